This is an optimization exercise on Yosys and OpenROAD, whose aim is small area, not a production implementation.
The RTL was checked by simulation tests, not by an equivalence proof against the original design.
Order is by start time. A run may have started before the one above it ended, and the first run may already hold edits.
Some runs may be left out. An edit can pass the tests and still lose a function that they never use.
No activity file was given, so power comes from the tool's default toggle rates.

<file path="design/flow/config.mk">
export PLATFORM = sky130hd
export DESIGN_NAME = id_issue_stage
export DESIGN_NICKNAME = id_issue_stage
export VERILOG_FILES = /design/flow/design.v
export SDC_FILE = /design/flow/constraint.sdc
export NUM_CORES = 4
export LEC_CHECK = 0
export CAP_MARGIN = 20
export CORE_MARGIN = 2
export CORE_UTILIZATION = 50
export CTS_BUF_LIST = sky130_fd_sc_hd__clkbuf_4 sky130_fd_sc_hd__clkbuf_8
export PLACE_DENSITY = 0.6
export SLEW_MARGIN = 20
export SYNTH_HIERARCHICAL = 1
</file>
<file path="design/flow/run.sh">
#!/bin/bash
# synth_recipe.tcl (not shown) runs the flow's synth.tcl, then flattens the netlist and writes it again
# the make line also repeats each setting of config.mk as NAME=value (left out here)
make -C /OpenROAD-flow-scripts/flow DESIGN_CONFIG=/design/flow/config.mk WORK_HOME=/design/flow/orfs CLKGATE_MAP_FILE= SYNTH_SCRIPT=/design/flow/synth_recipe.tcl finish
</file>
<file path="design/flow/design.v">
package cpu_pkg;
    localparam logic [5:0] OP_RTYPE = 6'b000000;
    localparam logic [5:0] OP_ADDIU = 6'b001001;
    localparam logic [5:0] OP_ANDI  = 6'b001100;
    localparam logic [5:0] OP_LW    = 6'b100011;
    localparam logic [5:0] OP_SW    = 6'b101011;
    localparam logic [5:0] OP_BEQ   = 6'b000100;
    localparam logic [5:0] OP_BNE   = 6'b000101;
    localparam int OP_HI  = 31;
    localparam int OP_LO  = 26;
    localparam int RS_HI  = 25;
    localparam int RS_LO  = 21;
    localparam int RT_HI  = 20;
    localparam int RT_LO  = 16;
    localparam int RD_HI  = 15;
    localparam int RD_LO  = 11;
    localparam int SH_HI  = 10;
    localparam int SH_LO  = 6;
    localparam int IMM_HI = 15;
    localparam int IMM_LO = 0;
    typedef enum logic [1:0] {
        BSEL_RT   = 2'd0,
        BSEL_SEXT = 2'd1,
        BSEL_ZEXT = 2'd2
    } bsel_e;
    typedef struct packed {
        logic [4:0] rs;
        logic [4:0] rt;
        logic [4:0] dest;
        logic       wen;
        bsel_e      bsel;
    } decode_t;
endpackage
module rf_aoi3 (
    input  logic [2:0] a,
    input  logic [2:0] b,
    output logic       y
);
    assign y = ~|(a & b);
endmodule
module rf_aoi2 (
    input  logic [1:0] a,
    input  logic [1:0] b,
    output logic       y
);
    assign y = ~|(a & b);
endmodule
module rf_nand11 (
    input  logic [10:0] x,
    output logic        y
);
    assign y = ~&x;
endmodule
module rf_read_bit (
    input  logic [31:0] sel,
    input  logic [31:0] d,
    output logic        y
);
    logic [10:0] g;
    for (genvar k = 0; k < 10; k++) begin : grp
        rf_aoi3 u_g (.a(sel[3*k+2:3*k]), .b(d[3*k+2:3*k]), .y(g[k]));
    end
    rf_aoi2 u_g10 (.a(sel[31:30]), .b(d[31:30]), .y(g[10]));
    rf_nand11 u_or (.x(g), .y(y));
endmodule
module reg_file_2r1w #(
    parameter int XLEN  = 32,
    parameter int NREGS = 32
) (
    input  logic [4:0]            ra,
    output logic [XLEN-1:0]       rd,
    input  logic [(NREGS-1)*XLEN-1:0] regs,
    input  logic [NREGS-1:0]      vld,
    input  logic                  we,
    input  logic [4:0]            wa,
    input  logic [XLEN-1:0]       wd
);
    logic [NREGS-1:0] sel;
    logic             byp;
    assign byp = we && (wa == ra) && (ra != 5'd0);
    always_comb begin
        sel    = '0;
        sel[0] = byp;
        for (int i = 1; i < NREGS; i++) sel[i] = (ra == i[4:0]) && vld[i] && !byp;
    end
    for (genvar j = 0; j < XLEN; j++) begin : bit_g
        logic [NREGS-1:0] col;
        always_comb begin
            col[0] = wd[j];
            for (int i = 1; i < NREGS; i++) col[i] = regs[(i-1)*XLEN + j];
        end
        rf_read_bit u_rb (.sel(sel), .d(col), .y(rd[j]));
    end
endmodule
module id_issue_stage
#(
    parameter int XLEN  = 32,
    parameter int NREGS = 32
) (
    input  logic            clk,
    input  logic            rst_n,
    input  logic            in_valid,
    output logic            in_ready,
    input  logic [31:0]     in_instr,
    output logic            out_valid,
    input  logic            out_ready,
    output logic [31:0]     Instruction,
    output logic [XLEN-1:0] A,
    output logic [XLEN-1:0] B,
    output logic [4:0]      shamt,
    output logic [XLEN-1:0] store_data,
    output logic [4:0]      dest,
    output logic            dest_wen,
    input  logic            wb_en,
    input  logic [4:0]      wb_addr,
    input  logic [XLEN-1:0] wb_data,
    input  logic            flush
);
    logic [4:0]      rs, rt, rd;
    logic [5:0]      op;
    logic            is_rtype, is_ifwr;
    logic            in_wen;
    logic [4:0]      in_dest;
    logic [XLEN-1:0] rs_val, rt_val;
    assign op = in_instr[cpu_pkg::OP_HI:cpu_pkg::OP_LO];
    assign rs = in_instr[cpu_pkg::RS_HI:cpu_pkg::RS_LO];
    assign rt = in_instr[cpu_pkg::RT_HI:cpu_pkg::RT_LO];
    assign rd = in_instr[cpu_pkg::RD_HI:cpu_pkg::RD_LO];
    assign is_rtype = (op == cpu_pkg::OP_RTYPE);
    assign is_ifwr  = (op == cpu_pkg::OP_ADDIU) || (op == cpu_pkg::OP_LW) ||
                      (op == cpu_pkg::OP_ANDI);
    assign in_dest  = is_rtype ? rd : (is_ifwr ? rt : 5'd0);
    assign in_wen   = (in_dest != 5'd0);
    logic [(NREGS-1)*XLEN-1:0] regs_q;
    logic [NREGS-1:1]      vld_q;
    logic [NREGS-1:0]      wsel;
    always_comb begin
        wsel = '0;
        for (int i = 1; i < NREGS; i++) wsel[i] = wb_en && (wb_addr == i[4:0]);
    end
    always_ff @(posedge clk or negedge rst_n) begin
        if (!rst_n) vld_q <= '0;
        else        vld_q <= vld_q | wsel[NREGS-1:1];
    end
    always_ff @(posedge clk) begin
        for (int i = 1; i < NREGS; i++)
            if (wsel[i]) regs_q[(i-1)*XLEN +: XLEN] <= wb_data;
    end
    reg_file_2r1w #(.XLEN(XLEN), .NREGS(NREGS)) u_rd_rs (
        .ra(rs), .rd(rs_val), .regs(regs_q), .vld({vld_q, 1'b0}),
        .we(wb_en), .wa(wb_addr), .wd(wb_data)
    );
    reg_file_2r1w #(.XLEN(XLEN), .NREGS(NREGS)) u_rd_rt (
        .ra(rt), .rd(rt_val), .regs(regs_q), .vld({vld_q, 1'b0}),
        .we(wb_en), .wa(wb_addr), .wd(wb_data)
    );
    logic [NREGS-1:1] busy_q;
    logic [NREGS-1:0] busy_d, busy_eff, wb_mask, set_mask, fl_mask;
    logic             stall, accept, load;
    logic             out_valid_q;
    logic [31:0]     instr_q;
    logic [XLEN-1:0] a_q, store_q;
    always_comb begin
        wb_mask  = '0;
        set_mask = '0;
        fl_mask  = '0;
        for (int i = 1; i < NREGS; i++) begin
            wb_mask[i]  = wb_en && (wb_addr == i[4:0]);
            set_mask[i] = accept && (in_dest == i[4:0]);
            fl_mask[i]  = flush && out_valid_q && (dest == i[4:0]);
        end
    end
    assign busy_eff = {busy_q, 1'b0} & ~wb_mask;
    assign stall    = in_valid & (busy_eff[rs] | busy_eff[rt] | (is_rtype & busy_eff[rd]));
    assign in_ready = (!out_valid_q | out_ready) & !stall & !flush;
    assign accept   = in_valid & in_ready;
    assign busy_d   = (busy_eff & ~fl_mask) | set_mask;
    always_ff @(posedge clk or negedge rst_n) begin
        if (!rst_n) begin
            out_valid_q <= 1'b0;
            busy_q      <= '0;
        end else begin
            out_valid_q <= accept | (out_valid_q & !out_ready & !flush);
            busy_q      <= busy_d[NREGS-1:1];
        end
    end
    assign load = !out_valid_q | out_ready;
    always_ff @(posedge clk) begin
        if (load) begin
            instr_q <= in_instr;
            a_q     <= rs_val;
            store_q <= rt_val;
        end
    end
    logic [5:0] op_q;
    logic       q_rtype, q_ifwr, q_sext, q_zext;
    assign op_q    = instr_q[cpu_pkg::OP_HI:cpu_pkg::OP_LO];
    assign q_rtype = (op_q == cpu_pkg::OP_RTYPE);
    assign q_ifwr  = (op_q == cpu_pkg::OP_ADDIU) || (op_q == cpu_pkg::OP_LW) ||
                     (op_q == cpu_pkg::OP_ANDI);
    assign q_sext  = (op_q == cpu_pkg::OP_ADDIU) || (op_q == cpu_pkg::OP_LW) ||
                     (op_q == cpu_pkg::OP_SW);
    assign q_zext  = (op_q == cpu_pkg::OP_ANDI);
    assign out_valid   = out_valid_q;
    assign Instruction = instr_q;
    assign A           = a_q;
    assign store_data  = store_q;
    assign shamt       = instr_q[cpu_pkg::SH_HI:cpu_pkg::SH_LO];
    assign dest        = q_rtype ? instr_q[cpu_pkg::RD_HI:cpu_pkg::RD_LO] :
                         (q_ifwr ? instr_q[cpu_pkg::RT_HI:cpu_pkg::RT_LO] : 5'd0);
    assign dest_wen    = (dest != 5'd0);
    assign B = (q_sext | q_zext) ?
               {{(XLEN-16){q_sext & instr_q[15]}}, instr_q[cpu_pkg::IMM_HI:cpu_pkg::IMM_LO]} :
               store_q;
endmodule
</file>
<file path="design/flow/constraint.sdc">
create_clock -name core_clock -period 10.0 [get_ports {clk}]
set_input_delay 2.0000 -clock core_clock [delete_from_list [all_inputs] [get_ports {clk}]]
set_output_delay 2.0000 -clock core_clock [all_outputs]
set_load 0.01 [all_outputs]
</file>
==> impl_results.md, run 1 <==
- Outcome: complete, no violations
- Reg-to-reg startpoint: instr_q[27]$_DFFE_PP_
- R2r setup slk: around 6300 ps
- Top Metal Used: met5
- Worst Hold Launch: vld_q[5]$_DFF_PN0_
- PD cells: about 190 mW/mm2
- Register area: 0.0342 mm2
- Die area: between 0.09 and 0.1 mm2
- Peak supply drop: about 150 uV
- First-pass GRT wire length: approximately 270000 um
- Hold Path End: vld_q[5]$_DFF_PN0_
- Crit path buffers/inverters: 2
- Placed Area: ~0.053 mm2
- Number of I/O pins: between 200 and 250
- Drt first pass iters: 13
- Root buf cell: clkbuf_8
- Worst path max stage delay: 920 ps
- Final Cycle Share: 0.844
- Drt drc: 0
- CTS Buf Count: around 190
- Routed wl met2: 87400 um
- Syn Inst Count: roughly 2800
- Vias per cell: around 8
- Data arrival, critical path: 6440 ps
- Gr ovfl total: 0
- Setup violations, final: 0
- Largest net degree at the start of global routing: 64
- Fin. Hold Viols: 0
- Critical path required time: ~8000 ps
- Crit path capture type: primary output
- Row count: about 110
- Final net count: roughly 3400
- Total power: between 10000 and 15000 uW
- Chip Width: roughly 310 um
- Die height: 312 um
- Hold Crit Class: reg2reg
- Worst setup SP type: input port
- Cell Chain, Critical Path: clkdlybuf4s50_1 -> nand2b_1 -> o21ai_0 -> o221a_2 -> o41ai_1 -> o2111ai_1 -> o2111a_1 -> a31o_2 -> clkdlybuf4s50_1
- CP delay by family, top: compound AO/OA/AOI/OAI gates
- Worst skew pair latency: ~900 ps
- Wire length on met3: ~31000 um
- Worst-path clk slew: roughly 50 ps
- Total track usage: 0.401
- Final GP Congestion: 0.922
- WL/cell: ~42 um
- Period minus WS final: approximately 8400 ps
- CTS Hold Buffers Added: 0
- Design Area, Final: 0.0564 mm2
- Post-CTS Setup Inserts: 0
- Clock Sinks: 1151
- Hold path depth: 1
- Vias after detailed routing: approximately 38000
- Critical R2R Capture: busy_q[19]$_DFF_PN0_
- Setup TNS: 0 ps
- H-tree level count: 4
- HPWL Detailed: roughly 110000 um
- Clock buffer depth: 3
- Share of layout cells above drive strength 1: 0.196
- Synthesized area: 0.0475 mm2
- Slowest CP cell: nand2b_1
- Area taken by multi-input logic gates: 0.0135 mm2
- Final WL: between 200000 and 250000 um
- Most frequent CP cell: clkdlybuf4s50_1
- P&R area growth vs syn: 18.6%
- Yosys warning total: 8
- Initial Util: 0.503
- Avg Cell Area, Syn: roughly 17 um2
- RSZ-0062 raised after global routing: false
- Number of buffers inserted by port buffering: 215
- Worst-case reg-to-reg path depth: 7
- Max Slew Vio Count: 0
- CTS tree: done
- Worst-Margin Slew: between 1000 and 1500 ps
- Max Cap Viol: 0
- Initial DRC Count: ~10000
- Worst Skew: ~40 ps
- Highest clock rate: approximately 120 MHz
- Met1 WL: roughly 68000 um
- Post-route ant nets: 0
- # fillers: roughly 7200
- Crit Path Max Fanout: 16
- Vias in the first global route: around 37000
- Slew margin rel.: 0.204
- Static leakage: ~0.018 uW
- Core box area: ~0.095 mm2
- Critical path class: in2out
- Initial antenna violation count: 14
- Post-CTS sizing: 0
- Syn_nets: around 2900
cell usage in the layout, fill, tap and decap left out, types with 58 or more instances in the layout:
cell,count
buf_4,156
nand2_1,128
a222oi_1,642
or3_1,68
clkbuf_4,58
dfrtp_1,63
nand4_1,141
clkbuf_8,190
nand3_1,87
clkdlybuf4s50_1,209
edfxtp_1,1088
a22oi_2,64
worst max-delay path by stage:
stage / startpoint / endpoint / slack (ps) / cells past startpoint
after floorplan: in_instr[24] / a_q[0]$_DFFE_PP_ / 2100 / 9
after global placement: wb_addr[4] / in_ready / 1730 / 9
after detailed placement: wb_addr[2] / in_ready / 1660 / 9
after CTS: wb_addr[2] / in_ready / 1640 / 9
after global routing: wb_addr[3] / in_ready / 1440 / 9
final: wb_addr[4] / in_ready / 1560 / 9
sequential cells by signal, indices dropped and copies added (netlist names):
signal / flops
regs_q: 992
a_q: 32
instr_q: 32
store_q: 32
busy_q: 31
vld_q: 31
out_valid_q: 1
stage by stage:
| stage | instances | hold WS, ps | setup WS, ps | utilization |
|---|---|---|---|---|
| 2_1_floorplan | 2824 | 440 | 2100 | - |
| 3_3_place_gp | 4396 | 475 | 1730 | 0.558 |
| 3_5_place_dp | 4397 | 478 | 1660 | 0.558 |
| 4_1_cts | 4725 | 493 | 1640 | 0.596 |
| 5_1_grt | 4727 | 521 | 1440 | 0.596 |
| 6_report | 4731 | 492 | 1560 | 0.596 |
per-layer routing:
| layer | GRT usage | up-vias |
|---|---|---|
| li1 | - | 14400 |
| met1 | 0.509 | 18600 |
| met2 | 0.597 | 3905 |
| met3 | 0.136 | 828 |
| met4 | 0.242 | 6 |
| met5 | 0.00290 | - |
report_power, final:
part | internal, uW | switching [uW] | total [uW] | leakage [uW]
logic | 358 | 548 | 906 | 0.00554
registers | 5440 | 93.1 | 5540 | 0.0108
clock network | 2110 | 1910 | 4020 | 0.00189
total | 7910 | 2550 | 10500 | 0.0182
area by class of cell:
| type | instances | share of cell area |
|---|---|---|
| inverter | 21 | 0.00140 |
| multi-input combinational | 1588 | 0.240 |
| clock inverter | 80 | 0.00939 |
| timing repair buffer | 373 | 0.0590 |
| tap | 1265 | 0.0281 |
| clock buffer | 248 | 0.0541 |
| antenna | 5 | 0.000222 |
| sequential | 1151 | 0.608 |
==> run 2: changes to the inputs <==
--- a/design/flow/design.v
+++ b/design/flow/design.v
@@ -40,3 +40,3 @@
 endmodule
-module rf_aoi2 (
+module rf_wmux (
     input  logic [1:0] a,
@@ -45,3 +45,3 @@
 );
-    assign y = ~|(a & b);
+    assign y = |(a & b);
 endmodule
@@ -54,4 +54,4 @@
 module rf_read_bit (
-    input  logic [31:0] sel,
-    input  logic [31:0] d,
+    input  logic [32:0] sel,
+    input  logic [32:0] d,
     output logic        y
@@ -59,6 +59,5 @@
     logic [10:0] g;
-    for (genvar k = 0; k < 10; k++) begin : grp
+    for (genvar k = 0; k < 11; k++) begin : grp
         rf_aoi3 u_g (.a(sel[3*k+2:3*k]), .b(d[3*k+2:3*k]), .y(g[k]));
     end
-    rf_aoi2 u_g10 (.a(sel[31:30]), .b(d[31:30]), .y(g[10]));
     rf_nand11 u_or (.x(g), .y(y));
@@ -69,20 +68,23 @@
 ) (
-    input  logic [4:0]            ra,
-    output logic [XLEN-1:0]       rd,
+    input  logic [4:0]                ra,
+    output logic [XLEN-1:0]           rd,
     input  logic [(NREGS-1)*XLEN-1:0] regs,
-    input  logic [NREGS-1:0]      vld,
-    input  logic                  we,
-    input  logic [4:0]            wa,
-    input  logic [XLEN-1:0]       wd
-);
-    logic [NREGS-1:0] sel;
-    logic             byp;
+    input  logic [NREGS-1:0]          vld,
+    input  logic                      we,
+    input  logic [4:0]                wa,
+    input  logic [XLEN-1:0]           wd,
+    input  logic                      hold,
+    input  logic [XLEN-1:0]           q
+);
+    logic [NREGS:0] sel;
+    logic           byp;
     assign byp = we && (wa == ra) && (ra != 5'd0);
     always_comb begin
-        sel    = '0;
-        sel[0] = byp;
-        for (int i = 1; i < NREGS; i++) sel[i] = (ra == i[4:0]) && vld[i] && !byp;
+        sel        = '0;
+        sel[0]     = byp && !hold;
+        sel[NREGS] = hold;
+        for (int i = 1; i < NREGS; i++) sel[i] = (ra == i[4:0]) && vld[i] && !byp && !hold;
     end
     for (genvar j = 0; j < XLEN; j++) begin : bit_g
-        logic [NREGS-1:0] col;
+        logic [NREGS:0] col;
         always_comb begin
@@ -90,2 +92,3 @@
             for (int i = 1; i < NREGS; i++) col[i] = regs[(i-1)*XLEN + j];
+            col[NREGS] = q[j];
         end
@@ -133,3 +136,6 @@
     assign in_wen   = (in_dest != 5'd0);
-    logic [(NREGS-1)*XLEN-1:0] regs_q;
+    logic            out_valid_q, hold;
+    logic [31:0]     instr_q;
+    logic [XLEN-1:0] a_q, store_q;
+    logic [(NREGS-1)*XLEN-1:0] regs_q, regs_d;
     logic [NREGS-1:1]      vld_q;
@@ -144,9 +150,15 @@
     end
-    always_ff @(posedge clk) begin
-        for (int i = 1; i < NREGS; i++)
-            if (wsel[i]) regs_q[(i-1)*XLEN +: XLEN] <= wb_data;
-    end
+    for (genvar i = 1; i < NREGS; i++) begin : wr_g
+        for (genvar j = 0; j < XLEN; j++) begin : bit_g
+            rf_wmux u_wm (
+                .a({wsel[i], ~wsel[i]}),
+                .b({wb_data[j], regs_q[(i-1)*XLEN + j]}),
+                .y(regs_d[(i-1)*XLEN + j])
+            );
+        end
+    end
+    always_ff @(posedge clk) regs_q <= regs_d;
     reg_file_2r1w #(.XLEN(XLEN), .NREGS(NREGS)) u_rd_rs (
         .ra(rs), .rd(rs_val), .regs(regs_q), .vld({vld_q, 1'b0}),
-        .we(wb_en), .wa(wb_addr), .wd(wb_data)
+        .we(wb_en), .wa(wb_addr), .wd(wb_data), .hold(hold), .q(a_q)
     );
@@ -154,3 +166,3 @@
         .ra(rt), .rd(rt_val), .regs(regs_q), .vld({vld_q, 1'b0}),
-        .we(wb_en), .wa(wb_addr), .wd(wb_data)
+        .we(wb_en), .wa(wb_addr), .wd(wb_data), .hold(hold), .q(store_q)
     );
@@ -158,6 +170,3 @@
     logic [NREGS-1:0] busy_d, busy_eff, wb_mask, set_mask, fl_mask;
-    logic             stall, accept, load;
-    logic             out_valid_q;
-    logic [31:0]     instr_q;
-    logic [XLEN-1:0] a_q, store_q;
+    logic             stall, accept;
     always_comb begin
@@ -186,9 +195,11 @@
     end
-    assign load = !out_valid_q | out_ready;
+    assign hold = out_valid_q & !out_ready;
+    logic [31:0] instr_d;
+    for (genvar j = 0; j < 32; j++) begin : ins_g
+        rf_wmux u_wm (.a({~hold, hold}), .b({in_instr[j], instr_q[j]}), .y(instr_d[j]));
+    end
     always_ff @(posedge clk) begin
-        if (load) begin
-            instr_q <= in_instr;
-            a_q     <= rs_val;
-            store_q <= rt_val;
-        end
+        instr_q <= instr_d;
+        a_q     <= rs_val;
+        store_q <= rt_val;
     end
==> design/flow/flow/run.sh (new file) <==
#!/bin/bash
# Layout flow: the standard flow (standard synthesis and ORFS steps), with two changes:
# the port buffers are the smallest buffer cell, and clock tree synthesis inserts no dummy
# loads. Each tool's full output goes to a log file in this folder.
set -euo pipefail
cd "$(dirname "$0")/.."
bash standard.sh \
  "BUFFER_PORTS_ARGS=-buffer_cell sky130_fd_sc_hd__buf_1" \
  "CTS_ARGS=-sink_clustering_enable -repair_clock_nets -dont_use_dummy_load -buf_list {sky130_fd_sc_hd__clkbuf_4 sky130_fd_sc_hd__clkbuf_8} -sink_clustering_size 15 -sink_clustering_max_diameter 60" \
  finish > flow_make.log 2>&1
==> design/flow/standard.sh (new file) <==
#!/bin/bash
# synth_recipe.tcl (not shown) runs the flow's synth.tcl, then flattens the netlist and writes it again
# the make line also repeats each setting of config.mk as NAME=value (left out here)
make -C /OpenROAD-flow-scripts/flow DESIGN_CONFIG=/design/flow/config.mk WORK_HOME=/design/flow/orfs CLKGATE_MAP_FILE= SYNTH_SCRIPT=/design/flow/synth_recipe.tcl "${@:-finish}"
--- a/design/flow/config.mk
+++ b/design/flow/config.mk
@@ -9,5 +9,4 @@
 export CORE_MARGIN = 2
-export CORE_UTILIZATION = 50
-export CTS_BUF_LIST = sky130_fd_sc_hd__clkbuf_4 sky130_fd_sc_hd__clkbuf_8
-export PLACE_DENSITY = 0.6
+export CORE_UTILIZATION = 40
+export PLACE_DENSITY = 0.55
 export SLEW_MARGIN = 20
removed: design/flow/run.sh
==> run 2 against run 1 <==
Effect of this change:
- die area increased by 18%
- wire length increased by 9.0%
- global-route usage decreased by 4.2 points
- cell area decreased by 10%
- clock power decreased by 37%
==> impl_results.md, run 2 <==
- Clock buffer depth: 3 (unchanged)
- Share of layout cells above drive strength 1: 0.105 (-0.0905)
- Period minus WS final: 7660 ps (-783 ps)
- Synthesized area: 0.0451 mm2 (-5.2%)
- Critical path class: in2out
- Number of I/O pins: 216 (unchanged)
- Worst skew pair latency: 820 ps (-90 ps)
- H-tree level count: 3 (-1)
- Static leakage: 0.0189 uW (+3.5%)
- Outcome: complete, no violations
- Syn_nets: 3891 (+34%)
- Final WL: 219000 um (+9.0%)
- Hold Crit Class: reg2reg
- RSZ-0062 raised after global routing: false
- Crit Path Max Fanout: 35 (+19)
- Initial DRC Count: 9956 (-4.9%)
- Largest net degree at the start of global routing: 64 (unchanged)
- Syn Inst Count: 3816 (+35%)
- Total power: 10300 uW (-2.0%)
- Peak supply drop: 89.8 uV (-40%)
- CTS Buf Count: 107 (-42%)
- Max Cap Viol: 0 (unchanged)
- Initial antenna violation count: 6 (-8)
- Most frequent CP cell: buf_1
- Worst-path clk slew: 60 ps (about the same)
- Reg with most FFs: regs_q
- CTS tree: done
- Worst Skew: 157 ps (+116 ps)
- Final Cycle Share: 0.766 (-0.0783)
- # fillers: 10500 (+47%)
- Row count: 123 (+8.8%)
- PD cells: 202 mW/mm2 (+9.0%)
- Max reg flops: 992 (unchanged)
- Post-route ant nets: 0 (unchanged)
- Commonest non-fill, non-tap cells in the layout: dfxtp_1 (1088), a22o_1 (1031), a222oi_1 (704)
- Post-CTS sizing: 0 (unchanged)
- Fin. Hold Viols: 0 (unchanged)
- Crit path buffers/inverters: 3 (+1)
- Vias in the first global route: 41400 (+13%)
- Critical path required time: 8000 ps (about the same)
- Die area: 0.115 mm2 (+18%)
- CTS Hold Buffers Added: 0 (unchanged)
- Post-CTS Setup Inserts: 0 (unchanged)
- Final GP Congestion: 0.958 (+4.0%)
- Setup violations, final: 0 (unchanged)
- Yosys warning total: 8 (unchanged)
- Root buf cell: clkbuf_8
- Chip Width: 340 um (+8.7%)
- Highest clock rate: 131 MHz (+10%)
- Cell Chain, Critical Path: buf_1 -> nand4b_1 -> nor2_4 -> buf_4 -> o221a_2 -> o41ai_1 -> and4b_4 -> a21oi_4 -> nand4_4 -> a21boi_1 -> buf_1
- Drt drc: 0 (unchanged)
- Clock Sinks: 1151 (unchanged)
- P&R area growth vs syn: 12.5%
- Avg Cell Area, Syn: 11.8 um2 (-30%)
- Drt first pass iters: 14 (+1)
- WL/cell: 38.0 um (-10%)
- Vias per cell: 7.65 (-4.0%)
- CP delay by family, top: simple AND/OR/NAND/NOR gates
- HPWL Detailed: 126000 um (+17%)
- Total track usage: 0.359 (-0.0423)
- Initial Util: 0.402 (-0.100)
- Crit path capture type: primary output
- Worst setup SP type: input port
- Gr ovfl total: 0 (unchanged)
- Placed Area: 0.0492 mm2 (-6.8%)
- Die height: 340 um (+8.7%)
- Design Area, Final: 0.0507 mm2 (-10%)
- Slew margin rel.: 0.152 (-0.0513)
- Vias after detailed routing: 44000 (+17%)
- Worst path max stage delay: 830 ps (-90 ps)
- Final net count: 4327 (+27%)
- Number of buffers inserted by port buffering: 215 (unchanged)
- Slowest CP cell: nand4b_1
- Core box area: 0.112 mm2 (+18%)
- First-pass GRT wire length: 306000 um (+12%)
- Most common library cell in the layout ignoring fill and taps: dfxtp_1
- Data arrival, critical path: 5660 ps (-780 ps)
- Setup TNS: 0 ps (unchanged)
- Max Slew Vio Count: 0 (unchanged)
- Worst-Margin Slew: 1270 ps (+85.9 ps)
==> run 2: changes by cell type in the layout (fill, tap and decap cells not counted), moves of 20 or more <==
| cell | change |
|---|---|
| clkinv_1 | -40 |
| edfxtp_1 | -1088 |
| buf_1 | +182 |
| a22o_1 | +1026 |
| clkdlybuf4s50_1 | -209 |
| nand2_1 | -22 |
| clkbuf_2 | +32 |
| dfxtp_1 | +1088 |
| a222oi_1 | +62 |
| clkinv_2 | -21 |
| a22oi_2 | -64 |
| clkbuf_8 | -83 |
| inv_1 | +20 |
| clkbuf_4 | -58 |
==> run 2: worst register-to-register path, delay by kind of cell, from the launching register on <==
family	cells	cell delay, ps
and+or+nand+nor	5	2280
AOI/OAI and AO/OA	2	1210
DFF	1	420
buffers and inverters	1	150
==> run 2: area by class of cell <==
class	count	area, um2	area share
Antenna cell	4	10.0	0.000197
Multi-Input combinational cell	2582	21800	0.430
Clock buffer	107	1470	0.0290
Sequential cell	1151	23400	0.461
Inverter	41	156	0.00308
Tap cell	1500	1880	0.0370
Timing Repair Buffer	369	2000	0.0395
==> run 2: per-layer routing <==
layer / part of all wire / GRT usage / wire [um] / vias to the layer above
met5: 0.00022 / 0.00899 / 48 / -
met4: 0.068 / 0.219 / 15000 / 4
met3: 0.13 / 0.0963 / 29400 / 628
met2: 0.41 / 0.509 / 89500 / 3688
met1: 0.39 / 0.483 / 84900 / 21600
li1: - / - / - / 18100
==> run 2: per-stage QoR <==
stage	setup slack, ps	hold slack (ps)	utilization	std cells
final	2340	480	0.453	5754
after global routing	2210	494	0.452	5752
after CTS	2420	483	0.452	5750
after detailed placement	2450	463	0.439	5643
after global placement	2480	459	0.439	5643
after floorplan	2210	440	-	3816
==> run 2: worst paths after layout <==
kind	startpoint	to	slack, ps	cells past startpoint
worst min-delay path	vld_q[4]$_DFF_PN0_	vld_q[4]$_DFF_PN0_	480	1
worst max register to register	out_valid_q$_DFF_PN0_	store_q[16]$_DFF_P_	5930	8
min in group asynchronous	rst_n	vld_q[22]$_DFF_PN0_	1420	2
worst max-delay path	wb_addr[3]	in_ready	2340	11
worst min register to register	vld_q[4]$_DFF_PN0_	vld_q[4]$_DFF_PN0_	480	1
max in group asynchronous	rst_n	busy_q[30]$_DFF_PN0_	7870	2
==> run 2: report_power, final <==
group          internal [uW]  total, uW  switching (uW)
clock network            947       2530            1580
logic                    807       1520             709
registers               5470       6220             741
total                   7230      10300            3030
==> run 3: changes to the inputs <==
--- a/design/flow/design.v
+++ b/design/flow/design.v
@@ -33,2 +33,9 @@
 endpackage
+module rf_wmux (
+    input  logic [1:0] a,
+    input  logic [1:0] b,
+    output logic       y
+);
+    assign y = |(a & b);
+endmodule
 module rf_aoi3 (
@@ -40,25 +47,47 @@
 endmodule
-module rf_wmux (
-    input  logic [1:0] a,
-    input  logic [1:0] b,
-    output logic       y
-);
-    assign y = |(a & b);
-endmodule
-module rf_nand11 (
-    input  logic [10:0] x,
+module rf_nand4 (
+    input  logic [3:0] x,
+    output logic       y
+);
+    assign y = ~&x;
+endmodule
+module rf_nand2 (
+    input  logic a,
+    input  logic b,
+    output logic y
+);
+    assign y = ~(a & b);
+endmodule
+module rf_nand3 (
+    input  logic [2:0] x,
+    output logic       y
+);
+    assign y = ~&x;
+endmodule
+module rf_a2111o (
+    input  logic a,
+    input  logic b,
+    input  logic c,
+    input  logic d,
+    input  logic e,
+    output logic y
+);
+    assign y = (a & b) | c | d | e;
+endmodule
+module rf_read_bit (
+    input  logic [31:0] sel,
+    input  logic [31:0] d,
     output logic        y
 );
-    assign y = ~&x;
-endmodule
-module rf_read_bit (
-    input  logic [32:0] sel,
-    input  logic [32:0] d,
-    output logic        y
-);
-    logic [10:0] g;
-    for (genvar k = 0; k < 11; k++) begin : grp
+    logic [9:0] g;
+    logic [2:0] p;
+    logic       n31;
+    for (genvar k = 0; k < 10; k++) begin : grp
         rf_aoi3 u_g (.a(sel[3*k+2:3*k]), .b(d[3*k+2:3*k]), .y(g[k]));
     end
-    rf_nand11 u_or (.x(g), .y(y));
+    rf_nand4  u_p0  (.x(g[3:0]), .y(p[0]));
+    rf_nand4  u_p1  (.x(g[7:4]), .y(p[1]));
+    rf_nand2  u_n31 (.a(sel[31]), .b(d[31]), .y(n31));
+    rf_nand3  u_p2  (.x({n31, g[9:8]}), .y(p[2]));
+    rf_a2111o u_or  (.a(sel[30]), .b(d[30]), .c(p[0]), .d(p[1]), .e(p[2]), .y(y));
 endmodule
@@ -70,7 +99,4 @@
     output logic [XLEN-1:0]           rd,
-    input  logic [(NREGS-1)*XLEN-1:0] regs,
-    input  logic [NREGS-1:0]          vld,
-    input  logic                      we,
-    input  logic [4:0]                wa,
-    input  logic [XLEN-1:0]           wd,
+    input  logic [(NREGS-1)*XLEN-1:0] nregs,
+    input  logic [NREGS-1:1]          nvld,
     input  logic                      hold,
@@ -78,17 +104,12 @@
 );
-    logic [NREGS:0] sel;
-    logic           byp;
-    assign byp = we && (wa == ra) && (ra != 5'd0);
+    logic [NREGS-1:0] sel;
     always_comb begin
-        sel        = '0;
-        sel[0]     = byp && !hold;
-        sel[NREGS] = hold;
-        for (int i = 1; i < NREGS; i++) sel[i] = (ra == i[4:0]) && vld[i] && !byp && !hold;
+        sel[0] = hold;
+        for (int i = 1; i < NREGS; i++) sel[i] = (ra == i[4:0]) && nvld[i] && !hold;
     end
     for (genvar j = 0; j < XLEN; j++) begin : bit_g
-        logic [NREGS:0] col;
+        logic [NREGS-1:0] col;
         always_comb begin
-            col[0] = wd[j];
-            for (int i = 1; i < NREGS; i++) col[i] = regs[(i-1)*XLEN + j];
-            col[NREGS] = q[j];
+            col[0] = q[j];
+            for (int i = 1; i < NREGS; i++) col[i] = nregs[(i-1)*XLEN + j];
         end
@@ -146,5 +167,7 @@
     end
+    logic [NREGS-1:1] vld_d;
+    assign vld_d = vld_q | wsel[NREGS-1:1];
     always_ff @(posedge clk or negedge rst_n) begin
         if (!rst_n) vld_q <= '0;
-        else        vld_q <= vld_q | wsel[NREGS-1:1];
+        else        vld_q <= vld_d;
     end
@@ -161,8 +184,6 @@
     reg_file_2r1w #(.XLEN(XLEN), .NREGS(NREGS)) u_rd_rs (
-        .ra(rs), .rd(rs_val), .regs(regs_q), .vld({vld_q, 1'b0}),
-        .we(wb_en), .wa(wb_addr), .wd(wb_data), .hold(hold), .q(a_q)
+        .ra(rs), .rd(rs_val), .nregs(regs_d), .nvld(vld_d), .hold(hold), .q(a_q)
     );
     reg_file_2r1w #(.XLEN(XLEN), .NREGS(NREGS)) u_rd_rt (
-        .ra(rt), .rd(rt_val), .regs(regs_q), .vld({vld_q, 1'b0}),
-        .we(wb_en), .wa(wb_addr), .wd(wb_data), .hold(hold), .q(store_q)
+        .ra(rt), .rd(rt_val), .nregs(regs_d), .nvld(vld_d), .hold(hold), .q(store_q)
     );
==> run 3 against run 2 <==
Effect of this change:
- global-route usage down 1.1 points
- total power about the same
- utilization down 0.30 points
- synthesized cell count down 1.8%
- non-clock buffer count down 25
- sequential share of layout area up 0.82 points
- via count down 2.2%
- clock power about the same
- die area down 0.79%
- register-to-register slack worse by 620 ps
- cell area down 1.8%
==> impl_results.md, run 3 <==
- Outcome: complete, no violations
- Number of buffers inserted by port buffering: 215 (unchanged)
- FFs w/ async S/R, synth: 0.0547
- CTS Hold Buffers Added: 0 (unchanged)
- HPWL Detailed: 124000 um (-2.1%)
- Fin. Hold Viols: 0 (unchanged)
- Share of layout cells above drive strength 1: 0.0957 (-0.00969)
- Max Slew Vio Count: 0 (unchanged)
- Post-CTS Setup Inserts: 0 (unchanged)
- Syn_nets: 3823 (-1.7%)
- WL/cell: 37.5 um (-1.3%)
- Commonest non-fill, non-tap cells in the layout: dfxtp_1 (1088), a22o_1 (1031), a222oi_1 (640)
- Vias in the first global route: 40300 (-2.7%)
- Top cells by area, synth: dfxtp_1 (49%), a22o_1 (20%), a222oi_1 (14%)
- Die area: 0.114 mm2 (-0.79%)
- First-pass GRT wire length: 296000 um (-3.1%)
- # fillers: 10500 (-0.33%)
- Number of I/O pins: 216 (unchanged)
- Sequential fraction of the synthesis area: 0.523
- Setup violations, final: 0 (unchanged)
- Period minus WS final: 7950 ps (+290 ps)
- CTS tree: done
- Vias per cell: 7.63 (-0.34%)
- Worst skew pair latency: 830 ps (about the same)
- Vias after detailed routing: 43100 (-2.2%)
- Die height: 338 um (-0.40%)
- Max Cap Viol: 0 (unchanged)
- Final GP Congestion: 0.932 (-2.8%)
- Chip Width: 338 um (-0.40%)
- Comb pwr share: 0.191 (+0.043)
- Most frequent cell after synthesis: dfxtp_1
- Row count: 122 (-0.81%)
- Drt drc: 0 (unchanged)
- Final Cycle Share: 0.795 (+0.0290)
- Post-route ant nets: 0 (unchanged)
- Synthesized area: 0.0447 mm2 (-0.80%)
- Peak supply drop: 97.2 uV (+8.1%)
- Yosys cell types: 79
- PD cells: 206 mW/mm2 (+1.7%)
- Most common library cell in the layout ignoring fill and taps: dfxtp_1
- RSZ-0062 raised after global routing: false
- Yosys reg bits: about 1200
- Final net count: 4235 (-2.1%)
- Clock buffer depth: 3 (unchanged)
- Post-synth top flop: dfxtp_1
- Reg with most FFs: regs_q
- Setup TNS: 0 ps (unchanged)
- Static leakage: 0.0190 uW (+0.45%)
- Final WL: 212000 um (-3.1%)
- Post-CTS sizing: 0 (unchanged)
- Gr ovfl total: 0 (unchanged)
- Int Power: 7240 uW (+0.23%)
- Flop pwr share: 0.562 (-0.044)
- H-tree level count: 3 (unchanged)
- Yosys top cell by area: dfxtp_1
- Highest clock rate: 126 MHz (-3.6%)
- Initial antenna violation count: 5 (-1)
- Max reg flops: 992 (unchanged)
- Worst-Margin Slew: 1240 ps (-34.5 ps)
- Post-synth EDFFs: 0
- Worst hold slack: 454 ps (-26.2 ps)
- Clk pwr share: 0.247 (about the same)
- Data arrival, critical path: 5950 ps (+290 ps)
- Initial Util: 0.403 (+0.00116)
- Switching share of power: 0.294 (-0.00191)
- Core box area: 0.111 mm2 (-1.1%)
- Yosys warning total: 8 (unchanged)
- Slew margin rel.: 0.175 (+0.0230)
- Largest net degree at the start of global routing: 64 (unchanged)
- NetSw: 3010 uW (-0.69%)
- Crit path capture type: primary output
- Critical path required time: 8000 ps (about the same)
- Root buf cell: clkbuf_8
- Critical path class: in2out
- Yosys top cell area share: 0.487
- Crit Path Max Fanout: 35 (unchanged)
- Initial DRC Count: 9083 (-8.8%)
- Worst-path clk slew: 60 ps (about the same)
- Clock Sinks: 1151 (unchanged)
- Syn Inst Count: 3748 (-1.8%)
- CTS Buf Count: 106 (-0.93%)
- Post-synth top cells: dfxtp_1 (1088), a22o_1 (1031), a222oi_1 (640)
- Worst Skew: 134 ps (-23.0 ps)
- Avg Cell Area, Syn: 11.9 um2 (+1.0%)
- Drt first pass iters: 13 (-1)
- Hold Crit Class: reg2reg
- Total track usage: 0.348 (-0.0108)
- P&R area growth vs syn: 11.4%
- Worst setup SP type: input port
-- run 3: critical path: stages --
cell and delay, ps:
buf_1 390, nand4_1 780, nor2_4 270, buf_4 480, inv_2 510, a31oi_1 350, o21ai_1 150, a21oi_4 230
nand4_4 310, a21boi_1 280, buf_1 170
-- run 3: layout make-up --
cell class,count,area (um2),share of cell area
repair buffers,344,1790,0.0360
multi-input cells,2516,21200,0.425
diodes,2,5.00,0.000100
well taps,1488,1860,0.0374
clock buffers,106,1460,0.0293
flip-flops and latches,1151,23400,0.469
inverters,41,156,0.00314
-- run 3: metrics by stage --
step | total power [uW] | instance area, um2 | cells | utilization | setup WS [ps]
4_1_cts | 10200 | 49800 | 5646 | 0.449 | 2140
3_3_place_gp | 7690 | 48300 | 5540 | 0.436 | 2260
2_1_floorplan | 7080 | 44700 | 3748 | - | 2620
5_1_grt | 10600 | 49800 | 5647 | 0.449 | 1870
3_5_place_dp | 7730 | 48300 | 5540 | 0.436 | 2160
6_report | 10300 | 49800 | 5648 | 0.449 | 2050
-- run 3: power by group through the flow --
| stage | registers (uW) | clock network, uW | logic, uW |
|---|---|---|---|
| after detailed placement | 5850 | 0 | 1880 |
| final | 5760 | 2540 | 1960 |
| after global routing | 5830 | 2710 | 2070 |
| after CTS | 5750 | 2550 | 1900 |
| after floorplan | 5770 | 0 | 1310 |
| after global placement | 5830 | 0 | 1860 |
-- run 3: layer usage --
metal,track usage,up-vias,wire [um]
met2,0.499,3412,86900
li1,-,17700,-
met3,0.0863,654,26200
met1,0.469,21300,83700
met4,0.214,4,15200
met5,0,-,23
-- run 3: logic make-up after synthesis --
family / share of synthesized area
AO/OA/AOI/OAI: 0.386
XOR/XNOR: 0.000392
buffers and inverters: 0.00823
flip-flops: 0.523
multiplexers: 0.00641
AND/OR/NAND/NOR: 0.0766
-- run 3: Yosys stat by module (local to each module, per instance), a selection --
module,cells inside,flip-flops and latches,area [um2]
id_issue_stage,1662,1151,26400
rf_a2111o,1,0,11.3
rf_aoi3,1,0,10.0
rf_wmux,1,0,8.76
rf_nand4,1,0,6.26
rf_nand3,1,0,5.00
rf_nand2,1,0,3.75
-- run 3: path summary, 6_finish.rpt --
check / cells after the start / from / end / slack [ps]
worst max-delay path: 11 / wb_addr[2] / in_ready / 2050
max in group asynchronous: 2 / rst_n / vld_q[22]$_DFF_PN0_ / 7850
worst max register to register: 9 / out_valid_q$_DFF_PN0_ / store_q[11]$_DFF_P_ / 5310
worst min register to register: 1 / vld_q[27]$_DFF_PN0_ / vld_q[27]$_DFF_PN0_ / 450
min in group asynchronous: 2 / rst_n / busy_q[7]$_DFF_PN0_ / 1400
worst min-delay path: 1 / vld_q[27]$_DFF_PN0_ / vld_q[27]$_DFF_PN0_ / 450
==> run 4: changes to the inputs <==
==> design/flow/flow/run.sh (replaced) <==
#!/bin/bash
# Layout flow: the standard flow (standard synthesis and ORFS steps), with two changes:
# the port buffers are the smallest buffer cell, clock tree synthesis inserts no dummy
# loads, and after global routing gates off the critical paths are sized down
# (RECOVER_POWER, percent of paths with positive slack). Each tool's full output goes to a log file in this folder.
set -euo pipefail
cd "$(dirname "$0")/.."
bash standard.sh \
  "BUFFER_PORTS_ARGS=-buffer_cell sky130_fd_sc_hd__buf_1" \
  "CTS_ARGS=-sink_clustering_enable -repair_clock_nets -dont_use_dummy_load -buf_list {sky130_fd_sc_hd__clkbuf_4 sky130_fd_sc_hd__clkbuf_8} -sink_clustering_size 15 -sink_clustering_max_diameter 60" \
  "RECOVER_POWER=100" \
  finish > flow_make.log 2>&1
==> run 4 against run 3 <==
Effect of this change:
- now fails the layout checks on max-capacitance violations, max-slew violations
- largest power group unchanged
- non-clock buffer count unchanged
- sequential share of layout area grew 0.32 points
- critical path type is now in2reg
- sequential cell count unchanged
- wire length is 0.12% higher
==> impl_results.md, run 4 <==
- Number of buffers inserted by port buffering: 215 (unchanged)
- Largest net degree at the start of global routing: 64 (unchanged)
- Post-synth top flop: dfxtp_1
- Syn_nets: 3823 (unchanged)
- Static leakage: 0.0187 uW (-1.2%)
- Max Cap Viol: 54 (+54)
- SO Faults: max-capacitance violations, max-slew violations
- Hold Path End: vld_q[27]$_DFF_PN0_
- Sequential fraction of the synthesis area: 0.523 (unchanged)
- Initial antenna violation count: 5 (unchanged)
- Vias per cell: 7.65 (+0.22%)
- Post-synthesis adder-cell area fraction: 0 (unchanged)
- Critical path required time: 10690 ps (+2690 ps)
- Cell Chain, Critical Path: buf_1 -> nand2b_2 -> clkbuf_1 -> inv_4 -> clkbuf_1 -> nor4_1 -> and4_1 -> a222oi_1 -> nand4_1 -> a2111o_1
- Root buf cell: clkbuf_8
- Yosys top cell area share: 0.487 (unchanged)
- Combinational family with the most area after synthesis: compound AO/OA/AOI/OAI gates
- Worst-case reg-to-reg path depth: 9 (unchanged)
- Fin. Hold Viols: 0 (unchanged)
- Post-synthesis mux area share: 0.00641 (unchanged)
- Vias after detailed routing: 43200 (+0.24%)
- Max Slew Vio Count: 1643 (+1643)
- Initial DRC Count: 9242 (+1.8%)
- Number of I/O pins: 216 (unchanged)
- Worst skew pair latency: 840 ps (about the same)
- First-pass GRT wire length: 296000 um (unchanged)
- Drt first pass iters: 11 (-2)
- Final Cycle Share: 0.895 (+0.0998)
- CTS Buf Count: 106 (unchanged)
- Complex-gate fraction of the synthesized area: 0.386 (unchanged)
- Setup violations, final: 0 (unchanged)
- P&R area growth vs syn: 10.7%
- Avg Cell Area, Syn: 11.9 um2 (unchanged)
- Worst Skew: 138 ps (+4.64 ps)
- Peak supply drop: 97.6 uV (+0.46%)
- Worst path max stage delay: 2210 ps (+1430 ps)
- Reg with most FFs: regs_q
- Slowest CP cell: clkbuf_1
- RSZ-0062 raised after global routing: false
- Gr ovfl total: 0 (unchanged)
- Drt drc: 0 (unchanged)
- Most frequent cell after synthesis: dfxtp_1
- Yosys cell types: 79 (unchanged)
- Hold path depth: 1 (unchanged)
- Share of layout cells above drive strength 1: 0.0758 (-0.0200)
- Critical R2R Capture: store_q[30]$_DFF_P_
- Post-synth EDFFs: 0 (unchanged)
- Syn Inst Count: 3748 (unchanged)
- Chip Width: 338 um (unchanged)
- Worst-Margin Slew: 3850 ps (+2620 ps)
- Critical path class: in2reg
- Top cells by area, synth: dfxtp_1 (49%), a22o_1 (20%), a222oi_1 (14%)
- Clock buffer depth: 3 (unchanged)
- Post-synth top cells: dfxtp_1 (1088), a22o_1 (1031), a222oi_1 (640)
- Die height: 338 um (unchanged)
- Yosys top cell by area: dfxtp_1
- Post-CTS Setup Inserts: 0 (unchanged)
- WL/cell: 37.6 um (+0.10%)
- Fin worst setup slack: 1050 ps (-998 ps)
- Area taken by multi-input logic gates: 0.0210 mm2 (-0.64%)
- XOR/XNOR Fraction of Synth Area: 0.000392 (unchanged)
- Post-CTS sizing: 0 (unchanged)
- H-tree level count: 3 (unchanged)
- Most frequent CP cell: clkbuf_1
- Outcome: failed layout checks
- Initial Util: 0.403 (unchanged)
- Synthesized area: 0.0447 mm2 (unchanged)
- Final net count: 4235 (unchanged)
- Vias in the first global route: 40300 (unchanged)
- Die area: 0.114 mm2 (unchanged)
- Register area: 0.0234 mm2 (unchanged)
- FFs w/ async S/R, synth: 0.0547 (unchanged)
- Slew margin rel.: -1.57 (-1.74)
- Core box area: 0.111 mm2 (unchanged)
- Hold Crit Class: reg2reg
- Setup TNS: 0 ps (unchanged)
- Period minus WS final: 8950 ps (+998 ps)
- CTS tree: done
- Worst Hold Launch: vld_q[27]$_DFF_PN0_
- Yosys warning total: 8 (unchanged)
- # fillers: 10600 (+0.66%)
- Worst-path clk slew: 90 ps (+30 ps)
- Row count: 122 (unchanged)
- Final GP Congestion: 0.932 (unchanged)
- Crit path capture type: flop
- Commonest non-fill, non-tap cells in the layout: dfxtp_1 (1088), a22o_1 (1031), a222oi_1 (640)
- Simple-gate portion of the synthesized area: 0.0766 (unchanged)
- Highest clock rate: 112 MHz (-11%)
- Pre-CTS setup slack: 2160 ps (unchanged)
- Crit Path Max Fanout: 48 (+37%)
- Reg-to-reg startpoint: out_valid_q$_DFF_PN0_
- CTS Hold Buffers Added: 0 (unchanged)
- Max reg flops: 992 (unchanged)
- Post-route ant nets: 0 (unchanged)
- Most common library cell in the layout ignoring fill and taps: dfxtp_1
- PD cells: 207 mW/mm2 (+0.59%)
- Clock Sinks: 1151 (unchanged)
- Worst setup SP type: input port
- HPWL Detailed: 124000 um (unchanged)
- Final WL: 212000 um (+0.12%)
- R2r setup slk: 1960 ps (-3350 ps)
- Total track usage: 0.348 (unchanged)
- Data arrival, critical path: 9630 ps (+3680 ps)
- Yosys reg bits: 1151 (unchanged)
-- run 4: stage by stage --
stage	std cells	power, uW	hold WS [ps]	instance area, um2	utilization
5_1_grt	5647	10600	483	49500	0.446
3_5_place_dp	5540	7730	443	48300	0.436
4_1_cts	5646	10200	457	49800	0.449
6_report	5649	10200	453	49500	0.446
2_1_floorplan	3748	7080	429	44700	-
3_3_place_gp	5540	7690	439	48300	0.436
-- run 4: cell families after synthesis --
logic type / after synthesis
and+or+nand+nor: 602
xor gates and xnor gates: 2
buffers and inverters: 81
muxes: 24
AOI/OAI and AO/OA: 1888
DFF: 1151
-- run 4: critical path: cells and delay by family --
kind	cells	cell delay (ps)
AOI/OAI and AO/OA	2	1290
buffers and inverters	4	3840
and+or+nand+nor	4	2320
-- run 4: worst max-delay path by stage --
stage / depth (start not counted) / startpoint / to / slack, ps
detailed placement: 11 / wb_addr[2] / in_ready / 2160
global route: 8 / out_ready / in_ready / 1060
finish: 10 / out_ready / store_q[30]$_DFF_P_ / 1050
global placement: 11 / wb_addr[2] / in_ready / 2260
CTS: 11 / wb_addr[2] / in_ready / 2140
floorplan: 9 / wb_addr[3] / in_ready / 2620
-- run 4: final cells by class --
class,instances,share of cell area
clock buffer,106,0.0295
inverter,41,0.00316
timing repair buffer,344,0.0320
sequential,1151,0.472
tap,1488,0.0376
multi-input combinational,2516,0.425
antenna,3,0.000152
-- run 4: metal layers --
layer / global-route usage / wire length (um) / up-vias
li1: - / - / 17700
met1: 0.469 / 83700 / 21400
met2: 0.499 / 87200 / 3443
met3: 0.0863 / 26400 / 637
met4: 0.214 / 15000 / 4
met5: 0 / 23 / -
-- run 4: report_power, final --
part | internal, uW | leakage, uW | switching (uW)
Combinational | 847 | 0.00811 | 1110
Sequential | 5460 | 0.00985 | 307
Clock | 939 | 0.000762 | 1590
Total | 7240 | 0.0187 | 3000
-- run 4: modules after synthesis, one instance, submodules excluded, a selection --
| module | area (um2) | flip-flops and latches | copies in the design | cells inside |
|---|---|---|---|---|
| id_issue_stage | 26400 | 1151 | 1 | 1662 |
| rf_a2111o | 11.3 | 0 | 64 | 1 |
| rf_aoi3 | 10.0 | 0 | 640 | 1 |
| rf_nand2 | 3.75 | 0 | 64 | 1 |
| rf_nand3 | 5.00 | 0 | 64 | 1 |
| rf_nand4 | 6.26 | 0 | 128 | 1 |
| rf_wmux | 8.76 | 0 | 1024 | 1 |
==> run 5: changes to the inputs <==
==> design/flow/flow/run.sh (replaced) <==
#!/bin/bash
set -euo pipefail
cd "$(dirname "$0")/.."
bash standard.sh \
  "BUFFER_PORTS_ARGS=-buffer_cell sky130_fd_sc_hd__buf_1" \
  "CTS_ARGS=-sink_clustering_enable -repair_clock_nets -dont_use_dummy_load -buf_list {sky130_fd_sc_hd__clkbuf_4 sky130_fd_sc_hd__clkbuf_8} -sink_clustering_size 15 -sink_clustering_max_diameter 60" \
  finish > flow_make.log 2>&1
--- a/design/flow/config.mk
+++ b/design/flow/config.mk
@@ -9,4 +9,4 @@
 export CORE_MARGIN = 2
-export CORE_UTILIZATION = 40
-export PLACE_DENSITY = 0.55
+export CORE_UTILIZATION = 45
+export PLACE_DENSITY = 0.6
 export SLEW_MARGIN = 20
==> run 5 against run 4 <==
Effect of this change:
- the run now finishes clean
- global-route usage is 3.7 points higher
- worst hold slack better by 10 ps
- total power is 0.73% lower
- critical path type is now in2out
==> impl_results.md, run 5 <==
- Outcome: complete, no violations
- Highest clock rate: 132 MHz (+18%)
- Syn Inst Count: 3748 (unchanged)
- Top cells by area, synth: dfxtp_1 (49%), a22o_1 (20%), a222oi_1 (14%)
- Die area: 0.102 mm2 (-11%)
- Critical path class: in2out
- First-pass GRT wire length: 292000 um (-1.3%)
- Largest net degree at the start of global routing: 64 (unchanged)
- Die height: 319 um (-5.7%)
- Sequential fraction of the synthesis area: 0.523 (unchanged)
- Row count: 115 (-5.7%)
- Max Slew Vio Count: 0 (-100%)
- Slowest CP cell: nand4_1
- Setup TNS: 0 ps (unchanged)
- Static leakage: 0.0190 uW (+1.4%)
- Peak supply drop: 109 uV (+12%)
- Fin cells: 5461 (-3.3%)
- Clock buffer depth: 3 (unchanged)
- Initial Util: 0.454 (+0.0508)
- Critical path required time: 8000 ps (-2690 ps)
- Crit path capture type: primary output
- Worst skew pair latency: 810 ps (-30 ps)
- H-tree level count: 3 (unchanged)
- Drt drc: 0 (unchanged)
- CTS tree: done
- FFs w/ async S/R, synth: 0.0547 (unchanged)
- Post-synth top cells: dfxtp_1 (1088), a22o_1 (1031), a222oi_1 (640)
- Crit path buffers/inverters: 3 (-1)
- Cell Chain, Critical Path: buf_1 -> nand4_1 -> nor2_4 -> buf_4 -> o221a_2 -> o41ai_1 -> and4b_4 -> a21oi_4 -> nand4_4 -> a21boi_1 -> buf_1
- Worst Skew: 89.0 ps (-49.3 ps)
- Initial antenna violation count: 3 (-2)
- Initial DRC Count: 9960 (+7.8%)
- Share of layout cells above drive strength 1: 0.0935 (+0.0177)
- RSZ-0062 raised after global routing: false
- CP delay by family, top: simple AND/OR/NAND/NOR gates
- Post-CTS Setup Inserts: 0 (unchanged)
- Post-synth EDFFs: 0 (unchanged)
- Most frequent CP cell: buf_1
- Yosys top cell by area: dfxtp_1
- Placed Cells: 5360 (-3.2%)
- Total power: 10200 uW (-0.73%)
- Total track usage: 0.385 (+0.0372)
- Worst setup SP type: input port
- Number of buffers inserted by port buffering: 215 (unchanged)
- Final net count: 4249 (+0.33%)
- Period minus WS final: 7570 ps (-1380 ps)
- Post-CTS sizing: 0 (unchanged)
- Chip Width: 319 um (-5.7%)
- Vias per cell: 7.97 (+4.3%)
- Yosys cell types: 79 (unchanged)
- Yosys top cell area share: 0.487 (unchanged)
- Vias after detailed routing: 43500 (+0.81%)
- Final WL: 208000 um (-2.2%)
- Fin worst setup slack: 2430 ps (+1380 ps)
- WL/cell: 38.0 um (+1.2%)
- Pre-CTS setup slack: 2510 ps (+357 ps)
- P&R area growth vs syn: 11.0%
- Most frequent cell after synthesis: dfxtp_1
- Avg Cell Area, Syn: 11.9 um2 (unchanged)
- Number of I/O pins: 216 (unchanged)
- Max reg flops: 992 (unchanged)
- CTS Hold Buffers Added: 0 (unchanged)
- Clock Sinks: 1151 (unchanged)
- Worst-Margin Slew: 1240 ps (-2620 ps)
- CTS Buf Count: 99 (-6.6%)
- Post-route ant nets: 0 (unchanged)
- Gr ovfl total: 0 (unchanged)
- Worst path max stage delay: 730 ps (-1480 ps)
- # fillers: 9104 (-14%)
- Reg with most FFs: regs_q
- Core box area: 0.0984 mm2 (-11%)
- Hold Crit Class: reg2reg
- Syn_nets: 3823 (unchanged)
- Drt first pass iters: 12 (+1)
- PD cells: 205 mW/mm2 (-0.97%)
- Setup violations, final: 0 (unchanged)
- Root buf cell: clkbuf_8
- Crit Path Max Fanout: 34 (-29%)
- Max Cap Viol: 0 (-100%)
- Yosys warning total: 8 (unchanged)
- Vias in the first global route: 41100 (+2.0%)
- Final Core Density: 0.504 (+0.0575)
- Final Cycle Share: 0.757 (-0.138)
- Post-synth top flop: dfxtp_1
- Fin. Hold Viols: 0 (unchanged)
- Data arrival, critical path: 5570 ps (-4060 ps)
- Synthesized area: 0.0447 mm2 (unchanged)
- Final GP Congestion: 0.939 (+0.85%)
- Slew margin rel.: 0.175 (+1.74)
- Yosys reg bits: 1151 (unchanged)
- HPWL Detailed: 119000 um (-3.4%)
- Most common library cell in the layout ignoring fill and taps: dfxtp_1
- Worst-path clk slew: 70 ps (-20 ps)
- Commonest non-fill, non-tap cells in the layout: dfxtp_1 (1088), a22o_1 (1031), a222oi_1 (640)
run 5: cell counts after synthesis:
Identical to the previous run, type by type.
run 5: worst reg2reg max path: cells and delay by family (launching register included):
kind | cells | cell delay [ps]
and+or+nand+nor | 4 | 1580
AOI/OAI and AO/OA | 2 | 1070
buffers and inverters | 1 | 450
DFF | 1 | 410
run 5: layer usage:
layer / track usage / part of all wire
met5: 0.00236 / 0.000087
met4: 0.248 / 0.075
met3: 0.100 / 0.13
met2: 0.567 / 0.42
met1: 0.500 / 0.37
run 5: worst paths after layout:
kind	end	cells past startpoint	startpoint	slack, ps
max	in_ready	11	wb_addr[2]	2430
min	vld_q[27]$_DFF_PN0_	1	vld_q[27]$_DFF_PN0_	460
max reg2reg	a_q[20]$_DFF_P_	7	out_valid_q$_DFF_PN0_	6370
min reg2reg	vld_q[27]$_DFF_PN0_	1	vld_q[27]$_DFF_PN0_	460
max in group asynchronous	vld_q[16]$_DFF_PN0_	2	rst_n	7940
min in group asynchronous	vld_q[3]$_DFF_PN0_	2	rst_n	1430
run 5: where the power goes:
group	total (uW)	internal, uW	switching, uW	leakage (uW)
logic	1960	851	1110	0.00842
clock network	2450	881	1570	0.000712
registers	5760	5460	307	0.00985
run 5: stage by stage:
step / hold WS, ps / area [um2]
after global placement: 439 / 48200
after detailed placement: 442 / 48200
after CTS: 457 / 49600
after global routing: 479 / 49600
final: 463 / 49600
after floorplan: 429 / 44700
run 5: final cells by class:
type / instances / area [um2] / area share
inverters: 41 / 156 / 0.00315
well taps: 1287 / 1610 / 0.0325
repair buffers: 365 / 1940 / 0.0391
flip-flops and latches: 1151 / 23400 / 0.471
diodes: 2 / 5.00 / 0.000101
multi-input cells: 2516 / 21200 / 0.427
clock buffers: 99 / 1360 / 0.0275
run 5: Yosys stat by module, one instance, submodules excluded, excerpt:
module,cells inside,flip-flops and latches,cell area [um2]
rf_wmux,1,0,8.76
rf_nand3,1,0,5.00
rf_aoi3,1,0,10.0
rf_nand4,1,0,6.26
rf_nand2,1,0,3.75
rf_a2111o,1,0,11.3
id_issue_stage,1662,1151,26400
run 5: cell families after synthesis:
logic type	Yosys count	synth area share
AND/OR/NAND/NOR	602	0.0766
XOR/XNOR	2	0.000392
buffers and inverters	81	0.00823
multiplexers	24	0.00641
AO/OA/AOI/OAI	1888	0.386
flip-flops	1151	0.523
==> run 6: changes to the inputs <==
==> design/flow/flow/run.sh (replaced) <==
#!/bin/bash
set -euo pipefail
cd "$(dirname "$0")/.."
bash standard.sh \
  "BUFFER_PORTS_ARGS=-buffer_cell sky130_fd_sc_hd__buf_1" \
  "CTS_ARGS=-sink_clustering_enable -repair_clock_nets -dont_use_dummy_load -buf_list {sky130_fd_sc_hd__clkbuf_4 sky130_fd_sc_hd__clkbuf_8} -sink_clustering_size 14 -sink_clustering_max_diameter 100" \
  finish > flow_make.log 2>&1
==> run 6 against run 5 <==
Effect of this change:
- maximum frequency grew 0.19%
- via count shrank 0.53%
- total power decreased by 0.59%
- cell count down 0.13%
- synthesized area unchanged
- synthesized cell count unchanged
- count of clock-buffer cells in the layout fell by 6
- critical path type unchanged
- highest routed layer unchanged
==> impl_results.md, run 6 <==
- Clock buffer depth: 3 (unchanged)
- Critical path class: in2out
- Crit path buffers/inverters: 3 (unchanged)
- Simple-gate portion of the synthesized area: 0.0766 (unchanged)
- Setup TNS: 0 ps (unchanged)
- H-tree level count: 3 (unchanged)
- Synthesized area: 0.0447 mm2 (unchanged)
- Cell Chain, Critical Path: buf_1 -> nand4_1 -> nor2_4 -> buf_4 -> o221a_2 -> o41ai_1 -> and4b_4 -> a21oi_4 -> nand4_4 -> a21boi_1 -> buf_1
- Yosys top cell area share: 0.487 (unchanged)
- Post-route ant nets: 0 (unchanged)
- Vias after detailed routing: 43300 (-0.53%)
- WL/cell: 38.0 um (about the same)
- Worst-case reg-to-reg path depth: 7 (unchanged)
- Complex-gate fraction of the synthesized area: 0.386 (unchanged)
- Initial DRC Count: 9935 (-0.25%)
- First-pass GRT wire length: 293000 um (+0.13%)
- Critical path required time: 8000 ps (about the same)
- Fin cells: 5454 (-0.13%)
- Gr ovfl total: 0 (unchanged)
- Final Cycle Share: 0.756 (-0.00145)
- HPWL Detailed: 119000 um (unchanged)
- Post-synthesis mux area share: 0.00641 (unchanged)
- Number of I/O pins: 216 (unchanged)
- Crit Path Max Fanout: 34 (unchanged)
- Reg with most FFs: regs_q
- Worst Skew: 63.4 ps (-25.5 ps)
- R2r setup slk: 6360 ps (about the same)
- Total power: 10100 uW (-0.59%)
- Post-CTS sizing: 0 (unchanged)
- Die area: 0.102 mm2 (unchanged)
- Period minus WS final: 7560 ps (-14.5 ps)
- XOR/XNOR Fraction of Synth Area: 0.000392 (unchanged)
- Max Slew Vio Count: 0 (unchanged)
- Hold path depth: 1 (unchanged)
- Placed Area: 0.0482 mm2 (unchanged)
- Vias in the first global route: 41100 (-0.0024%)
- Setup violations, final: 0 (unchanged)
- Yosys cell types: 79 (unchanged)
- Yosys reg bits: 1151 (unchanged)
- Share of layout cells above drive strength 1: 0.0922 (-0.00131)
- P&R area growth vs syn: 10.8%
- Total track usage: 0.386 (+0.000458)
- Outcome: complete, no violations
- Slew margin rel.: 0.135 (-0.0398)
- Post-synth top flop: dfxtp_1
- Row count: 115 (unchanged)
- Yosys top cell by area: dfxtp_1
- Slowest CP cell: nand4_1
- Worst-path clk slew: 100 ps (+30 ps)
- Commonest non-fill, non-tap cells in the layout: dfxtp_1 (1088), a22o_1 (1031), a222oi_1 (640)
- CP delay by family, top: simple AND/OR/NAND/NOR gates
- Syn Inst Count: 3748 (unchanged)
- Critical R2R Capture: store_q[26]$_DFF_P_
- Highest clock rate: 132 MHz (+0.19%)
- RSZ-0062 raised after global routing: false
- Most common library cell in the layout ignoring fill and taps: dfxtp_1
- Final net count: 4243 (-0.14%)
- Worst path max stage delay: 710 ps (-20 ps)
- Post-CTS Setup Inserts: 0 (unchanged)
- Combinational family with the most area after synthesis: compound AO/OA/AOI/OAI gates
- Avg Cell Area, Syn: 11.9 um2 (unchanged)
- Top cells by area, synth: dfxtp_1 (49%), a22o_1 (20%), a222oi_1 (14%)
- Most frequent CP cell: buf_1
- Worst skew pair latency: 790 ps (-20 ps)
- Root buf cell: clkbuf_8
- Drt first pass iters: 13 (+1)
- Post-synth top cells: dfxtp_1 (1088), a22o_1 (1031), a222oi_1 (640)
- Fin. Hold Viols: 0 (unchanged)
- Hold Path End: vld_q[27]$_DFF_PN0_
- Crit path capture type: primary output
- Chip Width: 319 um (unchanged)
- # fillers: 9115 (+0.12%)
- Drt drc: 0 (unchanged)
- Max reg flops: 992 (unchanged)
- Area taken by multi-input logic gates: 0.0212 mm2 (about the same)
- Core box area: 0.0984 mm2 (unchanged)
- CTS Hold Buffers Added: 0 (unchanged)
- Largest net degree at the start of global routing: 64 (unchanged)
- Vias per cell: 7.94 (-0.40%)
- Post-synth EDFFs: 0 (unchanged)
- Max Cap Viol: 0 (unchanged)
- CTS Buf Count: 93 (-6.1%)
- Final Core Density: 0.503 (-0.000890)
- Final WL: 207000 um (-0.12%)
- Syn_nets: 3823 (unchanged)
- Hold Crit Class: reg2reg
- Reg-to-reg startpoint: out_valid_q$_DFF_PN0_
- Final GP Congestion: 0.939 (unchanged)
- Post-synthesis adder-cell area fraction: 0 (unchanged)
- PD cells: 204 mW/mm2 (-0.42%)
- Peak supply drop: 109 uV (about the same)
- Initial Util: 0.454 (unchanged)
- Number of buffers inserted by port buffering: 215 (unchanged)
- Yosys warning total: 8 (unchanged)
- Register area: 0.0234 mm2 (unchanged)
- Die height: 319 um (unchanged)
- Design Area, Final: 0.0495 mm2 (-0.18%)
- Most frequent cell after synthesis: dfxtp_1
- Worst-Margin Slew: 1300 ps (+59.6 ps)
- Initial antenna violation count: 3 (unchanged)
- Clock Sinks: 1151 (unchanged)
- FFs w/ async S/R, synth: 0.0547 (unchanged)
- Placed Cells: 5360 (unchanged)
- Worst Hold Launch: vld_q[27]$_DFF_PN0_
- CTS tree: done
- Worst setup SP type: input port
- Static leakage: 0.0189 uW (-0.22%)
- Data arrival, critical path: 5560 ps (about the same)
- Sequential fraction of the synthesis area: 0.523 (unchanged)
## run 6: cell count changes in the layout (fill, tap and decap cells not counted)
cell / delta
clkbuf_8: -6
and4b_4: -1
and4b_2: +1
diode_2: -1
## run 6: cell type report
type,count,area share
Sequential cell,1151,0.472
Multi-Input combinational cell,2516,0.427
Timing Repair Buffer,365,0.0391
Tap cell,1287,0.0325
Clock buffer,93,0.0259
Inverter,41,0.00316
Antenna cell,1,0.0000505
## run 6: per-module statistics from Yosys (local to each module, per instance), excerpt
module          flops+latches  cells inside  area, um2  times used
rf_aoi3                     0             1       10.0         640
rf_wmux                     0             1       8.76        1024
rf_a2111o                   0             1       11.3          64
rf_nand3                    0             1       5.00          64
id_issue_stage           1151          1662      26400           1
rf_nand4                    0             1       6.26         128
rf_nand2                    0             1       3.75          64
## run 6: power by group
group	internal [uW]	total (uW)	switching [uW]	leakage, uW
Sequential	5460	5760	306	0.00985
Combinational	851	1960	1110	0.00842
Clock	831	2400	1560	0.000669
Total	7140	10100	2980	0.0189
## run 6: worst max path at each step
stage,startpoint,endpoint,depth (start not counted)
detailed placement,wb_addr[2],in_ready,11
floorplan,wb_addr[3],in_ready,9
finish,wb_addr[2],in_ready,11
global route,wb_addr[2],in_ready,11
CTS,wb_addr[2],in_ready,11
global placement,wb_addr[2],in_ready,11
## run 6: worst reg2reg max path: cells and delay by family, from the launching register on
| family | cells | cell delay, ps |
|---|---|---|
| buffers and inverters | 1 | 450 |
| AO/OA/AOI/OAI | 2 | 1170 |
| flip-flops | 1 | 420 |
| AND/OR/NAND/NOR | 4 | 1490 |
## run 6: logic make-up (layout without fill, tap and decap cells)
family                 after synthesis  in the layout
multiplexers                        24             24
AND/OR/NAND/NOR                    602            602
XOR/XNOR                             2              2
AO/OA/AOI/OAI                     1888           1888
buffers and inverters               81            499
flip-flops                        1151           1151
other                                0              1
## run 6: layer usage
metal | share of wire | GRT usage | up-vias
met2 | 0.43 | 0.570 | 3517
li1 | - | - | 17700
met1 | 0.37 | 0.501 | 21400
met5 | 0.00039 | 0.00662 | -
met4 | 0.070 | 0.242 | 5
met3 | 0.13 | 0.0980 | 656
## run 6: per-stage QoR
step / hold slack [ps] / worst slack [ps]
2_1_floorplan: 429 / 2620
3_3_place_gp: 439 / 2540
3_5_place_dp: 442 / 2510
4_1_cts: 467 / 2500
5_1_grt: 485 / 2290
6_report: 470 / 2440
==> run 7: changes to the inputs <==
==> design/flow/flow/run.sh (replaced) <==
#!/bin/bash
set -euo pipefail
cd "$(dirname "$0")/.."
SB="$PWD/flow/small_buffers.tcl"
bash standard.sh \
  "BUFFER_PORTS_ARGS=-buffer_cell sky130_fd_sc_hd__buf_1" \
  "CTS_ARGS=-sink_clustering_enable -repair_clock_nets -dont_use_dummy_load -buf_list {sky130_fd_sc_hd__clkbuf_4 sky130_fd_sc_hd__clkbuf_8} -sink_clustering_size 14 -sink_clustering_max_diameter 100" \
  "PRE_GLOBAL_PLACE_TCL=$SB" "PRE_RESIZE_TCL=$SB" "PRE_GLOBAL_ROUTE_TCL=$SB" \
  finish > flow_make.log 2>&1
==> design/flow/flow/small_buffers.tcl (new file) <==
# Placement and routing repair: buffer with the small buffer cells only, so that fixing the
# slew of a high-fanout net does not take a larger buffer than it needs.
set_dont_use {sky130_fd_sc_hd__buf_4 sky130_fd_sc_hd__buf_6 sky130_fd_sc_hd__buf_8
  sky130_fd_sc_hd__buf_12 sky130_fd_sc_hd__buf_16 sky130_fd_sc_hd__bufbuf_8
  sky130_fd_sc_hd__bufbuf_16 sky130_fd_sc_hd__clkbuf_4 sky130_fd_sc_hd__clkbuf_8
  sky130_fd_sc_hd__clkbuf_16 sky130_fd_sc_hd__clkdlybuf4s15_1 sky130_fd_sc_hd__clkdlybuf4s15_2
  sky130_fd_sc_hd__clkdlybuf4s18_1 sky130_fd_sc_hd__clkdlybuf4s18_2
  sky130_fd_sc_hd__clkdlybuf4s25_1 sky130_fd_sc_hd__clkdlybuf4s25_2
  sky130_fd_sc_hd__clkdlybuf4s50_1 sky130_fd_sc_hd__clkdlybuf4s50_2
  sky130_fd_sc_hd__dlygate4sd1_1 sky130_fd_sc_hd__dlygate4sd2_1 sky130_fd_sc_hd__dlygate4sd3_1
  sky130_fd_sc_hd__dlymetal6s2s_1 sky130_fd_sc_hd__dlymetal6s4s_1 sky130_fd_sc_hd__dlymetal6s6s_1}
==> run 7 against run 6 <==
Effect of this change:
- synthesized area stayed put
- sequential power hardly changed
- die area is the same
- worst hold slack lost 5.4 ps
- via count is 1.6% higher
- combinational power is essentially flat
- non-clock buffer count grew 113
- sequential cell count is the same
- clock power about the same
- still clean
- utilization is essentially flat
- first-iteration DRC count grew 7.7%
- worst setup slack improved by 79 ps
==> impl_results.md, run 7 <==
- Outcome: complete, no violations
- FFs w/ async S/R, synth: 0.0547 (unchanged)
- Clock Sinks: 1151 (unchanged)
- Core box area: 0.0984 mm2 (unchanged)
- P&R area growth vs syn: 10.7% (about the same)
- Post-synth top cells: dfxtp_1 (1088), a22o_1 (1031), a222oi_1 (640)
- WL/cell: 36.7 um (-3.5%)
- Final Cycle Share: 0.748 (-0.00785)
- Row count: 115 (unchanged)
- Slew margin rel.: 0.186 (+0.0516)
- Combinational family with the most area after synthesis: compound AO/OA/AOI/OAI gates
- Max Slew Vio Count: 0 (unchanged)
- HPWL Detailed: 140000 um (+17%)
- Peak supply drop: 106 uV (-2.9%)
- Reg with most FFs: regs_q
- Yosys top cell area share: 0.487 (unchanged)
- Final WL: 204000 um (-1.5%)
- Period minus WS final: 7480 ps (-78.5 ps)
- Vias after detailed routing: 44000 (+1.6%)
- XOR/XNOR Fraction of Synth Area: 0.000392 (unchanged)
- Number of I/O pins: 216 (unchanged)
- Yosys top cell by area: dfxtp_1
- Clock buffer depth: 3 (unchanged)
- CTS Hold Buffers Added: 0 (unchanged)
- Worst-case reg-to-reg path depth: 9 (+2)
- Most common library cell in the layout ignoring fill and taps: dfxtp_1
- Yosys cell types: 79 (unchanged)
- R2r setup slk: 5710 ps (-650 ps)
- Avg Cell Area, Syn: 11.9 um2 (unchanged)
- Root buf cell: clkbuf_8
- H-tree level count: 3 (unchanged)
- PD cells: 205 mW/mm2 (+0.26%)
- Chip Width: 319 um (unchanged)
- Vias per cell: 7.90 (-0.49%)
- Worst setup SP type: input port
- Yosys warning total: 8 (unchanged)
- Worst skew pair latency: 800 ps (about the same)
- Max Cap Viol: 0 (unchanged)
- Critical path class: in2out
- Commonest non-fill, non-tap cells in the layout: dfxtp_1 (1088), a22o_1 (1031), a222oi_1 (640)
- Static leakage: 0.0189 uW (-0.45%)
- Die height: 319 um (unchanged)
- Post-synthesis mux area share: 0.00641 (unchanged)
- Pre-CTS setup slack: 2590 ps (+74.9 ps)
- Most frequent cell after synthesis: dfxtp_1
- Vias in the first global route: 40700 (-0.98%)
- Syn_nets: 3823 (unchanged)
- Share of layout cells above drive strength 1: 0.0783 (-0.0139)
- Syn Inst Count: 3748 (unchanged)
- Worst-path clk slew: 90 ps (about the same)
- Post-synth EDFFs: 0 (unchanged)
- CTS Buf Count: 93 (unchanged)
- Critical path origin: wb_addr[2]
- Critical path required time: 8000 ps (about the same)
- Initial Util: 0.454 (unchanged)
- Simple-gate portion of the synthesized area: 0.0766 (unchanged)
- Post-synth top flop: dfxtp_1
- Post-route ant nets: 0 (unchanged)
- Complex-gate fraction of the synthesized area: 0.386 (unchanged)
- Initial DRC Count: 10700 (+7.7%)
- CP endpoint: in_ready
- Hold Crit Class: reg2reg
- Critical R2R Capture: a_q[7]$_DFF_P_
- Worst hold slack: 464 ps (-5.43 ps)
- Reg-to-reg startpoint: out_valid_q$_DFF_PN0_
- Highest clock rate: 134 MHz (+1.1%)
- CTS tree: done
- Data arrival, critical path: 5480 ps (-80 ps)
- Yosys reg bits: 1151 (unchanged)
- Setup TNS: 0 ps (unchanged)
- Number of buffers inserted by port buffering: 215 (unchanged)
- Largest net degree at the start of global routing: 29 (-55%)
- Synthesized area: 0.0447 mm2 (unchanged)
- Post-CTS sizing: 0 (unchanged)
- Design Area, Final: 0.0495 mm2 (about the same)
- Max reg flops: 992 (unchanged)
- Final GP Congestion: 0.949 (+1.0%)
- Crit path capture type: primary output
- Top cells by area, synth: dfxtp_1 (49%), a22o_1 (20%), a222oi_1 (14%)
- Fin worst setup slack: 2520 ps (+78.5 ps)
- Gr ovfl total: 0 (unchanged)
- Die area: 0.102 mm2 (unchanged)
- Setup violations, final: 0 (unchanged)
- Drt drc: 0 (unchanged)
- Post-synthesis adder-cell area fraction: 0 (unchanged)
- Crit Path Max Fanout: 17 (-50%)
- Fin. Hold Viols: 0 (unchanged)
- Drt first pass iters: 12 (-1)
- Worst-Margin Slew: 1220 ps (-77.4 ps)
- Initial antenna violation count: 3 (unchanged)
- Worst Skew: 47.6 ps (-15.8 ps)
- Placed Area: 0.0482 mm2 (about the same)
- Total track usage: 0.381 (-0.00478)
- First-pass GRT wire length: 291000 um (-0.72%)
- Post-CTS Setup Inserts: 0 (unchanged)
- Final net count: 4356 (+2.7%)
- RSZ-0062 raised after global routing: false
- Sequential fraction of the synthesis area: 0.523 (unchanged)
[run 7: cell types whose count changed in the layout (fill, tap and decap cells not counted), sizes merged]
cell,delta
diode,+2
clkbuf,+8
buf,+105
clkinv,-3
inv,+3
[run 7: report_power, final]
group / leakage [uW] / internal (uW) / switching (uW)
Combinational: 0.00833 / 844 / 1120
Clock: 0.000669 / 830 / 1560
Sequential: 0.00985 / 5460 / 333
Total: 0.0189 / 7130 / 3010
[run 7: how the worst min path moves through the flow]
stage | end | slack (ps) | startpoint | cells after the start
final | vld_q[13]$_DFF_PN0_ | 460 | vld_q[13]$_DFF_PN0_ | 1
after floorplan | vld_q[10]$_DFF_PN0_ | 430 | vld_q[10]$_DFF_PN0_ | 1
after CTS | vld_q[27]$_DFF_PN0_ | 460 | vld_q[27]$_DFF_PN0_ | 1
after global routing | vld_q[13]$_DFF_PN0_ | 480 | vld_q[13]$_DFF_PN0_ | 1
after global placement | vld_q[22]$_DFF_PN0_ | 440 | vld_q[22]$_DFF_PN0_ | 1
after detailed placement | vld_q[13]$_DFF_PN0_ | 440 | vld_q[13]$_DFF_PN0_ | 1
[run 7: cell type report]
type / count / area (um2)
fill: 9078 / 48900
sequential: 1151 / 23400
multi-input combinational: 2516 / 21200
timing repair buffer: 478 / 1930
tap: 1287 / 1610
clock buffer: 93 / 1280
inverter: 41 / 156
antenna: 3 / 7.51
[run 7: cells by family after synthesis]
family                 after synthesis
AND/OR/NAND/NOR                    602
buffers and inverters               81
multiplexers                        24
AO/OA/AOI/OAI                     1888
flip-flops                        1151
XOR/XNOR                             2
[run 7: worst max-delay path, cell delays in order]
cell	delay [ps]
buf_1	390
nand4_1	170
buf_1	370
nor2_4	350
clkinv_1	630
a31oi_1	380
o21ai_1	170
a21oi_4	270
nand4_4	300
a21boi_1	240
buf_1	190
[run 7: per-module statistics from Yosys (local to each module, per instance), a selection]
module | times used | cells inside | flops+latches
id_issue_stage | 1 | 1662 | 1151
rf_a2111o | 64 | 1 | 0
rf_aoi3 | 640 | 1 | 0
rf_nand2 | 64 | 1 | 0
rf_nand3 | 64 | 1 | 0
rf_nand4 | 128 | 1 | 0
rf_wmux | 1024 | 1 | 0
[run 7: layer usage]
metal / up-vias / global-route usage / share of wire
li1: 18000 / - / -
met1: 21700 / 0.512 / 0.38
met2: 3618 / 0.557 / 0.42
met3: 694 / 0.0736 / 0.12
met4: 2 / 0.249 / 0.078
met5: - / 0 / 0.000064
[run 7: per-stage QoR]
stage	power [uW]	instances	util
6_report	10100	5569	0.503
2_1_floorplan	7080	3748	-
3_5_place_dp	7760	5471	0.490
5_1_grt	10500	5569	0.503
3_3_place_gp	7730	5470	0.490
4_1_cts	10100	5564	0.503
==> run 8: changes to the inputs <==
==> design/flow/flow/run.sh (replaced) <==
#!/bin/bash
set -euo pipefail
cd "$(dirname "$0")/.."
bash standard.sh \
  "BUFFER_PORTS_ARGS=-buffer_cell sky130_fd_sc_hd__buf_1" \
  "CTS_ARGS=-sink_clustering_enable -repair_clock_nets -dont_use_dummy_load -buf_list {sky130_fd_sc_hd__clkbuf_4 sky130_fd_sc_hd__clkbuf_8} -sink_clustering_size 14 -sink_clustering_max_diameter 100" \
  finish > flow_make.log 2>&1
--- a/design/flow/config.mk
+++ b/design/flow/config.mk
@@ -9,4 +9,4 @@
 export CORE_MARGIN = 2
-export CORE_UTILIZATION = 45
-export PLACE_DENSITY = 0.6
+export CORE_UTILIZATION = 55
+export PLACE_DENSITY = 0.7
 export SLEW_MARGIN = 20
removed: design/flow/flow/small_buffers.tcl
==> run 8 against run 7 <==
Effect of this change:
- sequential share of layout area increased by 0.26 points
- critical path type unchanged
- synthesized cell count is the same
- still clean
- critical endpoint unchanged
- synthesized area unchanged
==> impl_results.md, run 8 <==
- Outcome: complete, no violations
- RSZ-0062 raised after global routing: false
- Worst Skew: 86.6 ps (+39.0 ps)
- Gr ovfl total: 0 (unchanged)
- Max Slew Vio Count: 0 (unchanged)
- Core box area: 0.0805 mm2 (-18%)
- Worst-path clk slew: 90 ps (about the same)
- Post-CTS Setup Inserts: 0 (unchanged)
- Yosys reg bits: 1151 (unchanged)
- NetSw: 2930 uW (-2.5%)
- Most frequent cell after synthesis: dfxtp_1
- Int Power: 7130 uW (about the same)
- Total track usage: 0.460 (+0.0791)
- Post-synth top flop: dfxtp_1
- Commonest non-fill, non-tap cells in the layout: dfxtp_1 (1088), a22o_1 (1031), a222oi_1 (640)
- Yosys cell types: 79 (unchanged)
- Area taken by multi-input logic gates: 0.0211 mm2 (-0.11%)
- Period minus WS final: 7770 ps (+295 ps)
- Highest clock rate: 129 MHz (-3.8%)
- Final Core Density: 0.611 (+0.108)
- Chip Width: 289 um (-9.4%)
- Total power: 10100 uW (-0.74%)
- Vias in the first global route: 41500 (+2.0%)
- Yosys top cell by area: dfxtp_1
- Fin worst setup slack: 2230 ps (-295 ps)
- Number of I/O pins: 216 (unchanged)
- First-pass GRT wire length: 284000 um (-2.3%)
- Sequential fraction of the synthesis area: 0.523 (unchanged)
- Yosys top cell area share: 0.487 (unchanged)
- Root buf cell: clkbuf_8
- Row count: 104 (-9.6%)
- Worst hold slack: 466 ps (+1.51 ps)
- Worst skew pair latency: 760 ps (-40 ps)
- Data arrival, critical path: 5770 ps (+290 ps)
- Max Cap Viol: 0 (unchanged)
- CTS Buf Count: 92 (-1.1%)
- Switching share of power: 0.292 (-0.00517)
- Critical path required time: 8000 ps (about the same)
- Clock buffer depth: 3 (unchanged)
- Drt drc: 0 (unchanged)
- Final net count: 4247 (-2.5%)
- Post-synth EDFFs: 0 (unchanged)
- Static leakage: 0.0190 uW (+0.63%)
- Largest net degree at the start of global routing: 64 (+120%)
- Post-CTS sizing: 0 (unchanged)
- Setup TNS: 0 ps (unchanged)
- Register area: 0.0234 mm2 (unchanged)
- FFs w/ async S/R, synth: 0.0547 (unchanged)
- Syn Inst Count: 3748 (unchanged)
- Flop pwr share: 0.572 (about the same)
- P&R area growth vs syn: 10.1%
- Critical path class: in2out
- Peak supply drop: 127 uV (+20%)
- Top cells by area, synth: dfxtp_1 (49%), a22o_1 (20%), a222oi_1 (14%)
- Comb pwr share: 0.194 (about the same)
- Most common library cell in the layout ignoring fill and taps: dfxtp_1
- Initial DRC Count: 10200 (-4.4%)
- CTS Hold Buffers Added: 0 (unchanged)
- Hold Crit Class: reg2reg
- Crit path capture type: primary output
- Die area: 0.0836 mm2 (-18%)
- WL/cell: 38.6 um (+5.1%)
- Yosys warning total: 8 (unchanged)
- H-tree level count: 3 (unchanged)
- Post-synth top cells: dfxtp_1 (1088), a22o_1 (1031), a222oi_1 (640)
- # fillers: 6725 (-26%)
- Max reg flops: 992 (unchanged)
- Slew margin rel.: 0.218 (+0.0313)
- Clock Sinks: 1151 (unchanged)
- Final GP Congestion: 0.950 (+0.14%)
- Fin. Hold Viols: 0 (unchanged)
- Reg with most FFs: regs_q
- Synthesized area: 0.0447 mm2 (unchanged)
- Share of layout cells above drive strength 1: 0.0892 (+0.0109)
- Worst setup SP type: input port
- Final WL: 202000 um (-1.2%)
- Number of buffers inserted by port buffering: 215 (unchanged)
- Initial Util: 0.555 (+0.101)
- Vias after detailed routing: 43900 (-0.15%)
- Final Cycle Share: 0.777 (+0.0295)
- Clk pwr share: 0.234 (about the same)
- PD cells: 204 mW/mm2 (-0.19%)
- Drt first pass iters: 14 (+2)
- Avg Cell Area, Syn: 11.9 um2 (unchanged)
- Crit Path Max Fanout: 21 (+4)
- CTS tree: done
- Post-route ant nets: 0 (unchanged)
- Setup violations, final: 0 (unchanged)
- Syn_nets: 3823 (unchanged)
- Worst-Margin Slew: 1170 ps (-47.0 ps)
- Initial antenna violation count: 3 (unchanged)
- Pre-CTS setup slack: 2300 ps (-288 ps)
- Vias per cell: 8.39 (+6.2%)
- HPWL Detailed: 113000 um (-19%)
- Die height: 289 um (-9.4%)
run 8: cell types whose count changed in the layout (fill, tap and decap cells not counted), moves of 4 or more:
cell | previous run | this run
buf_1 | 373 | 212
buf_4 | 0 | 155
buf_2 | 93 | 0
and3_1 | 30 | 44
and3_2 | 31 | 17
clkbuf_2 | 12 | 3
inv_1 | 37 | 33
run 8: critical path: stages:
cell and delay [ps]:
buf_1 400, nand4_1 710, nor2_4 650, buf_4 450, o221a_2 260, o41ai_1 80, and4b_4 260, a21oi_4 190
nand4_4 300, a21boi_1 270, buf_1 170
run 8: logic make-up after synthesis:
family,count (synthesis),synth area share
xor+xnor,2,0.000392
buf+inv,81,0.00823
mux,24,0.00641
flops,1151,0.523
simple gates,602,0.0766
compound gates,1888,0.386
run 8: metal layers:
layer  up-vias  GRT usage  wire (um)
li1      17700          -          -
met1     21200      0.578      71700
met4         0      0.324      16100
met3       856      0.164      31000
met5         -          0          0
met2      4167      0.656      82900
run 8: area by class of cell:
| type | instances | share of cell area |
|---|---|---|
| diodes | 4 | 0.000203 |
| clock buffers | 92 | 0.0257 |
| inverters | 41 | 0.00318 |
| multi-input cells | 2516 | 0.429 |
| flip-flops and latches | 1151 | 0.474 |
| well taps | 1060 | 0.0269 |
| repair buffers | 370 | 0.0401 |
run 8: final timing paths:
check                                       from              endpoint  slack, ps  depth (start not counted)
max                                   wb_addr[2]              in_ready       2230                         11
min                          vld_q[23]$_DFF_PN0_   vld_q[23]$_DFF_PN0_        470                          1
max reg2reg                out_valid_q$_DFF_PN0_   store_q[18]$_DFF_P_       5970                          8
min reg2reg                  vld_q[23]$_DFF_PN0_   vld_q[23]$_DFF_PN0_        470                          1
max in group asynchronous                  rst_n  busy_q[24]$_DFF_PN0_       7890                          2
min in group asynchronous                  rst_n   busy_q[6]$_DFF_PN0_       1450                          2
run 8: Yosys stat by module, one instance, submodules excluded, a selection:
module          cells inside  flip-flops and latches  cell area, um2
rf_aoi3                    1                       0            10.0
rf_nand2                   1                       0            3.75
rf_wmux                    1                       0            8.76
rf_nand3                   1                       0            5.00
rf_nand4                   1                       0            6.26
rf_a2111o                  1                       0            11.3
id_issue_stage          1662                    1151           26400
run 8: per-stage QoR:
stage,cell area [um2],cells
floorplan,44700,3748
CTS,49200,5230
finish,49200,5234
global route,49200,5233
detailed placement,48000,5138
global placement,48000,5138
run 8: power by group through the flow:
stage | Clock, uW | Combinational, uW | Sequential, uW
finish | 2350 | 1950 | 5760
global route | 2500 | 2060 | 5820
CTS | 2330 | 1880 | 5740
detailed placement | 0 | 1850 | 5840
global placement | 0 | 1820 | 5820
floorplan | 0 | 1310 | 5770
==> run 9: changes to the inputs <==
==> design/flow/flow/run.sh (replaced) <==
#!/bin/bash
set -euo pipefail
cd "$(dirname "$0")/.."
SB="$PWD/flow/small_buffers.tcl"
bash standard.sh \
  "BUFFER_PORTS_ARGS=-buffer_cell sky130_fd_sc_hd__buf_1" \
  "CTS_ARGS=-sink_clustering_enable -repair_clock_nets -dont_use_dummy_load -buf_list {sky130_fd_sc_hd__clkbuf_4 sky130_fd_sc_hd__clkbuf_8} -sink_clustering_size 14 -sink_clustering_max_diameter 100" \
  "PRE_GLOBAL_PLACE_TCL=$SB" "PRE_RESIZE_TCL=$SB" "PRE_GLOBAL_ROUTE_TCL=$SB" \
  finish > flow_make.log 2>&1
==> design/flow/flow/small_buffers.tcl (new file) <==
# Placement and routing repair: buffer with the small buffer cells only, so that fixing the
# slew of a high-fanout net does not take a larger buffer than it needs.
set_dont_use {sky130_fd_sc_hd__buf_4 sky130_fd_sc_hd__buf_6 sky130_fd_sc_hd__buf_8
  sky130_fd_sc_hd__buf_12 sky130_fd_sc_hd__buf_16 sky130_fd_sc_hd__bufbuf_8
  sky130_fd_sc_hd__bufbuf_16 sky130_fd_sc_hd__clkbuf_4 sky130_fd_sc_hd__clkbuf_8
  sky130_fd_sc_hd__clkbuf_16 sky130_fd_sc_hd__clkdlybuf4s15_1 sky130_fd_sc_hd__clkdlybuf4s15_2
  sky130_fd_sc_hd__clkdlybuf4s18_1 sky130_fd_sc_hd__clkdlybuf4s18_2
  sky130_fd_sc_hd__clkdlybuf4s25_1 sky130_fd_sc_hd__clkdlybuf4s25_2
  sky130_fd_sc_hd__clkdlybuf4s50_1 sky130_fd_sc_hd__clkdlybuf4s50_2
  sky130_fd_sc_hd__dlygate4sd1_1 sky130_fd_sc_hd__dlygate4sd2_1 sky130_fd_sc_hd__dlygate4sd3_1
  sky130_fd_sc_hd__dlymetal6s2s_1 sky130_fd_sc_hd__dlymetal6s4s_1 sky130_fd_sc_hd__dlymetal6s6s_1}
--- a/design/flow/config.mk
+++ b/design/flow/config.mk
@@ -9,3 +9,4 @@
 export CORE_MARGIN = 2
-export CORE_UTILIZATION = 55
+export CORE_UTILIZATION = 45
+export GPL_ROUTABILITY_DRIVEN = 0
 export PLACE_DENSITY = 0.7
==> run 9 against run 8 <==
Effect of this change:
- register-to-register slack worse by 400 ps
- largest power group unchanged
- wire length decreased by 8.8%
- cell area rose by 0.26%
- first-iteration DRC count increased by 8.5%
==> impl_results.md, run 9 <==
- Pre-CTS setup slack: 2690 ps (+392 ps)
- Highest clock rate: 134 MHz (+4.4%)
- Comb pwr share: 0.192 (-0.002)
- Switching share of power: 0.291 (about the same)
- Final Cycle Share: 0.744 (-0.0330)
- FFs w/ async S/R, synth: 0.0547 (unchanged)
- Syn Inst Count: 3748 (unchanged)
- Core box area: 0.0984 mm2 (+22%)
- Drt first pass iters: 13 (-1)
- HPWL Detailed: 127000 um (+12%)
- Post-route ant nets: 0 (unchanged)
- Most common library cell in the layout ignoring fill and taps: dfxtp_1
- Vias after detailed routing: 43900 (-0.027%)
- # fillers: 8961 (+33%)
- Slew margin rel.: 0.186 (-0.0322)
- Syn_nets: 3823 (unchanged)
- Critical path required time: 8000 ps (about the same)
- Commonest non-fill, non-tap cells in the layout: dfxtp_1 (1088), a22o_1 (1031), a222oi_1 (640)
- Drt drc: 0 (unchanged)
- Worst setup SP type: input port
- Avg Cell Area, Syn: 11.9 um2 (unchanged)
- Fin. Hold Viols: 0 (unchanged)
- Max Cap Viol: 0 (unchanged)
- Reg-to-reg startpoint: out_valid_q$_DFF_PN0_
- Total track usage: 0.339 (-0.121)
- Crit Path Max Fanout: 17 (-19%)
- NetSw: 2930 uW (-0.17%)
- Final WL: 184000 um (-8.8%)
- Vias in the first global route: 40400 (-2.7%)
- Final net count: 4326 (+1.9%)
- Worst Skew: 71.3 ps (-15.3 ps)
- Post-CTS Setup Inserts: 0 (unchanged)
- Synthesized area: 0.0447 mm2 (unchanged)
- Clock Sinks: 1151 (unchanged)
- Top cells by area, synth: dfxtp_1 (49%), a22o_1 (20%), a222oi_1 (14%)
- Die area: 0.102 mm2 (+22%)
- Yosys cell types: 79 (unchanged)
- Max Slew Vio Count: 0 (unchanged)
- Yosys top cell area share: 0.487 (unchanged)
- WL/cell: 33.2 um (-14%)
- Yosys reg bits: 1151 (unchanged)
- Die height: 319 um (+10%)
- Worst-path clk slew: 90 ps (about the same)
- Area taken by multi-input logic gates: 0.0211 mm2 (about the same)
- Chip Width: 319 um (+10%)
- Share of layout cells above drive strength 1: 0.0755 (-0.0137)
- Setup violations, final: 0 (unchanged)
- Critical R2R Capture: a_q[22]$_DFF_P_
- Post-CTS sizing: 0 (unchanged)
- CTS tree: done
- Post-synth EDFFs: 0 (unchanged)
- Clock buffer depth: 3 (unchanged)
- Sequential fraction of the synthesis area: 0.523 (unchanged)
- Most frequent cell after synthesis: dfxtp_1
- CTS Hold Buffers Added: 0 (unchanged)
- CTS Buf Count: 92 (unchanged)
- Worst-Margin Slew: 1220 ps (+48.4 ps)
- Max reg flops: 992 (unchanged)
- Largest net degree at the start of global routing: 30 (-53%)
- Data arrival, critical path: 5440 ps (-330 ps)
- PD cells: 204 mW/mm2 (-0.39%)
- Clk pwr share: 0.232 (-0.002)
- Static leakage: 0.0189 uW (-0.58%)
- H-tree level count: 3 (unchanged)
- Crit path capture type: primary output
- Worst Hold Launch: vld_q[10]$_DFF_PN0_
- Fin worst setup slack: 2560 ps (+330 ps)
- Register area: 0.0234 mm2 (unchanged)
- Yosys warning total: 8 (unchanged)
- Peak supply drop: 103 uV (-19%)
- Setup TNS: 0 ps (unchanged)
- Period minus WS final: 7440 ps (-330 ps)
- Number of I/O pins: 216 (unchanged)
- Post-synth top cells: dfxtp_1 (1088), a22o_1 (1031), a222oi_1 (640)
- Gr ovfl total: 0 (unchanged)
- Int Power: 7120 uW (-0.11%)
- Flop pwr share: 0.576 (+0.004)
- Worst-case reg-to-reg path depth: 9 (+1)
- Hold Crit Class: reg2reg
- Vias per cell: 7.93 (-5.5%)
- Total power: 10100 uW (-0.13%)
- Hold path depth: 1 (unchanged)
- Hold Path End: vld_q[10]$_DFF_PN0_
- Number of buffers inserted by port buffering: 215 (unchanged)
- Initial antenna violation count: 4 (+1)
- Outcome: complete, no violations
- Critical path class: in2out
- Reg with most FFs: regs_q
- Initial Util: 0.454 (-0.101)
- R2r setup slk: 5570 ps (-400 ps)
- RSZ-0062 raised after global routing: false
- First-pass GRT wire length: 267000 um (-5.9%)
- Initial DRC Count: 11100 (+8.5%)
- P&R area growth vs syn: 10.4%
- Worst skew pair latency: 780 ps (+20 ps)
- Yosys top cell by area: dfxtp_1
- Root buf cell: clkbuf_8
- Row count: 115 (+11%)
- Post-synth top flop: dfxtp_1
-- run 9: cell count changes in the layout (fill, tap and decap cells not counted) --
cell	delta
inv_1	+3
inv_2	-3
buf_4	-155
diode_2	-2
clkbuf_2	+13
buf_1	+121
and3_1	+6
and3_2	-6
buf_2	+100
-- run 9: layer usage --
metal,up-vias,track usage,part of all wire
met1,21400,0.457,0.37
met2,3859,0.488,0.41
li1,17900,-,-
met5,-,0,0.00017
met3,755,0.0716,0.13
met4,6,0.227,0.080
-- run 9: worst max-delay path by stage --
stage / start / to / slack, ps / cells after the start
floorplan: wb_addr[3] / in_ready / 2620 / 9
global placement: wb_addr[3] / in_ready / 2750 / 10
detailed placement: wb_addr[3] / in_ready / 2690 / 10
CTS: wb_addr[3] / in_ready / 2700 / 10
global route: wb_addr[1] / in_ready / 2370 / 10
finish: wb_addr[2] / in_ready / 2560 / 10
-- run 9: modules after synthesis, one instance, submodules excluded, excerpt --
module          area (um2)  flip-flops and latches  copies in the design
rf_nand2              3.75                       0                    64
rf_a2111o             11.3                       0                    64
rf_nand3              5.00                       0                    64
rf_wmux               8.76                       0                  1024
id_issue_stage       26400                    1151                     1
rf_aoi3               10.0                       0                   640
rf_nand4              6.26                       0                   128
-- run 9: power by group through the flow --
stage | combinational (uW) | sequential, uW | clock, uW
6_report | 1930 | 5790 | 2330
5_1_grt | 2040 | 5850 | 2480
4_1_cts | 1870 | 5770 | 2330
3_5_place_dp | 1850 | 5870 | 0
3_3_place_gp | 1810 | 5850 | 0
2_1_floorplan | 1310 | 5770 | 0
-- run 9: logic make-up after synthesis --
| family | share of synthesized area |
|---|---|
| multiplexers | 0.00641 |
| flip-flops | 0.523 |
| XOR/XNOR | 0.000392 |
| AND/OR/NAND/NOR | 0.0766 |
| buffers and inverters | 0.00823 |
| AO/OA/AOI/OAI | 0.386 |
-- run 9: critical path, stage by stage --
cell	delay (ps)
buf_1	410
nand4_1	630
nor2_4	460
inv_1	410
a31oi_1	300
o21ai_1	170
a21oi_4	280
nand4_4	300
a21boi_1	290
buf_1	180
-- run 9: layout make-up --
| cell class | count | area share |
|---|---|---|
| antenna | 2 | 0.000101 |
| tap | 1287 | 0.0326 |
| inverter | 41 | 0.00317 |
| multi-input combinational | 2516 | 0.428 |
| timing repair buffer | 449 | 0.0371 |
| sequential | 1151 | 0.473 |
| clock buffer | 92 | 0.0257 |
-- run 9: per-stage QoR --
stage / util / area (um2) / cells / hold WS (ps)
final: 0.502 / 49400 / 5538 / 461
after global routing: 0.501 / 49400 / 5537 / 477
after CTS: 0.501 / 49300 / 5535 / 463
after detailed placement: 0.488 / 48100 / 5443 / 443
after global placement: 0.488 / 48100 / 5443 / 439
after floorplan: - / 44700 / 3748 / 429
==> run 10: changes to the inputs <==
--- a/design/flow/config.mk
+++ b/design/flow/config.mk
@@ -11,3 +11,3 @@
 export GPL_ROUTABILITY_DRIVEN = 0
-export PLACE_DENSITY = 0.7
+export PLACE_DENSITY = 0.8
 export SLEW_MARGIN = 20
==> run 10 against run 9 <==
Effect of this change:
- worst hold slack better by 2.5 ps
- highest routed layer unchanged
- combinational power about the same
- worst setup slack got worse by 170 ps
- wire length rose by 2.5%
- clock skew is 8.4 ps higher
- sequential share of layout area is 0.095 points higher
- cell area shrank 0.20%
==> impl_results.md, run 10 <==
- Most common library cell in the layout ignoring fill and taps: dfxtp_1
- Area taken by multi-input logic gates: 0.0211 mm2 (-0.11%)
- Initial DRC Count: 12500 (+13%)
- Drt drc: 0 (unchanged)
- H-tree level count: 3 (unchanged)
- Post-synthesis adder-cell area fraction: 0 (unchanged)
- Complex-gate fraction of the synthesized area: 0.386 (unchanged)
- Root buf cell: clkbuf_8
- Critical path required time: 8000 ps (about the same)
- Core box area: 0.0984 mm2 (unchanged)
- HPWL Detailed: 125000 um (-1.2%)
- Hold Crit Class: reg2reg
- Gr ovfl total: 0 (unchanged)
- Yosys top cell area share: 0.487 (unchanged)
- Reg with most FFs: regs_q
- Chip Width: 319 um (unchanged)
- Vias per cell: 8.25 (+4.0%)
- Fin worst setup slack: 2390 ps (-167 ps)
- Highest clock rate: 131 MHz (-2.2%)
- Critical path class: in2out
- Crit Path Max Fanout: 17 (unchanged)
- Vias after detailed routing: 45600 (+3.8%)
- XOR/XNOR Fraction of Synth Area: 0.000392 (unchanged)
- Sequential fraction of the synthesis area: 0.523 (unchanged)
- Yosys top cell by area: dfxtp_1
- Die height: 319 um (unchanged)
- Initial Util: 0.454 (unchanged)
- Combinational family with the most area after synthesis: compound AO/OA/AOI/OAI gates
- Register area: 0.0234 mm2 (unchanged)
- Yosys reg bits: 1151 (unchanged)
- Number of I/O pins: 216 (unchanged)
- Max Cap Viol: 0 (unchanged)
- RSZ-0062 raised after global routing: false
- Crit path capture type: primary output
- Worst-path clk slew: 100 ps (about the same)
- Total track usage: 0.347 (+0.00771)
- Static leakage: 0.0187 uW (-0.69%)
- Worst Skew: 79.6 ps (+8.37 ps)
- Vias in the first global route: 42100 (+4.2%)
- WL/cell: 34.1 um (+2.6%)
- Post-synth top flop: dfxtp_1
- Clock Sinks: 1151 (unchanged)
- Largest net degree at the start of global routing: 33 (+10%)
- Max Slew Vio Count: 0 (unchanged)
- Post-synthesis mux area share: 0.00641 (unchanged)
- Simple-gate portion of the synthesized area: 0.0766 (unchanged)
- Worst setup SP type: input port
- Die area: 0.102 mm2 (unchanged)
- Worst-Margin Slew: 1340 ps (+117 ps)
- Period minus WS final: 7610 ps (+167 ps)
- Total power: 10100 uW (+0.30%)
- CTS tree: done
- Post-route ant nets: 0 (unchanged)
- Initial antenna violation count: 3 (-1)
- FFs w/ async S/R, synth: 0.0547 (unchanged)
- Final Cycle Share: 0.761 (+0.0167)
- Slew margin rel.: 0.108 (-0.0779)
- Setup violations, final: 0 (unchanged)
- CTS Buf Count: 92 (unchanged)
- Fin. Hold Viols: 0 (unchanged)
- Synthesized area: 0.0447 mm2 (unchanged)
- Post-CTS Setup Inserts: 0 (unchanged)
- Yosys warning total: 8 (unchanged)
- Clock buffer depth: 3 (unchanged)
- Post-synth top cells: dfxtp_1 (1088), a22o_1 (1031), a222oi_1 (640)
- Setup TNS: 0 ps (unchanged)
- Most frequent cell after synthesis: dfxtp_1
- First-pass GRT wire length: 274000 um (+2.4%)
- P&R area growth vs syn: 10.2%
- PD cells: 205 mW/mm2 (+0.50%)
- Top cells by area, synth: dfxtp_1 (49%), a22o_1 (20%), a222oi_1 (14%)
- Syn Inst Count: 3748 (unchanged)
- Yosys cell types: 79 (unchanged)
- Syn_nets: 3823 (unchanged)
- Max reg flops: 992 (unchanged)
- Design Area, Final: 0.0493 mm2 (-0.20%)
- Data arrival, critical path: 5610 ps (+170 ps)
- Number of buffers inserted by port buffering: 215 (unchanged)
- Share of layout cells above drive strength 1: 0.0651 (-0.0104)
- Post-CTS sizing: 0 (unchanged)
- Final net count: 4316 (-0.23%)
- # fillers: 8741 (-2.5%)
- Peak supply drop: 88.6 uV (-14%)
- Placed Area: 0.0480 mm2 (-0.24%)
- Drt first pass iters: 15 (+2)
- Pre-CTS setup slack: 2510 ps (-189 ps)
- Final WL: 189000 um (+2.5%)
- Worst skew pair latency: 790 ps (about the same)
- Commonest non-fill, non-tap cells in the layout: dfxtp_1 (1088), a22o_1 (1031), a222oi_1 (640)
- CTS Hold Buffers Added: 0 (unchanged)
- Avg Cell Area, Syn: 11.9 um2 (unchanged)
- Post-synth EDFFs: 0 (unchanged)
- Outcome: complete, no violations
- Row count: 115 (unchanged)
-- run 10: cell types whose count changed in the layout (fill, tap and decap cells not counted) --
cell      delta
clkbuf_2     -1
buf_1       +21
clkinv_1     -2
nand2_1      +8
and3_1       +6
buf_2       -30
nor2_4       +1
nand2_2      -8
nor2_2       -1
inv_1        +2
and3_2       -6
-- run 10: final cells by class --
cell class,instances,area share
Timing Repair Buffer,439,0.0356
Tap cell,1287,0.0327
Antenna cell,2,0.000102
Inverter,41,0.00318
Multi-Input combinational cell,2516,0.429
Clock buffer,92,0.0257
Sequential cell,1151,0.474
-- run 10: critical path, stage by stage --
cell and delay [ps]:
buf_1 390, nand4_1 640, nor2_4 640, inv_1 470, a31oi_1 310, o21ai_1 150
a21oi_4 270, nand4_4 280, a21boi_1 260, buf_1 170
-- run 10: path summary, 6_finish.rpt --
kind | end | startpoint | slack (ps) | cells after the start
min reg2reg | vld_q[31]$_DFF_PN0_ | vld_q[31]$_DFF_PN0_ | 460 | 1
min | vld_q[31]$_DFF_PN0_ | vld_q[31]$_DFF_PN0_ | 460 | 1
min in group asynchronous | busy_q[20]$_DFF_PN0_ | rst_n | 1090 | 1
max reg2reg | a_q[13]$_DFF_P_ | out_valid_q$_DFF_PN0_ | 4890 | 9
max in group asynchronous | vld_q[18]$_DFF_PN0_ | rst_n | 7400 | 4
max | in_ready | wb_addr[2] | 2390 | 10
-- run 10: Yosys stat by module, one instance, submodules excluded, excerpt --
module / area, um2 / times used / cells
id_issue_stage: 26400 / 1 / 1662
rf_a2111o: 11.3 / 64 / 1
rf_aoi3: 10.0 / 640 / 1
rf_nand2: 3.75 / 64 / 1
rf_nand3: 5.00 / 64 / 1
rf_nand4: 6.26 / 128 / 1
rf_wmux: 8.76 / 1024 / 1
-- run 10: cells by family (layout without fill, tap and decap cells) --
family          after synthesis  count (layout)
xor+xnor                      2               2
flops                      1151            1151
mux                          24              24
compound gates             1888            1888
other cells                   0               2
buf+inv                      81             572
simple gates                602             602
-- run 10: power breakdown --
part	switching, uW	leakage, uW	total, uW	internal, uW
registers	341	0.00985	5800	5460
logic	1110	0.00822	1950	842
clock network	1510	0.000661	2330	822
-- run 10: per-stage QoR --
stage | hold slack, ps | utilization | std cells
floorplan | 429 | - | 3748
global placement | 439 | 0.487 | 5431
detailed placement | 441 | 0.487 | 5431
CTS | 463 | 0.500 | 5523
global route | 485 | 0.501 | 5528
finish | 464 | 0.501 | 5528
-- run 10: routing by layer --
metal | wire, um | track usage
met5 | 11 | 0.00236
met4 | 16300 | 0.240
met3 | 32200 | 0.114
met2 | 74200 | 0.477
met1 | 65900 | 0.456
==> run 11: changes to the inputs <==
--- a/design/flow/config.mk
+++ b/design/flow/config.mk
@@ -11,3 +11,3 @@
 export GPL_ROUTABILITY_DRIVEN = 0
-export PLACE_DENSITY = 0.8
+export PLACE_DENSITY = 0.9
 export SLEW_MARGIN = 20
==> run 11 against run 10 <==
Effect of this change:
- clock power barely moved
- highest routed layer unchanged
- cell area about the same
- cell count is 0.20% higher
- combinational power about the same
- still clean on timing, DRC and antenna
- clock skew fell by 4.3 ps
- wire length decreased by 1.9%
- synthesized cell count unchanged
- global-route usage is 0.53 points lower
- count of clock-buffer cells in the layout stayed put
- non-clock buffer count up 12
- synthesized area stayed put
- largest power group unchanged
==> impl_results.md, run 11 <==
- Share of layout cells above drive strength 1: 0.0642 (-0.000890)
- Most common library cell in the layout ignoring fill and taps: dfxtp_1
- Final net count: 4328 (+0.28%)
- Period minus WS final: 7580 ps (-32.3 ps)
- Max Cap Viol: 0 (unchanged)
- Fin cells: 5539 (+0.20%)
- Placed Cells: 5445 (+0.26%)
- Clock buffer depth: 3 (unchanged)
- # fillers: 8556 (-2.1%)
- Worst hold slack: 468 ps (+4.62 ps)
- Worst-Margin Slew: 1300 ps (-39.2 ps)
- NetSw: 2970 uW (+0.49%)
- Highest clock rate: 132 MHz (+0.43%)
- Setup TNS: 0 ps (unchanged)
- P&R area growth vs syn: 10.3% (about the same)
- Worst setup SP type: input port
- Post-synth EDFFs: 0 (unchanged)
- Clk pwr share: 0.230 (about the same)
- WL/cell: 33.4 um (-2.1%)
- Most frequent cell after synthesis: dfxtp_1
- Worst skew pair latency: 780 ps (about the same)
- Reg with most FFs: regs_q
- Row count: 115 (unchanged)
- Switching share of power: 0.295 (+0.00102)
- Fin. Hold Viols: 0 (unchanged)
- Final Cycle Share: 0.758 (-0.00323)
- Post-synth top flop: dfxtp_1
- Number of buffers inserted by port buffering: 215 (unchanged)
- Outcome: complete, no violations
- CTS Buf Count: 92 (unchanged)
- Yosys top cell area share: 0.487 (unchanged)
- Initial Util: 0.454 (unchanged)
- Vias per cell: 8.34 (+1.1%)
- Critical path class: in2out
- Yosys top cell by area: dfxtp_1
- Initial DRC Count: 13800 (+10%)
- Die height: 319 um (unchanged)
- HPWL Detailed: 122000 um (-2.7%)
- H-tree level count: 3 (unchanged)
- Commonest non-fill, non-tap cells in the layout: dfxtp_1 (1088), a22o_1 (1031), a222oi_1 (640)
- Gr ovfl total: 0 (unchanged)
- Top cells by area, synth: dfxtp_1 (49%), a22o_1 (20%), a222oi_1 (14%)
- Clock Sinks: 1151 (unchanged)
- Int Power: 7120 uW (about the same)
- Root buf cell: clkbuf_8
- Chip Width: 319 um (unchanged)
- Flop pwr share: 0.576 (about the same)
- RSZ-0062 raised after global routing: false
- PD cells: 205 mW/mm2 (about the same)
- Post-route ant nets: 0 (unchanged)
- Max reg flops: 992 (unchanged)
- Static leakage: 0.0188 uW (+0.33%)
- Drt first pass iters: 17 (+2)
- First-pass GRT wire length: 274000 um (about the same)
- Vias after detailed routing: 46200 (+1.3%)
- Critical path required time: 8000 ps (about the same)
- Drt drc: 0 (unchanged)
- Post-CTS Setup Inserts: 0 (unchanged)
- Sequential fraction of the synthesis area: 0.523 (unchanged)
- CTS tree: done
- FFs w/ async S/R, synth: 0.0547 (unchanged)
- Synthesized area: 0.0447 mm2 (unchanged)
- Avg Cell Area, Syn: 11.9 um2 (unchanged)
- Slew margin rel.: 0.134 (+0.0261)
- Setup violations, final: 0 (unchanged)
- Die area: 0.102 mm2 (unchanged)
- Yosys reg bits: 1151 (unchanged)
- Final Core Density: 0.501 (about the same)
- Worst-path clk slew: 100 ps (about the same)
- Hold Crit Class: reg2reg
- Data arrival, critical path: 5580 ps (-30 ps)
- Vias in the first global route: 43800 (+4.1%)
- Yosys warning total: 8 (unchanged)
- Final WL: 185000 um (-1.9%)
- Max Slew Vio Count: 0 (unchanged)
- Syn_nets: 3823 (unchanged)
- Yosys cell types: 79 (unchanged)
- Peak supply drop: 113 uV (+27%)
- Initial antenna violation count: 6 (+3)
- Comb pwr share: 0.194 (about the same)
- Crit Path Max Fanout: 19 (+2)
- CTS Hold Buffers Added: 0 (unchanged)
- Syn Inst Count: 3748 (unchanged)
- Core box area: 0.0984 mm2 (unchanged)
- Worst Skew: 75.3 ps (-4.31 ps)
- Crit path capture type: primary output
- Largest net degree at the start of global routing: 36 (+9.1%)
- Post-synth top cells: dfxtp_1 (1088), a22o_1 (1031), a222oi_1 (640)
- Number of I/O pins: 216 (unchanged)
- Total track usage: 0.342 (-0.00528)
- Post-CTS sizing: 0 (unchanged)
==> run 11: cell counts after synthesis <==
Identical to the previous run, type by type.
==> run 11: per-layer routing <==
layer  track usage  share of wire  wire length [um]  up-vias
met5             0        0.00041                76        -
met4         0.269           0.10             19100       10
met3         0.120           0.18             32400     1407
met2         0.475           0.39             72400     5331
met1         0.428           0.33             61000    21500
li1              -              -                 -    17900
==> run 11: path summary, 6_finish.rpt <==
path | from | endpoint | slack (ps) | cells after the start
worst max register to register | out_valid_q$_DFF_PN0_ | store_q[5]$_DFF_P_ | 5400 | 9
worst max-delay path | wb_addr[2] | in_ready | 2420 | 10
min in group asynchronous | rst_n | busy_q[25]$_DFF_PN0_ | 1180 | 1
worst min register to register | vld_q[23]$_DFF_PN0_ | vld_q[23]$_DFF_PN0_ | 470 | 1
max in group asynchronous | rst_n | vld_q[15]$_DFF_PN0_ | 7850 | 2
worst min-delay path | vld_q[23]$_DFF_PN0_ | vld_q[23]$_DFF_PN0_ | 470 | 1
==> run 11: power groups by stage <==
stage	combinational, uW	clock, uW	sequential, uW
6_report	1960	2320	5820
2_1_floorplan	1310	0	5770
3_3_place_gp	1760	0	5850
4_1_cts	1870	2280	5790
5_1_grt	2050	2450	5870
3_5_place_dp	1840	0	5890
==> run 11: cells by family (layout without fill, tap and decap cells) <==
kind of cell / Yosys count / in the layout / synth area share
AO/OA/AOI/OAI: 1888 / 1888 / 0.386
flip-flops: 1151 / 1151 / 0.523
AND/OR/NAND/NOR: 602 / 602 / 0.0766
buffers and inverters: 81 / 584 / 0.00823
multiplexers: 24 / 24 / 0.00641
XOR/XNOR: 2 / 2 / 0.000392
other: 0 / 1 / 0
==> run 11: cell type report <==
cell class / instances / area, um2 / share of cell area
sequential: 1151 / 23400 / 0.474
tap: 1287 / 1610 / 0.0327
antenna: 1 / 2.50 / 0.0000508
clock buffer: 92 / 1270 / 0.0257
timing repair buffer: 451 / 1810 / 0.0367
multi-input combinational: 2516 / 21100 / 0.428
inverter: 41 / 156 / 0.00317
==> run 11: Yosys stat by module (local to each module, per instance), a selection <==
module / cell area [um2] / times used / flip-flops and latches / cells
rf_nand3: 5.00 / 64 / 0 / 1
rf_aoi3: 10.0 / 640 / 0 / 1
rf_nand4: 6.26 / 128 / 0 / 1
rf_nand2: 3.75 / 64 / 0 / 1
id_issue_stage: 26400 / 1 / 1151 / 1662
rf_wmux: 8.76 / 1024 / 0 / 1
rf_a2111o: 11.3 / 64 / 0 / 1
==> run 11: metrics by stage <==
stage / power [uW] / area, um2 / setup slack [ps]
after detailed placement: 7730 / 48000 / 2650
after CTS: 9940 / 49300 / 2630
final: 10100 / 49300 / 2420
after global placement: 7610 / 48000 / 2850
after global routing: 10400 / 49300 / 2230
after floorplan: 7080 / 44700 / 2620
==> run 11: worst max-delay path, stage by stage <==
cell and delay [ps]:
buf_1 430, nand4_1 610, nor2_4 610, inv_1 460, a31oi_1 340, o21ai_1 160, a21oi_4 260, nand4_4 280
a21boi_1 230, buf_1 170

## static timing again, ports no longer ideal
In the flow no input, the clock included, has a driving cell. The finished layouts below were timed again as built, in two steps. Step 1, drivers: a clkbuf_16 drives clk and a buf_2 each remaining input, both assumed. Step 2 moves the port delays by t, midway between the first and last clock arrival at a register: inputs arrive t later, outputs are due t later. That takes back most of the time a late clock gives input paths. Three values: no drivers, after step 1, after step 2; two values: the first two.
run	shift t [ns]	setup WS [ns]	worst setup path after step 2	worst slew at a driven data input, ns	pins driven straight from the clock port
run 1	0.955	1.557 / 1.497 / 1.497	input to output	0.09	1
run 2	0.829	2.340 / 2.309 / 2.309	input to output	0.06	1
run 3	0.853	2.051 / 2.020 / 2.020	input to output	0.17	1
run 4	0.848	1.053 / 1.106 / 0.258	input to register	0.17	1
run 5	0.839	2.430 / 2.381 / 2.381	input to output	0.05	1
run 6	0.837	2.444 / 2.395 / 2.395	input to output	0.05	1
run 7	0.837	2.523 / 2.498 / 2.498	input to output	0.05	1
run 8	0.796	2.228 / 2.203 / 2.203	input to output	0.03	1
run 9	0.817	2.558 / 2.530 / 2.530	input to output	0.19	1
run 10	0.808	2.391 / 2.366 / 2.366	input to output	0.08	1
run 11	0.788	2.423 / 2.397 / 2.397	input to output	0.11	1
For run 4, which loses most, drivers alone change the setup slack by +0.053 ns; drivers and shift together by -0.795 ns.
